This is an optimization exercise on Yosys and OpenROAD, whose aim is small area, not a production implementation. The RTL was checked by simulation tests, not by an equivalence proof against the original design. Order is by start time. A run may have started before the one above it ended, and the first run may already hold edits. Some runs may be left out. An edit can pass the tests and still lose a function that they never use.

==> flow/config.mk <==
export PLATFORM = sky130hd
export DESIGN_NAME = fir_reload_sat
export DESIGN_NICKNAME = fir_reload_sat
export VERILOG_FILES = /design/flow/design.v
export SDC_FILE = /design/flow/constraint.sdc
export NUM_CORES = 4
export LEC_CHECK = 0
export CAP_MARGIN = 20
export CORE_MARGIN = 2
export CORE_UTILIZATION = 40
export SLEW_MARGIN = 20
export SYNTH_HIERARCHICAL = 1
==> flow/constraint.sdc <==
create_clock -name core_clock -period 12.0 [get_ports {aclk}]
set_input_delay 2.4000 -clock core_clock [delete_from_list [all_inputs] [get_ports {aclk}]]
set_output_delay 2.4000 -clock core_clock [all_outputs]
set_load 0.01 [all_outputs]
==> flow/design.v <==
module fir_reload_sat #(
    parameter int    C_S_DATA_TDATA_WIDTH = 16,
    parameter int    C_M_DATA_TDATA_WIDTH = 16,
    parameter int    C_RELOAD_TDATA_WIDTH = 16,
    parameter int    DATA_PATH            = 2,
    parameter int    C_NUM_TAPS           = 4,
    parameter int    C_OUT_SHIFT          = C_RELOAD_TDATA_WIDTH - 1,
    parameter        C_COEF_FILE          = ""
) (
    input  logic        aclk,
    input  logic        aresetn,
    input  logic        s_axis_reload_tvalid,
    input  logic        s_axis_reload_tlast,
    input  logic [15:0] s_axis_reload_tdata,
    input  logic        s_axis_config_tvalid,
    input  logic        s_axis_data_tvalid,
    input  logic [31:0] s_axis_data_tdata,
    output logic        m_axis_data_tvalid,
    output logic [31:0] m_axis_data_tdata,
    output logic        event_reload_err,
    output logic        event_config_ignored
);
    logic [63:0] bank0;
    logic [63:0] bank1;
    logic        sel;
    logic [2:0]  idx;
    logic        shadow_valid;
    logic        swap;
    logic        wr_en;
    logic        tlast_ok;
    assign swap     = s_axis_config_tvalid && shadow_valid;
    assign wr_en    = s_axis_reload_tvalid && !idx[2];
    assign tlast_ok = (idx == 3'd3);
    always_ff @(posedge aclk or negedge aresetn) begin
        if (!aresetn) begin
            idx                  <= '0;
            shadow_valid         <= 1'b0;
            event_reload_err     <= 1'b0;
            event_config_ignored <= 1'b0;
        end else begin
            event_reload_err     <= s_axis_reload_tvalid && s_axis_reload_tlast
                                    && !tlast_ok;
            event_config_ignored <= s_axis_config_tvalid && !shadow_valid;
            if (swap) shadow_valid <= 1'b0;
            if (s_axis_reload_tvalid) begin
                if (s_axis_reload_tlast) begin
                    idx          <= '0;
                    shadow_valid <= tlast_ok;
                end else if (wr_en) begin
                    idx <= idx + 1'b1;
                end
            end
        end
    end
    always_ff @(posedge aclk) begin
        if (aresetn) begin
            if (wr_en) begin
                if (sel) bank0[idx[1:0]*16 +: 16] <= s_axis_reload_tdata;
                else     bank1[idx[1:0]*16 +: 16] <= s_axis_reload_tdata;
            end
            if (swap) sel <= ~sel;
        end
    end
    logic [15:0] x0 [4];
    logic [15:0] x1 [4];
    logic [3:0]  hist;
    logic        v1;
    always_ff @(posedge aclk or negedge aresetn) begin
        if (!aresetn) begin
            hist <= '0;
        end else if (s_axis_data_tvalid) begin
            hist <= {hist[2:0], 1'b1};
        end
    end
    always_ff @(posedge aclk) begin
        if (aresetn && s_axis_data_tvalid) begin
            x0[0] <= s_axis_data_tdata[15:0];
            x1[0] <= s_axis_data_tdata[31:16];
            for (int j = 1; j < 4; j++) begin
                x0[j] <= x0[j-1];
                x1[j] <= x1[j-1];
            end
        end
    end
    logic [15:0] c [4];
    always_comb begin
        for (int j = 0; j < 4; j++) begin
            if (j == 0 || hist[j])
                c[j] = sel ? bank1[j*16 +: 16] : bank0[j*16 +: 16];
            else
                c[j] = '0;
        end
    end
    logic [7:0] b_one [4];
    logic [7:0] b_two [4];
    logic [7:0] b_neg [4];
    always_comb begin
        for (int j = 0; j < 4; j++) begin
            for (int i = 0; i < 8; i++) begin
                logic lo, mid, hi;
                lo  = (i == 0) ? 1'b0 : c[j][(i == 0 ? 0 : 2*i-1)];
                mid = c[j][2*i];
                hi  = c[j][2*i+1];
                b_one[j][i] = mid ^ lo;
                b_two[j][i] = (hi & ~mid & ~lo) | (~hi & mid & lo);
                b_neg[j][i] = hi;
            end
        end
    end
    logic [135:0] pp0_0;
    fir_booth_pp u_pp0_0 (.x(x0[0]), .one(b_one[0]), .two(b_two[0]), .neg(b_neg[0]), .pp(pp0_0));
    logic [135:0] pp0_1;
    fir_booth_pp u_pp0_1 (.x(x0[1]), .one(b_one[1]), .two(b_two[1]), .neg(b_neg[1]), .pp(pp0_1));
    logic [135:0] pp0_2;
    fir_booth_pp u_pp0_2 (.x(x0[2]), .one(b_one[2]), .two(b_two[2]), .neg(b_neg[2]), .pp(pp0_2));
    logic [135:0] pp0_3;
    fir_booth_pp u_pp0_3 (.x(x0[3]), .one(b_one[3]), .two(b_two[3]), .neg(b_neg[3]), .pp(pp0_3));
    logic [15:0] y0;
    fir_csa u_csa0 (.pp0(pp0_0), .pp1(pp0_1), .pp2(pp0_2), .pp3(pp0_3),
                   .neg({b_neg[3], b_neg[2], b_neg[1], b_neg[0]}), .y(y0));
    logic [135:0] pp1_0;
    fir_booth_pp u_pp1_0 (.x(x1[0]), .one(b_one[0]), .two(b_two[0]), .neg(b_neg[0]), .pp(pp1_0));
    logic [135:0] pp1_1;
    fir_booth_pp u_pp1_1 (.x(x1[1]), .one(b_one[1]), .two(b_two[1]), .neg(b_neg[1]), .pp(pp1_1));
    logic [135:0] pp1_2;
    fir_booth_pp u_pp1_2 (.x(x1[2]), .one(b_one[2]), .two(b_two[2]), .neg(b_neg[2]), .pp(pp1_2));
    logic [135:0] pp1_3;
    fir_booth_pp u_pp1_3 (.x(x1[3]), .one(b_one[3]), .two(b_two[3]), .neg(b_neg[3]), .pp(pp1_3));
    logic [15:0] y1;
    fir_csa u_csa1 (.pp0(pp1_0), .pp1(pp1_1), .pp2(pp1_2), .pp3(pp1_3),
                   .neg({b_neg[3], b_neg[2], b_neg[1], b_neg[0]}), .y(y1));
    always_ff @(posedge aclk or negedge aresetn) begin
        if (!aresetn) begin
            v1                 <= 1'b0;
            m_axis_data_tvalid <= 1'b0;
            m_axis_data_tdata  <= '0;
        end else begin
            v1                 <= s_axis_data_tvalid;
            m_axis_data_tvalid <= v1;
            if (v1) m_axis_data_tdata <= {y1, y0};
        end
    end
endmodule
module fir_booth_pp (
    input  logic [15:0]  x,
    input  logic [7:0]   one,
    input  logic [7:0]   two,
    input  logic [7:0]   neg,
    output logic [135:0] pp
);
    assign pp[0] = (x[0] & one[0]) ^ neg[0];
    assign pp[1] = ((x[1] & one[0]) | (x[0] & two[0])) ^ neg[0];
    assign pp[2] = ((x[2] & one[0]) | (x[1] & two[0])) ^ neg[0];
    assign pp[3] = ((x[3] & one[0]) | (x[2] & two[0])) ^ neg[0];
    assign pp[4] = ((x[4] & one[0]) | (x[3] & two[0])) ^ neg[0];
    assign pp[5] = ((x[5] & one[0]) | (x[4] & two[0])) ^ neg[0];
    assign pp[6] = ((x[6] & one[0]) | (x[5] & two[0])) ^ neg[0];
    assign pp[7] = ((x[7] & one[0]) | (x[6] & two[0])) ^ neg[0];
    assign pp[8] = ((x[8] & one[0]) | (x[7] & two[0])) ^ neg[0];
    assign pp[9] = ((x[9] & one[0]) | (x[8] & two[0])) ^ neg[0];
    assign pp[10] = ((x[10] & one[0]) | (x[9] & two[0])) ^ neg[0];
    assign pp[11] = ((x[11] & one[0]) | (x[10] & two[0])) ^ neg[0];
    assign pp[12] = ((x[12] & one[0]) | (x[11] & two[0])) ^ neg[0];
    assign pp[13] = ((x[13] & one[0]) | (x[12] & two[0])) ^ neg[0];
    assign pp[14] = ((x[14] & one[0]) | (x[13] & two[0])) ^ neg[0];
    assign pp[15] = ((x[15] & one[0]) | (x[14] & two[0])) ^ neg[0];
    assign pp[16] = ((x[15] & one[0]) | (x[15] & two[0])) ^ neg[0];
    assign pp[17] = (x[0] & one[1]) ^ neg[1];
    assign pp[18] = ((x[1] & one[1]) | (x[0] & two[1])) ^ neg[1];
    assign pp[19] = ((x[2] & one[1]) | (x[1] & two[1])) ^ neg[1];
    assign pp[20] = ((x[3] & one[1]) | (x[2] & two[1])) ^ neg[1];
    assign pp[21] = ((x[4] & one[1]) | (x[3] & two[1])) ^ neg[1];
    assign pp[22] = ((x[5] & one[1]) | (x[4] & two[1])) ^ neg[1];
    assign pp[23] = ((x[6] & one[1]) | (x[5] & two[1])) ^ neg[1];
    assign pp[24] = ((x[7] & one[1]) | (x[6] & two[1])) ^ neg[1];
    assign pp[25] = ((x[8] & one[1]) | (x[7] & two[1])) ^ neg[1];
    assign pp[26] = ((x[9] & one[1]) | (x[8] & two[1])) ^ neg[1];
    assign pp[27] = ((x[10] & one[1]) | (x[9] & two[1])) ^ neg[1];
    assign pp[28] = ((x[11] & one[1]) | (x[10] & two[1])) ^ neg[1];
    assign pp[29] = ((x[12] & one[1]) | (x[11] & two[1])) ^ neg[1];
    assign pp[30] = ((x[13] & one[1]) | (x[12] & two[1])) ^ neg[1];
    assign pp[31] = ((x[14] & one[1]) | (x[13] & two[1])) ^ neg[1];
    assign pp[32] = ((x[15] & one[1]) | (x[14] & two[1])) ^ neg[1];
    assign pp[33] = ((x[15] & one[1]) | (x[15] & two[1])) ^ neg[1];
    assign pp[34] = (x[0] & one[2]) ^ neg[2];
    assign pp[35] = ((x[1] & one[2]) | (x[0] & two[2])) ^ neg[2];
    assign pp[36] = ((x[2] & one[2]) | (x[1] & two[2])) ^ neg[2];
    assign pp[37] = ((x[3] & one[2]) | (x[2] & two[2])) ^ neg[2];
    assign pp[38] = ((x[4] & one[2]) | (x[3] & two[2])) ^ neg[2];
    assign pp[39] = ((x[5] & one[2]) | (x[4] & two[2])) ^ neg[2];
    assign pp[40] = ((x[6] & one[2]) | (x[5] & two[2])) ^ neg[2];
    assign pp[41] = ((x[7] & one[2]) | (x[6] & two[2])) ^ neg[2];
    assign pp[42] = ((x[8] & one[2]) | (x[7] & two[2])) ^ neg[2];
    assign pp[43] = ((x[9] & one[2]) | (x[8] & two[2])) ^ neg[2];
    assign pp[44] = ((x[10] & one[2]) | (x[9] & two[2])) ^ neg[2];
    assign pp[45] = ((x[11] & one[2]) | (x[10] & two[2])) ^ neg[2];
    assign pp[46] = ((x[12] & one[2]) | (x[11] & two[2])) ^ neg[2];
    assign pp[47] = ((x[13] & one[2]) | (x[12] & two[2])) ^ neg[2];
    assign pp[48] = ((x[14] & one[2]) | (x[13] & two[2])) ^ neg[2];
    assign pp[49] = ((x[15] & one[2]) | (x[14] & two[2])) ^ neg[2];
    assign pp[50] = ((x[15] & one[2]) | (x[15] & two[2])) ^ neg[2];
    assign pp[51] = (x[0] & one[3]) ^ neg[3];
    assign pp[52] = ((x[1] & one[3]) | (x[0] & two[3])) ^ neg[3];
    assign pp[53] = ((x[2] & one[3]) | (x[1] & two[3])) ^ neg[3];
    assign pp[54] = ((x[3] & one[3]) | (x[2] & two[3])) ^ neg[3];
    assign pp[55] = ((x[4] & one[3]) | (x[3] & two[3])) ^ neg[3];
    assign pp[56] = ((x[5] & one[3]) | (x[4] & two[3])) ^ neg[3];
    assign pp[57] = ((x[6] & one[3]) | (x[5] & two[3])) ^ neg[3];
    assign pp[58] = ((x[7] & one[3]) | (x[6] & two[3])) ^ neg[3];
    assign pp[59] = ((x[8] & one[3]) | (x[7] & two[3])) ^ neg[3];
    assign pp[60] = ((x[9] & one[3]) | (x[8] & two[3])) ^ neg[3];
    assign pp[61] = ((x[10] & one[3]) | (x[9] & two[3])) ^ neg[3];
    assign pp[62] = ((x[11] & one[3]) | (x[10] & two[3])) ^ neg[3];
    assign pp[63] = ((x[12] & one[3]) | (x[11] & two[3])) ^ neg[3];
    assign pp[64] = ((x[13] & one[3]) | (x[12] & two[3])) ^ neg[3];
    assign pp[65] = ((x[14] & one[3]) | (x[13] & two[3])) ^ neg[3];
    assign pp[66] = ((x[15] & one[3]) | (x[14] & two[3])) ^ neg[3];
    assign pp[67] = ((x[15] & one[3]) | (x[15] & two[3])) ^ neg[3];
    assign pp[68] = (x[0] & one[4]) ^ neg[4];
    assign pp[69] = ((x[1] & one[4]) | (x[0] & two[4])) ^ neg[4];
    assign pp[70] = ((x[2] & one[4]) | (x[1] & two[4])) ^ neg[4];
    assign pp[71] = ((x[3] & one[4]) | (x[2] & two[4])) ^ neg[4];
    assign pp[72] = ((x[4] & one[4]) | (x[3] & two[4])) ^ neg[4];
    assign pp[73] = ((x[5] & one[4]) | (x[4] & two[4])) ^ neg[4];
    assign pp[74] = ((x[6] & one[4]) | (x[5] & two[4])) ^ neg[4];
    assign pp[75] = ((x[7] & one[4]) | (x[6] & two[4])) ^ neg[4];
    assign pp[76] = ((x[8] & one[4]) | (x[7] & two[4])) ^ neg[4];
    assign pp[77] = ((x[9] & one[4]) | (x[8] & two[4])) ^ neg[4];
    assign pp[78] = ((x[10] & one[4]) | (x[9] & two[4])) ^ neg[4];
    assign pp[79] = ((x[11] & one[4]) | (x[10] & two[4])) ^ neg[4];
    assign pp[80] = ((x[12] & one[4]) | (x[11] & two[4])) ^ neg[4];
    assign pp[81] = ((x[13] & one[4]) | (x[12] & two[4])) ^ neg[4];
    assign pp[82] = ((x[14] & one[4]) | (x[13] & two[4])) ^ neg[4];
    assign pp[83] = ((x[15] & one[4]) | (x[14] & two[4])) ^ neg[4];
    assign pp[84] = ((x[15] & one[4]) | (x[15] & two[4])) ^ neg[4];
    assign pp[85] = (x[0] & one[5]) ^ neg[5];
    assign pp[86] = ((x[1] & one[5]) | (x[0] & two[5])) ^ neg[5];
    assign pp[87] = ((x[2] & one[5]) | (x[1] & two[5])) ^ neg[5];
    assign pp[88] = ((x[3] & one[5]) | (x[2] & two[5])) ^ neg[5];
    assign pp[89] = ((x[4] & one[5]) | (x[3] & two[5])) ^ neg[5];
    assign pp[90] = ((x[5] & one[5]) | (x[4] & two[5])) ^ neg[5];
    assign pp[91] = ((x[6] & one[5]) | (x[5] & two[5])) ^ neg[5];
    assign pp[92] = ((x[7] & one[5]) | (x[6] & two[5])) ^ neg[5];
    assign pp[93] = ((x[8] & one[5]) | (x[7] & two[5])) ^ neg[5];
    assign pp[94] = ((x[9] & one[5]) | (x[8] & two[5])) ^ neg[5];
    assign pp[95] = ((x[10] & one[5]) | (x[9] & two[5])) ^ neg[5];
    assign pp[96] = ((x[11] & one[5]) | (x[10] & two[5])) ^ neg[5];
    assign pp[97] = ((x[12] & one[5]) | (x[11] & two[5])) ^ neg[5];
    assign pp[98] = ((x[13] & one[5]) | (x[12] & two[5])) ^ neg[5];
    assign pp[99] = ((x[14] & one[5]) | (x[13] & two[5])) ^ neg[5];
    assign pp[100] = ((x[15] & one[5]) | (x[14] & two[5])) ^ neg[5];
    assign pp[101] = ((x[15] & one[5]) | (x[15] & two[5])) ^ neg[5];
    assign pp[102] = (x[0] & one[6]) ^ neg[6];
    assign pp[103] = ((x[1] & one[6]) | (x[0] & two[6])) ^ neg[6];
    assign pp[104] = ((x[2] & one[6]) | (x[1] & two[6])) ^ neg[6];
    assign pp[105] = ((x[3] & one[6]) | (x[2] & two[6])) ^ neg[6];
    assign pp[106] = ((x[4] & one[6]) | (x[3] & two[6])) ^ neg[6];
    assign pp[107] = ((x[5] & one[6]) | (x[4] & two[6])) ^ neg[6];
    assign pp[108] = ((x[6] & one[6]) | (x[5] & two[6])) ^ neg[6];
    assign pp[109] = ((x[7] & one[6]) | (x[6] & two[6])) ^ neg[6];
    assign pp[110] = ((x[8] & one[6]) | (x[7] & two[6])) ^ neg[6];
    assign pp[111] = ((x[9] & one[6]) | (x[8] & two[6])) ^ neg[6];
    assign pp[112] = ((x[10] & one[6]) | (x[9] & two[6])) ^ neg[6];
    assign pp[113] = ((x[11] & one[6]) | (x[10] & two[6])) ^ neg[6];
    assign pp[114] = ((x[12] & one[6]) | (x[11] & two[6])) ^ neg[6];
    assign pp[115] = ((x[13] & one[6]) | (x[12] & two[6])) ^ neg[6];
    assign pp[116] = ((x[14] & one[6]) | (x[13] & two[6])) ^ neg[6];
    assign pp[117] = ((x[15] & one[6]) | (x[14] & two[6])) ^ neg[6];
    assign pp[118] = ((x[15] & one[6]) | (x[15] & two[6])) ^ neg[6];
    assign pp[119] = (x[0] & one[7]) ^ neg[7];
    assign pp[120] = ((x[1] & one[7]) | (x[0] & two[7])) ^ neg[7];
    assign pp[121] = ((x[2] & one[7]) | (x[1] & two[7])) ^ neg[7];
    assign pp[122] = ((x[3] & one[7]) | (x[2] & two[7])) ^ neg[7];
    assign pp[123] = ((x[4] & one[7]) | (x[3] & two[7])) ^ neg[7];
    assign pp[124] = ((x[5] & one[7]) | (x[4] & two[7])) ^ neg[7];
    assign pp[125] = ((x[6] & one[7]) | (x[5] & two[7])) ^ neg[7];
    assign pp[126] = ((x[7] & one[7]) | (x[6] & two[7])) ^ neg[7];
    assign pp[127] = ((x[8] & one[7]) | (x[7] & two[7])) ^ neg[7];
    assign pp[128] = ((x[9] & one[7]) | (x[8] & two[7])) ^ neg[7];
    assign pp[129] = ((x[10] & one[7]) | (x[9] & two[7])) ^ neg[7];
    assign pp[130] = ((x[11] & one[7]) | (x[10] & two[7])) ^ neg[7];
    assign pp[131] = ((x[12] & one[7]) | (x[11] & two[7])) ^ neg[7];
    assign pp[132] = ((x[13] & one[7]) | (x[12] & two[7])) ^ neg[7];
    assign pp[133] = ((x[14] & one[7]) | (x[13] & two[7])) ^ neg[7];
    assign pp[134] = ((x[15] & one[7]) | (x[14] & two[7])) ^ neg[7];
    assign pp[135] = ((x[15] & one[7]) | (x[15] & two[7])) ^ neg[7];
endmodule
module fir_csa (
    input  logic [135:0] pp0,
    input  logic [135:0] pp1,
    input  logic [135:0] pp2,
    input  logic [135:0] pp3,
    input  logic [31:0]  neg,
    output logic [15:0]  y
);
    logic s1, k2;
    assign s1 = neg[0] ^ neg[8] ^ neg[16];
    assign k2 = (neg[0] & neg[8]) | (neg[16] & (neg[0] ^ neg[8]));
    logic s3, k4;
    assign s3 = neg[24] ^ pp0[0] ^ pp1[0];
    assign k4 = (neg[24] & pp0[0]) | (pp1[0] & (neg[24] ^ pp0[0]));
    logic s5, k6;
    assign s5 = pp2[0] ^ pp3[0] ^ s1;
    assign k6 = (pp2[0] & pp3[0]) | (s1 & (pp2[0] ^ pp3[0]));
    logic s7, k8;
    assign s7 = pp0[1] ^ pp1[1] ^ pp2[1];
    assign k8 = (pp0[1] & pp1[1]) | (pp2[1] & (pp0[1] ^ pp1[1]));
    logic s9, k10;
    assign s9 = pp3[1] ^ k2 ^ k4;
    assign k10 = (pp3[1] & k2) | (k4 & (pp3[1] ^ k2));
    logic s11, k12;
    assign s11 = s7 ^ k6 ^ s9;
    assign k12 = (s7 & k6) | (s9 & (s7 ^ k6));
    logic s13, k14;
    assign s13 = neg[1] ^ neg[9] ^ neg[17];
    assign k14 = (neg[1] & neg[9]) | (neg[17] & (neg[1] ^ neg[9]));
    logic s15, k16;
    assign s15 = neg[25] ^ pp0[2] ^ pp0[17];
    assign k16 = (neg[25] & pp0[2]) | (pp0[17] & (neg[25] ^ pp0[2]));
    logic s17, k18;
    assign s17 = pp1[2] ^ pp1[17] ^ pp2[2];
    assign k18 = (pp1[2] & pp1[17]) | (pp2[2] & (pp1[2] ^ pp1[17]));
    logic s19, k20;
    assign s19 = pp2[17] ^ pp3[2] ^ pp3[17];
    assign k20 = (pp2[17] & pp3[2]) | (pp3[17] & (pp2[17] ^ pp3[2]));
    logic s21, k22;
    assign s21 = s13 ^ k8 ^ s15;
    assign k22 = (s13 & k8) | (s15 & (s13 ^ k8));
    logic s23, k24;
    assign s23 = s17 ^ s19 ^ k10;
    assign k24 = (s17 & s19) | (k10 & (s17 ^ s19));
    logic s25, k26;
    assign s25 = s21 ^ k12 ^ s23;
    assign k26 = (s21 & k12) | (s23 & (s21 ^ k12));
    logic s27, k28;
    assign s27 = pp0[3] ^ pp0[18] ^ pp1[3];
    assign k28 = (pp0[3] & pp0[18]) | (pp1[3] & (pp0[3] ^ pp0[18]));
    logic s29, k30;
    assign s29 = pp1[18] ^ pp2[3] ^ pp2[18];
    assign k30 = (pp1[18] & pp2[3]) | (pp2[18] & (pp1[18] ^ pp2[3]));
    logic s31, k32;
    assign s31 = pp3[3] ^ pp3[18] ^ k14;
    assign k32 = (pp3[3] & pp3[18]) | (k14 & (pp3[3] ^ pp3[18]));
    logic s33, k34;
    assign s33 = k16 ^ k18 ^ k20;
    assign k34 = (k16 & k18) | (k20 & (k16 ^ k18));
    logic s35, k36;
    assign s35 = s27 ^ s29 ^ s31;
    assign k36 = (s27 & s29) | (s31 & (s27 ^ s29));
    logic s37, k38;
    assign s37 = k22 ^ s33 ^ s35;
    assign k38 = (k22 & s33) | (s35 & (k22 ^ s33));
    logic s39, k40;
    assign s39 = k24 ^ s37 ^ k26;
    assign k40 = (k24 & s37) | (k26 & (k24 ^ s37));
    logic s41, k42;
    assign s41 = neg[2] ^ neg[10] ^ neg[18];
    assign k42 = (neg[2] & neg[10]) | (neg[18] & (neg[2] ^ neg[10]));
    logic s43, k44;
    assign s43 = neg[26] ^ pp0[4] ^ pp0[19];
    assign k44 = (neg[26] & pp0[4]) | (pp0[19] & (neg[26] ^ pp0[4]));
    logic s45, k46;
    assign s45 = pp0[34] ^ pp1[4] ^ pp1[19];
    assign k46 = (pp0[34] & pp1[4]) | (pp1[19] & (pp0[34] ^ pp1[4]));
    logic s47, k48;
    assign s47 = pp1[34] ^ pp2[4] ^ pp2[19];
    assign k48 = (pp1[34] & pp2[4]) | (pp2[19] & (pp1[34] ^ pp2[4]));
    logic s49, k50;
    assign s49 = pp2[34] ^ pp3[4] ^ pp3[19];
    assign k50 = (pp2[34] & pp3[4]) | (pp3[19] & (pp2[34] ^ pp3[4]));
    logic s51, k52;
    assign s51 = pp3[34] ^ s41 ^ k28;
    assign k52 = (pp3[34] & s41) | (k28 & (pp3[34] ^ s41));
    logic s53, k54;
    assign s53 = k30 ^ s43 ^ s45;
    assign k54 = (k30 & s43) | (s45 & (k30 ^ s43));
    logic s55, k56;
    assign s55 = s47 ^ s49 ^ k32;
    assign k56 = (s47 & s49) | (k32 & (s47 ^ s49));
    logic s57, k58;
    assign s57 = k34 ^ s51 ^ s53;
    assign k58 = (k34 & s51) | (s53 & (k34 ^ s51));
    logic s59, k60;
    assign s59 = k36 ^ s55 ^ s57;
    assign k60 = (k36 & s55) | (s57 & (k36 ^ s55));
    logic s61, k62;
    assign s61 = k38 ^ s59 ^ k40;
    assign k62 = (k38 & s59) | (k40 & (k38 ^ s59));
    logic s63, k64;
    assign s63 = pp0[5] ^ pp0[20] ^ pp0[35];
    assign k64 = (pp0[5] & pp0[20]) | (pp0[35] & (pp0[5] ^ pp0[20]));
    logic s65, k66;
    assign s65 = pp1[5] ^ pp1[20] ^ pp1[35];
    assign k66 = (pp1[5] & pp1[20]) | (pp1[35] & (pp1[5] ^ pp1[20]));
    logic s67, k68;
    assign s67 = pp2[5] ^ pp2[20] ^ pp2[35];
    assign k68 = (pp2[5] & pp2[20]) | (pp2[35] & (pp2[5] ^ pp2[20]));
    logic s69, k70;
    assign s69 = pp3[5] ^ pp3[20] ^ pp3[35];
    assign k70 = (pp3[5] & pp3[20]) | (pp3[35] & (pp3[5] ^ pp3[20]));
    logic s71, k72;
    assign s71 = k42 ^ k44 ^ k46;
    assign k72 = (k42 & k44) | (k46 & (k42 ^ k44));
    logic s73, k74;
    assign s73 = k48 ^ k50 ^ s63;
    assign k74 = (k48 & k50) | (s63 & (k48 ^ k50));
    logic s75, k76;
    assign s75 = s65 ^ s67 ^ s69;
    assign k76 = (s65 & s67) | (s69 & (s65 ^ s67));
    logic s77, k78;
    assign s77 = k52 ^ k54 ^ s71;
    assign k78 = (k52 & k54) | (s71 & (k52 ^ k54));
    logic s79, k80;
    assign s79 = k56 ^ s73 ^ s75;
    assign k80 = (k56 & s73) | (s75 & (k56 ^ s73));
    logic s81, k82;
    assign s81 = k58 ^ s77 ^ s79;
    assign k82 = (k58 & s77) | (s79 & (k58 ^ s77));
    logic s83, k84;
    assign s83 = k60 ^ s81 ^ k62;
    assign k84 = (k60 & s81) | (k62 & (k60 ^ s81));
    logic s85, k86;
    assign s85 = neg[3] ^ neg[11] ^ neg[19];
    assign k86 = (neg[3] & neg[11]) | (neg[19] & (neg[3] ^ neg[11]));
    logic s87, k88;
    assign s87 = neg[27] ^ pp0[6] ^ pp0[21];
    assign k88 = (neg[27] & pp0[6]) | (pp0[21] & (neg[27] ^ pp0[6]));
    logic s89, k90;
    assign s89 = pp0[36] ^ pp0[51] ^ pp1[6];
    assign k90 = (pp0[36] & pp0[51]) | (pp1[6] & (pp0[36] ^ pp0[51]));
    logic s91, k92;
    assign s91 = pp1[21] ^ pp1[36] ^ pp1[51];
    assign k92 = (pp1[21] & pp1[36]) | (pp1[51] & (pp1[21] ^ pp1[36]));
    logic s93, k94;
    assign s93 = pp2[6] ^ pp2[21] ^ pp2[36];
    assign k94 = (pp2[6] & pp2[21]) | (pp2[36] & (pp2[6] ^ pp2[21]));
    logic s95, k96;
    assign s95 = pp2[51] ^ pp3[6] ^ pp3[21];
    assign k96 = (pp2[51] & pp3[6]) | (pp3[21] & (pp2[51] ^ pp3[6]));
    logic s97, k98;
    assign s97 = pp3[36] ^ pp3[51] ^ s85;
    assign k98 = (pp3[36] & pp3[51]) | (s85 & (pp3[36] ^ pp3[51]));
    logic s99, k100;
    assign s99 = k64 ^ k66 ^ k68;
    assign k100 = (k64 & k66) | (k68 & (k64 ^ k66));
    logic s101, k102;
    assign s101 = k70 ^ s87 ^ s89;
    assign k102 = (k70 & s87) | (s89 & (k70 ^ s87));
    logic s103, k104;
    assign s103 = s91 ^ s93 ^ s95;
    assign k104 = (s91 & s93) | (s95 & (s91 ^ s93));
    logic s105, k106;
    assign s105 = s97 ^ k72 ^ k74;
    assign k106 = (s97 & k72) | (k74 & (s97 ^ k72));
    logic s107, k108;
    assign s107 = k76 ^ s99 ^ s101;
    assign k108 = (k76 & s99) | (s101 & (k76 ^ s99));
    logic s109, k110;
    assign s109 = s103 ^ k78 ^ k80;
    assign k110 = (s103 & k78) | (k80 & (s103 ^ k78));
    logic s111, k112;
    assign s111 = s105 ^ s107 ^ k82;
    assign k112 = (s105 & s107) | (k82 & (s105 ^ s107));
    logic s113, k114;
    assign s113 = s109 ^ s111 ^ k84;
    assign k114 = (s109 & s111) | (k84 & (s109 ^ s111));
    logic s115, k116;
    assign s115 = pp0[7] ^ pp0[22] ^ pp0[37];
    assign k116 = (pp0[7] & pp0[22]) | (pp0[37] & (pp0[7] ^ pp0[22]));
    logic s117, k118;
    assign s117 = pp0[52] ^ pp1[7] ^ pp1[22];
    assign k118 = (pp0[52] & pp1[7]) | (pp1[22] & (pp0[52] ^ pp1[7]));
    logic s119, k120;
    assign s119 = pp1[37] ^ pp1[52] ^ pp2[7];
    assign k120 = (pp1[37] & pp1[52]) | (pp2[7] & (pp1[37] ^ pp1[52]));
    logic s121, k122;
    assign s121 = pp2[22] ^ pp2[37] ^ pp2[52];
    assign k122 = (pp2[22] & pp2[37]) | (pp2[52] & (pp2[22] ^ pp2[37]));
    logic s123, k124;
    assign s123 = pp3[7] ^ pp3[22] ^ pp3[37];
    assign k124 = (pp3[7] & pp3[22]) | (pp3[37] & (pp3[7] ^ pp3[22]));
    logic s125, k126;
    assign s125 = pp3[52] ^ k86 ^ k88;
    assign k126 = (pp3[52] & k86) | (k88 & (pp3[52] ^ k86));
    logic s127, k128;
    assign s127 = k90 ^ k92 ^ k94;
    assign k128 = (k90 & k92) | (k94 & (k90 ^ k92));
    logic s129, k130;
    assign s129 = k96 ^ s115 ^ s117;
    assign k130 = (k96 & s115) | (s117 & (k96 ^ s115));
    logic s131, k132;
    assign s131 = s119 ^ s121 ^ s123;
    assign k132 = (s119 & s121) | (s123 & (s119 ^ s121));
    logic s133, k134;
    assign s133 = k98 ^ k100 ^ k102;
    assign k134 = (k98 & k100) | (k102 & (k98 ^ k100));
    logic s135, k136;
    assign s135 = k104 ^ s125 ^ s127;
    assign k136 = (k104 & s125) | (s127 & (k104 ^ s125));
    logic s137, k138;
    assign s137 = s129 ^ s131 ^ k106;
    assign k138 = (s129 & s131) | (k106 & (s129 ^ s131));
    logic s139, k140;
    assign s139 = k108 ^ s133 ^ s135;
    assign k140 = (k108 & s133) | (s135 & (k108 ^ s133));
    logic s141, k142;
    assign s141 = k110 ^ s137 ^ s139;
    assign k142 = (k110 & s137) | (s139 & (k110 ^ s137));
    logic s143, k144;
    assign s143 = k112 ^ s141 ^ k114;
    assign k144 = (k112 & s141) | (k114 & (k112 ^ s141));
    logic s145, k146;
    assign s145 = neg[4] ^ neg[12] ^ neg[20];
    assign k146 = (neg[4] & neg[12]) | (neg[20] & (neg[4] ^ neg[12]));
    logic s147, k148;
    assign s147 = neg[28] ^ pp0[8] ^ pp0[23];
    assign k148 = (neg[28] & pp0[8]) | (pp0[23] & (neg[28] ^ pp0[8]));
    logic s149, k150;
    assign s149 = pp0[38] ^ pp0[53] ^ pp0[68];
    assign k150 = (pp0[38] & pp0[53]) | (pp0[68] & (pp0[38] ^ pp0[53]));
    logic s151, k152;
    assign s151 = pp1[8] ^ pp1[23] ^ pp1[38];
    assign k152 = (pp1[8] & pp1[23]) | (pp1[38] & (pp1[8] ^ pp1[23]));
    logic s153, k154;
    assign s153 = pp1[53] ^ pp1[68] ^ pp2[8];
    assign k154 = (pp1[53] & pp1[68]) | (pp2[8] & (pp1[53] ^ pp1[68]));
    logic s155, k156;
    assign s155 = pp2[23] ^ pp2[38] ^ pp2[53];
    assign k156 = (pp2[23] & pp2[38]) | (pp2[53] & (pp2[23] ^ pp2[38]));
    logic s157, k158;
    assign s157 = pp2[68] ^ pp3[8] ^ pp3[23];
    assign k158 = (pp2[68] & pp3[8]) | (pp3[23] & (pp2[68] ^ pp3[8]));
    logic s159, k160;
    assign s159 = pp3[38] ^ pp3[53] ^ pp3[68];
    assign k160 = (pp3[38] & pp3[53]) | (pp3[68] & (pp3[38] ^ pp3[53]));
    logic s161, k162;
    assign s161 = s145 ^ k116 ^ k118;
    assign k162 = (s145 & k116) | (k118 & (s145 ^ k116));
    logic s163, k164;
    assign s163 = k120 ^ k122 ^ k124;
    assign k164 = (k120 & k122) | (k124 & (k120 ^ k122));
    logic s165, k166;
    assign s165 = s147 ^ s149 ^ s151;
    assign k166 = (s147 & s149) | (s151 & (s147 ^ s149));
    logic s167, k168;
    assign s167 = s153 ^ s155 ^ s157;
    assign k168 = (s153 & s155) | (s157 & (s153 ^ s155));
    logic s169, k170;
    assign s169 = s159 ^ k126 ^ k128;
    assign k170 = (s159 & k126) | (k128 & (s159 ^ k126));
    logic s171, k172;
    assign s171 = k130 ^ k132 ^ s161;
    assign k172 = (k130 & k132) | (s161 & (k130 ^ k132));
    logic s173, k174;
    assign s173 = s163 ^ s165 ^ s167;
    assign k174 = (s163 & s165) | (s167 & (s163 ^ s165));
    logic s175, k176;
    assign s175 = k134 ^ k136 ^ s169;
    assign k176 = (k134 & k136) | (s169 & (k134 ^ k136));
    logic s177, k178;
    assign s177 = s171 ^ s173 ^ k138;
    assign k178 = (s171 & s173) | (k138 & (s171 ^ s173));
    logic s179, k180;
    assign s179 = k140 ^ s175 ^ s177;
    assign k180 = (k140 & s175) | (s177 & (k140 ^ s175));
    logic s181, k182;
    assign s181 = k142 ^ s179 ^ k144;
    assign k182 = (k142 & s179) | (k144 & (k142 ^ s179));
    logic s183, k184;
    assign s183 = pp0[9] ^ pp0[24] ^ pp0[39];
    assign k184 = (pp0[9] & pp0[24]) | (pp0[39] & (pp0[9] ^ pp0[24]));
    logic s185, k186;
    assign s185 = pp0[54] ^ pp0[69] ^ pp1[9];
    assign k186 = (pp0[54] & pp0[69]) | (pp1[9] & (pp0[54] ^ pp0[69]));
    logic s187, k188;
    assign s187 = pp1[24] ^ pp1[39] ^ pp1[54];
    assign k188 = (pp1[24] & pp1[39]) | (pp1[54] & (pp1[24] ^ pp1[39]));
    logic s189, k190;
    assign s189 = pp1[69] ^ pp2[9] ^ pp2[24];
    assign k190 = (pp1[69] & pp2[9]) | (pp2[24] & (pp1[69] ^ pp2[9]));
    logic s191, k192;
    assign s191 = pp2[39] ^ pp2[54] ^ pp2[69];
    assign k192 = (pp2[39] & pp2[54]) | (pp2[69] & (pp2[39] ^ pp2[54]));
    logic s193, k194;
    assign s193 = pp3[9] ^ pp3[24] ^ pp3[39];
    assign k194 = (pp3[9] & pp3[24]) | (pp3[39] & (pp3[9] ^ pp3[24]));
    logic s195, k196;
    assign s195 = pp3[54] ^ pp3[69] ^ k146;
    assign k196 = (pp3[54] & pp3[69]) | (k146 & (pp3[54] ^ pp3[69]));
    logic s197, k198;
    assign s197 = k148 ^ k150 ^ k152;
    assign k198 = (k148 & k150) | (k152 & (k148 ^ k150));
    logic s199, k200;
    assign s199 = k154 ^ k156 ^ k158;
    assign k200 = (k154 & k156) | (k158 & (k154 ^ k156));
    logic s201, k202;
    assign s201 = k160 ^ s183 ^ s185;
    assign k202 = (k160 & s183) | (s185 & (k160 ^ s183));
    logic s203, k204;
    assign s203 = s187 ^ s189 ^ s191;
    assign k204 = (s187 & s189) | (s191 & (s187 ^ s189));
    logic s205, k206;
    assign s205 = s193 ^ s195 ^ k162;
    assign k206 = (s193 & s195) | (k162 & (s193 ^ s195));
    logic s207, k208;
    assign s207 = k164 ^ k166 ^ k168;
    assign k208 = (k164 & k166) | (k168 & (k164 ^ k166));
    logic s209, k210;
    assign s209 = s197 ^ s199 ^ s201;
    assign k210 = (s197 & s199) | (s201 & (s197 ^ s199));
    logic s211, k212;
    assign s211 = s203 ^ k170 ^ k172;
    assign k212 = (s203 & k170) | (k172 & (s203 ^ k170));
    logic s213, k214;
    assign s213 = s205 ^ k174 ^ s207;
    assign k214 = (s205 & k174) | (s207 & (s205 ^ k174));
    logic s215, k216;
    assign s215 = s209 ^ k176 ^ s211;
    assign k216 = (s209 & k176) | (s211 & (s209 ^ k176));
    logic s217, k218;
    assign s217 = s213 ^ k178 ^ s215;
    assign k218 = (s213 & k178) | (s215 & (s213 ^ k178));
    logic s219, k220;
    assign s219 = k180 ^ s217 ^ k182;
    assign k220 = (k180 & s217) | (k182 & (k180 ^ s217));
    logic s221, k222;
    assign s221 = neg[5] ^ neg[13] ^ neg[21];
    assign k222 = (neg[5] & neg[13]) | (neg[21] & (neg[5] ^ neg[13]));
    logic s223, k224;
    assign s223 = neg[29] ^ pp0[10] ^ pp0[25];
    assign k224 = (neg[29] & pp0[10]) | (pp0[25] & (neg[29] ^ pp0[10]));
    logic s225, k226;
    assign s225 = pp0[40] ^ pp0[55] ^ pp0[70];
    assign k226 = (pp0[40] & pp0[55]) | (pp0[70] & (pp0[40] ^ pp0[55]));
    logic s227, k228;
    assign s227 = pp0[85] ^ pp1[10] ^ pp1[25];
    assign k228 = (pp0[85] & pp1[10]) | (pp1[25] & (pp0[85] ^ pp1[10]));
    logic s229, k230;
    assign s229 = pp1[40] ^ pp1[55] ^ pp1[70];
    assign k230 = (pp1[40] & pp1[55]) | (pp1[70] & (pp1[40] ^ pp1[55]));
    logic s231, k232;
    assign s231 = pp1[85] ^ pp2[10] ^ pp2[25];
    assign k232 = (pp1[85] & pp2[10]) | (pp2[25] & (pp1[85] ^ pp2[10]));
    logic s233, k234;
    assign s233 = pp2[40] ^ pp2[55] ^ pp2[70];
    assign k234 = (pp2[40] & pp2[55]) | (pp2[70] & (pp2[40] ^ pp2[55]));
    logic s235, k236;
    assign s235 = pp2[85] ^ pp3[10] ^ pp3[25];
    assign k236 = (pp2[85] & pp3[10]) | (pp3[25] & (pp2[85] ^ pp3[10]));
    logic s237, k238;
    assign s237 = pp3[40] ^ pp3[55] ^ pp3[70];
    assign k238 = (pp3[40] & pp3[55]) | (pp3[70] & (pp3[40] ^ pp3[55]));
    logic s239, k240;
    assign s239 = pp3[85] ^ s221 ^ k184;
    assign k240 = (pp3[85] & s221) | (k184 & (pp3[85] ^ s221));
    logic s241, k242;
    assign s241 = k186 ^ k188 ^ k190;
    assign k242 = (k186 & k188) | (k190 & (k186 ^ k188));
    logic s243, k244;
    assign s243 = k192 ^ k194 ^ s223;
    assign k244 = (k192 & k194) | (s223 & (k192 ^ k194));
    logic s245, k246;
    assign s245 = s225 ^ s227 ^ s229;
    assign k246 = (s225 & s227) | (s229 & (s225 ^ s227));
    logic s247, k248;
    assign s247 = s231 ^ s233 ^ s235;
    assign k248 = (s231 & s233) | (s235 & (s231 ^ s233));
    logic s249, k250;
    assign s249 = s237 ^ k196 ^ k198;
    assign k250 = (s237 & k196) | (k198 & (s237 ^ k196));
    logic s251, k252;
    assign s251 = k200 ^ k202 ^ k204;
    assign k252 = (k200 & k202) | (k204 & (k200 ^ k202));
    logic s253, k254;
    assign s253 = s239 ^ s241 ^ s243;
    assign k254 = (s239 & s241) | (s243 & (s239 ^ s241));
    logic s255, k256;
    assign s255 = s245 ^ s247 ^ k206;
    assign k256 = (s245 & s247) | (k206 & (s245 ^ s247));
    logic s257, k258;
    assign s257 = k208 ^ s249 ^ k210;
    assign k258 = (k208 & s249) | (k210 & (k208 ^ s249));
    logic s259, k260;
    assign s259 = s251 ^ s253 ^ k212;
    assign k260 = (s251 & s253) | (k212 & (s251 ^ s253));
    logic s261, k262;
    assign s261 = s255 ^ k214 ^ s257;
    assign k262 = (s255 & k214) | (s257 & (s255 ^ k214));
    logic s263, k264;
    assign s263 = k216 ^ s259 ^ s261;
    assign k264 = (k216 & s259) | (s261 & (k216 ^ s259));
    logic s265, k266;
    assign s265 = k218 ^ s263 ^ k220;
    assign k266 = (k218 & s263) | (k220 & (k218 ^ s263));
    logic s267, k268;
    assign s267 = pp0[11] ^ pp0[26] ^ pp0[41];
    assign k268 = (pp0[11] & pp0[26]) | (pp0[41] & (pp0[11] ^ pp0[26]));
    logic s269, k270;
    assign s269 = pp0[56] ^ pp0[71] ^ pp0[86];
    assign k270 = (pp0[56] & pp0[71]) | (pp0[86] & (pp0[56] ^ pp0[71]));
    logic s271, k272;
    assign s271 = pp1[11] ^ pp1[26] ^ pp1[41];
    assign k272 = (pp1[11] & pp1[26]) | (pp1[41] & (pp1[11] ^ pp1[26]));
    logic s273, k274;
    assign s273 = pp1[56] ^ pp1[71] ^ pp1[86];
    assign k274 = (pp1[56] & pp1[71]) | (pp1[86] & (pp1[56] ^ pp1[71]));
    logic s275, k276;
    assign s275 = pp2[11] ^ pp2[26] ^ pp2[41];
    assign k276 = (pp2[11] & pp2[26]) | (pp2[41] & (pp2[11] ^ pp2[26]));
    logic s277, k278;
    assign s277 = pp2[56] ^ pp2[71] ^ pp2[86];
    assign k278 = (pp2[56] & pp2[71]) | (pp2[86] & (pp2[56] ^ pp2[71]));
    logic s279, k280;
    assign s279 = pp3[11] ^ pp3[26] ^ pp3[41];
    assign k280 = (pp3[11] & pp3[26]) | (pp3[41] & (pp3[11] ^ pp3[26]));
    logic s281, k282;
    assign s281 = pp3[56] ^ pp3[71] ^ pp3[86];
    assign k282 = (pp3[56] & pp3[71]) | (pp3[86] & (pp3[56] ^ pp3[71]));
    logic s283, k284;
    assign s283 = k222 ^ k224 ^ k226;
    assign k284 = (k222 & k224) | (k226 & (k222 ^ k224));
    logic s285, k286;
    assign s285 = k228 ^ k230 ^ k232;
    assign k286 = (k228 & k230) | (k232 & (k228 ^ k230));
    logic s287, k288;
    assign s287 = k234 ^ k236 ^ k238;
    assign k288 = (k234 & k236) | (k238 & (k234 ^ k236));
    logic s289, k290;
    assign s289 = s267 ^ s269 ^ s271;
    assign k290 = (s267 & s269) | (s271 & (s267 ^ s269));
    logic s291, k292;
    assign s291 = s273 ^ s275 ^ s277;
    assign k292 = (s273 & s275) | (s277 & (s273 ^ s275));
    logic s293, k294;
    assign s293 = s279 ^ s281 ^ k240;
    assign k294 = (s279 & s281) | (k240 & (s279 ^ s281));
    logic s295, k296;
    assign s295 = k242 ^ k244 ^ k246;
    assign k296 = (k242 & k244) | (k246 & (k242 ^ k244));
    logic s297, k298;
    assign s297 = k248 ^ s283 ^ s285;
    assign k298 = (k248 & s283) | (s285 & (k248 ^ s283));
    logic s299, k300;
    assign s299 = s287 ^ s289 ^ s291;
    assign k300 = (s287 & s289) | (s291 & (s287 ^ s289));
    logic s301, k302;
    assign s301 = k250 ^ k252 ^ s293;
    assign k302 = (k250 & k252) | (s293 & (k250 ^ k252));
    logic s303, k304;
    assign s303 = k254 ^ s295 ^ s297;
    assign k304 = (k254 & s295) | (s297 & (k254 ^ s295));
    logic s305, k306;
    assign s305 = s299 ^ k256 ^ k258;
    assign k306 = (s299 & k256) | (k258 & (s299 ^ k256));
    logic s307, k308;
    assign s307 = s301 ^ s303 ^ k260;
    assign k308 = (s301 & s303) | (k260 & (s301 ^ s303));
    logic s309, k310;
    assign s309 = k262 ^ s305 ^ s307;
    assign k310 = (k262 & s305) | (s307 & (k262 ^ s305));
    logic s311, k312;
    assign s311 = k264 ^ s309 ^ k266;
    assign k312 = (k264 & s309) | (k266 & (k264 ^ s309));
    logic s313, k314;
    assign s313 = neg[6] ^ neg[14] ^ neg[22];
    assign k314 = (neg[6] & neg[14]) | (neg[22] & (neg[6] ^ neg[14]));
    logic s315, k316;
    assign s315 = neg[30] ^ pp0[12] ^ pp0[27];
    assign k316 = (neg[30] & pp0[12]) | (pp0[27] & (neg[30] ^ pp0[12]));
    logic s317, k318;
    assign s317 = pp0[42] ^ pp0[57] ^ pp0[72];
    assign k318 = (pp0[42] & pp0[57]) | (pp0[72] & (pp0[42] ^ pp0[57]));
    logic s319, k320;
    assign s319 = pp0[87] ^ pp0[102] ^ pp1[12];
    assign k320 = (pp0[87] & pp0[102]) | (pp1[12] & (pp0[87] ^ pp0[102]));
    logic s321, k322;
    assign s321 = pp1[27] ^ pp1[42] ^ pp1[57];
    assign k322 = (pp1[27] & pp1[42]) | (pp1[57] & (pp1[27] ^ pp1[42]));
    logic s323, k324;
    assign s323 = pp1[72] ^ pp1[87] ^ pp1[102];
    assign k324 = (pp1[72] & pp1[87]) | (pp1[102] & (pp1[72] ^ pp1[87]));
    logic s325, k326;
    assign s325 = pp2[12] ^ pp2[27] ^ pp2[42];
    assign k326 = (pp2[12] & pp2[27]) | (pp2[42] & (pp2[12] ^ pp2[27]));
    logic s327, k328;
    assign s327 = pp2[57] ^ pp2[72] ^ pp2[87];
    assign k328 = (pp2[57] & pp2[72]) | (pp2[87] & (pp2[57] ^ pp2[72]));
    logic s329, k330;
    assign s329 = pp2[102] ^ pp3[12] ^ pp3[27];
    assign k330 = (pp2[102] & pp3[12]) | (pp3[27] & (pp2[102] ^ pp3[12]));
    logic s331, k332;
    assign s331 = pp3[42] ^ pp3[57] ^ pp3[72];
    assign k332 = (pp3[42] & pp3[57]) | (pp3[72] & (pp3[42] ^ pp3[57]));
    logic s333, k334;
    assign s333 = pp3[87] ^ pp3[102] ^ s313;
    assign k334 = (pp3[87] & pp3[102]) | (s313 & (pp3[87] ^ pp3[102]));
    logic s335, k336;
    assign s335 = k268 ^ k270 ^ k272;
    assign k336 = (k268 & k270) | (k272 & (k268 ^ k270));
    logic s337, k338;
    assign s337 = k274 ^ k276 ^ k278;
    assign k338 = (k274 & k276) | (k278 & (k274 ^ k276));
    logic s339, k340;
    assign s339 = k280 ^ k282 ^ s315;
    assign k340 = (k280 & k282) | (s315 & (k280 ^ k282));
    logic s341, k342;
    assign s341 = s317 ^ s319 ^ s321;
    assign k342 = (s317 & s319) | (s321 & (s317 ^ s319));
    logic s343, k344;
    assign s343 = s323 ^ s325 ^ s327;
    assign k344 = (s323 & s325) | (s327 & (s323 ^ s325));
    logic s345, k346;
    assign s345 = s329 ^ s331 ^ s333;
    assign k346 = (s329 & s331) | (s333 & (s329 ^ s331));
    logic s347, k348;
    assign s347 = k284 ^ k286 ^ k288;
    assign k348 = (k284 & k286) | (k288 & (k284 ^ k286));
    logic s349, k350;
    assign s349 = k290 ^ k292 ^ s335;
    assign k350 = (k290 & k292) | (s335 & (k290 ^ k292));
    logic s351, k352;
    assign s351 = s337 ^ s339 ^ s341;
    assign k352 = (s337 & s339) | (s341 & (s337 ^ s339));
    logic s353, k354;
    assign s353 = s343 ^ k294 ^ s345;
    assign k354 = (s343 & k294) | (s345 & (s343 ^ k294));
    logic s355, k356;
    assign s355 = k296 ^ k298 ^ s347;
    assign k356 = (k296 & k298) | (s347 & (k296 ^ k298));
    logic s357, k358;
    assign s357 = k300 ^ s349 ^ s351;
    assign k358 = (k300 & s349) | (s351 & (k300 ^ s349));
    logic s359, k360;
    assign s359 = k302 ^ s353 ^ k304;
    assign k360 = (k302 & s353) | (k304 & (k302 ^ s353));
    logic s361, k362;
    assign s361 = s355 ^ s357 ^ k306;
    assign k362 = (s355 & s357) | (k306 & (s355 ^ s357));
    logic s363, k364;
    assign s363 = s359 ^ k308 ^ s361;
    assign k364 = (s359 & k308) | (s361 & (s359 ^ k308));
    logic s365, k366;
    assign s365 = k310 ^ s363 ^ k312;
    assign k366 = (k310 & s363) | (k312 & (k310 ^ s363));
    logic s367, k368;
    assign s367 = pp0[13] ^ pp0[28] ^ pp0[43];
    assign k368 = (pp0[13] & pp0[28]) | (pp0[43] & (pp0[13] ^ pp0[28]));
    logic s369, k370;
    assign s369 = pp0[58] ^ pp0[73] ^ pp0[88];
    assign k370 = (pp0[58] & pp0[73]) | (pp0[88] & (pp0[58] ^ pp0[73]));
    logic s371, k372;
    assign s371 = pp0[103] ^ pp1[13] ^ pp1[28];
    assign k372 = (pp0[103] & pp1[13]) | (pp1[28] & (pp0[103] ^ pp1[13]));
    logic s373, k374;
    assign s373 = pp1[43] ^ pp1[58] ^ pp1[73];
    assign k374 = (pp1[43] & pp1[58]) | (pp1[73] & (pp1[43] ^ pp1[58]));
    logic s375, k376;
    assign s375 = pp1[88] ^ pp1[103] ^ pp2[13];
    assign k376 = (pp1[88] & pp1[103]) | (pp2[13] & (pp1[88] ^ pp1[103]));
    logic s377, k378;
    assign s377 = pp2[28] ^ pp2[43] ^ pp2[58];
    assign k378 = (pp2[28] & pp2[43]) | (pp2[58] & (pp2[28] ^ pp2[43]));
    logic s379, k380;
    assign s379 = pp2[73] ^ pp2[88] ^ pp2[103];
    assign k380 = (pp2[73] & pp2[88]) | (pp2[103] & (pp2[73] ^ pp2[88]));
    logic s381, k382;
    assign s381 = pp3[13] ^ pp3[28] ^ pp3[43];
    assign k382 = (pp3[13] & pp3[28]) | (pp3[43] & (pp3[13] ^ pp3[28]));
    logic s383, k384;
    assign s383 = pp3[58] ^ pp3[73] ^ pp3[88];
    assign k384 = (pp3[58] & pp3[73]) | (pp3[88] & (pp3[58] ^ pp3[73]));
    logic s385, k386;
    assign s385 = pp3[103] ^ k314 ^ k316;
    assign k386 = (pp3[103] & k314) | (k316 & (pp3[103] ^ k314));
    logic s387, k388;
    assign s387 = k318 ^ k320 ^ k322;
    assign k388 = (k318 & k320) | (k322 & (k318 ^ k320));
    logic s389, k390;
    assign s389 = k324 ^ k326 ^ k328;
    assign k390 = (k324 & k326) | (k328 & (k324 ^ k326));
    logic s391, k392;
    assign s391 = k330 ^ k332 ^ s367;
    assign k392 = (k330 & k332) | (s367 & (k330 ^ k332));
    logic s393, k394;
    assign s393 = s369 ^ s371 ^ s373;
    assign k394 = (s369 & s371) | (s373 & (s369 ^ s371));
    logic s395, k396;
    assign s395 = s375 ^ s377 ^ s379;
    assign k396 = (s375 & s377) | (s379 & (s375 ^ s377));
    logic s397, k398;
    assign s397 = s381 ^ s383 ^ k334;
    assign k398 = (s381 & s383) | (k334 & (s381 ^ s383));
    logic s399, k400;
    assign s399 = k336 ^ k338 ^ k340;
    assign k400 = (k336 & k338) | (k340 & (k336 ^ k338));
    logic s401, k402;
    assign s401 = k342 ^ k344 ^ s385;
    assign k402 = (k342 & k344) | (s385 & (k342 ^ k344));
    logic s403, k404;
    assign s403 = s387 ^ s389 ^ s391;
    assign k404 = (s387 & s389) | (s391 & (s387 ^ s389));
    logic s405, k406;
    assign s405 = s393 ^ s395 ^ k346;
    assign k406 = (s393 & s395) | (k346 & (s393 ^ s395));
    logic s407, k408;
    assign s407 = s397 ^ k348 ^ k350;
    assign k408 = (s397 & k348) | (k350 & (s397 ^ k348));
    logic s409, k410;
    assign s409 = k352 ^ s399 ^ s401;
    assign k410 = (k352 & s399) | (s401 & (k352 ^ s399));
    logic s411, k412;
    assign s411 = s403 ^ k354 ^ s405;
    assign k412 = (s403 & k354) | (s405 & (s403 ^ k354));
    logic s413, k414;
    assign s413 = k356 ^ s407 ^ k358;
    assign k414 = (k356 & s407) | (k358 & (k356 ^ s407));
    logic s415, k416;
    assign s415 = s409 ^ s411 ^ k360;
    assign k416 = (s409 & s411) | (k360 & (s409 ^ s411));
    logic s417, k418;
    assign s417 = s413 ^ k362 ^ s415;
    assign k418 = (s413 & k362) | (s415 & (s413 ^ k362));
    logic s419, k420;
    assign s419 = k364 ^ s417 ^ k366;
    assign k420 = (k364 & s417) | (k366 & (k364 ^ s417));
    logic s421, k422;
    assign s421 = 1'b1 ^ neg[7] ^ neg[15];
    assign k422 = (1'b1 & neg[7]) | (neg[15] & (1'b1 ^ neg[7]));
    logic s423, k424;
    assign s423 = neg[23] ^ neg[31] ^ pp0[14];
    assign k424 = (neg[23] & neg[31]) | (pp0[14] & (neg[23] ^ neg[31]));
    logic s425, k426;
    assign s425 = pp0[29] ^ pp0[44] ^ pp0[59];
    assign k426 = (pp0[29] & pp0[44]) | (pp0[59] & (pp0[29] ^ pp0[44]));
    logic s427, k428;
    assign s427 = pp0[74] ^ pp0[89] ^ pp0[104];
    assign k428 = (pp0[74] & pp0[89]) | (pp0[104] & (pp0[74] ^ pp0[89]));
    logic s429, k430;
    assign s429 = pp0[119] ^ pp1[14] ^ pp1[29];
    assign k430 = (pp0[119] & pp1[14]) | (pp1[29] & (pp0[119] ^ pp1[14]));
    logic s431, k432;
    assign s431 = pp1[44] ^ pp1[59] ^ pp1[74];
    assign k432 = (pp1[44] & pp1[59]) | (pp1[74] & (pp1[44] ^ pp1[59]));
    logic s433, k434;
    assign s433 = pp1[89] ^ pp1[104] ^ pp1[119];
    assign k434 = (pp1[89] & pp1[104]) | (pp1[119] & (pp1[89] ^ pp1[104]));
    logic s435, k436;
    assign s435 = pp2[14] ^ pp2[29] ^ pp2[44];
    assign k436 = (pp2[14] & pp2[29]) | (pp2[44] & (pp2[14] ^ pp2[29]));
    logic s437, k438;
    assign s437 = pp2[59] ^ pp2[74] ^ pp2[89];
    assign k438 = (pp2[59] & pp2[74]) | (pp2[89] & (pp2[59] ^ pp2[74]));
    logic s439, k440;
    assign s439 = pp2[104] ^ pp2[119] ^ pp3[14];
    assign k440 = (pp2[104] & pp2[119]) | (pp3[14] & (pp2[104] ^ pp2[119]));
    logic s441, k442;
    assign s441 = pp3[29] ^ pp3[44] ^ pp3[59];
    assign k442 = (pp3[29] & pp3[44]) | (pp3[59] & (pp3[29] ^ pp3[44]));
    logic s443, k444;
    assign s443 = pp3[74] ^ pp3[89] ^ pp3[104];
    assign k444 = (pp3[74] & pp3[89]) | (pp3[104] & (pp3[74] ^ pp3[89]));
    logic s445, k446;
    assign s445 = pp3[119] ^ s421 ^ k368;
    assign k446 = (pp3[119] & s421) | (k368 & (pp3[119] ^ s421));
    logic s447, k448;
    assign s447 = k370 ^ k372 ^ k374;
    assign k448 = (k370 & k372) | (k374 & (k370 ^ k372));
    logic s449, k450;
    assign s449 = k376 ^ k378 ^ k380;
    assign k450 = (k376 & k378) | (k380 & (k376 ^ k378));
    logic s451, k452;
    assign s451 = k382 ^ k384 ^ s423;
    assign k452 = (k382 & k384) | (s423 & (k382 ^ k384));
    logic s453, k454;
    assign s453 = s425 ^ s427 ^ s429;
    assign k454 = (s425 & s427) | (s429 & (s425 ^ s427));
    logic s455, k456;
    assign s455 = s431 ^ s433 ^ s435;
    assign k456 = (s431 & s433) | (s435 & (s431 ^ s433));
    logic s457, k458;
    assign s457 = s437 ^ s439 ^ s441;
    assign k458 = (s437 & s439) | (s441 & (s437 ^ s439));
    logic s459, k460;
    assign s459 = s443 ^ k386 ^ k388;
    assign k460 = (s443 & k386) | (k388 & (s443 ^ k386));
    logic s461, k462;
    assign s461 = k390 ^ k392 ^ k394;
    assign k462 = (k390 & k392) | (k394 & (k390 ^ k392));
    logic s463, k464;
    assign s463 = k396 ^ s445 ^ s447;
    assign k464 = (k396 & s445) | (s447 & (k396 ^ s445));
    logic s465, k466;
    assign s465 = s449 ^ s451 ^ s453;
    assign k466 = (s449 & s451) | (s453 & (s449 ^ s451));
    logic s467, k468;
    assign s467 = s455 ^ s457 ^ k398;
    assign k468 = (s455 & s457) | (k398 & (s455 ^ s457));
    logic s469, k470;
    assign s469 = k400 ^ k402 ^ s459;
    assign k470 = (k400 & k402) | (s459 & (k400 ^ k402));
    logic s471, k472;
    assign s471 = k404 ^ s461 ^ s463;
    assign k472 = (k404 & s461) | (s463 & (k404 ^ s461));
    logic s473, k474;
    assign s473 = s465 ^ k406 ^ s467;
    assign k474 = (s465 & k406) | (s467 & (s465 ^ k406));
    logic s475, k476;
    assign s475 = k408 ^ k410 ^ s469;
    assign k476 = (k408 & k410) | (s469 & (k408 ^ k410));
    logic s477, k478;
    assign s477 = s471 ^ k412 ^ s473;
    assign k478 = (s471 & k412) | (s473 & (s471 ^ k412));
    logic s479, k480;
    assign s479 = k414 ^ s475 ^ s477;
    assign k480 = (k414 & s475) | (s477 & (k414 ^ s475));
    logic s481, k482;
    assign s481 = k416 ^ s479 ^ k418;
    assign k482 = (k416 & s479) | (k418 & (k416 ^ s479));
    logic s483, k484;
    assign s483 = pp0[15] ^ pp0[30] ^ pp0[45];
    assign k484 = (pp0[15] & pp0[30]) | (pp0[45] & (pp0[15] ^ pp0[30]));
    logic s485, k486;
    assign s485 = pp0[60] ^ pp0[75] ^ pp0[90];
    assign k486 = (pp0[60] & pp0[75]) | (pp0[90] & (pp0[60] ^ pp0[75]));
    logic s487, k488;
    assign s487 = pp0[105] ^ pp0[120] ^ pp1[15];
    assign k488 = (pp0[105] & pp0[120]) | (pp1[15] & (pp0[105] ^ pp0[120]));
    logic s489, k490;
    assign s489 = pp1[30] ^ pp1[45] ^ pp1[60];
    assign k490 = (pp1[30] & pp1[45]) | (pp1[60] & (pp1[30] ^ pp1[45]));
    logic s491, k492;
    assign s491 = pp1[75] ^ pp1[90] ^ pp1[105];
    assign k492 = (pp1[75] & pp1[90]) | (pp1[105] & (pp1[75] ^ pp1[90]));
    logic s493, k494;
    assign s493 = pp1[120] ^ pp2[15] ^ pp2[30];
    assign k494 = (pp1[120] & pp2[15]) | (pp2[30] & (pp1[120] ^ pp2[15]));
    logic s495, k496;
    assign s495 = pp2[45] ^ pp2[60] ^ pp2[75];
    assign k496 = (pp2[45] & pp2[60]) | (pp2[75] & (pp2[45] ^ pp2[60]));
    logic s497, k498;
    assign s497 = pp2[90] ^ pp2[105] ^ pp2[120];
    assign k498 = (pp2[90] & pp2[105]) | (pp2[120] & (pp2[90] ^ pp2[105]));
    logic s499, k500;
    assign s499 = pp3[15] ^ pp3[30] ^ pp3[45];
    assign k500 = (pp3[15] & pp3[30]) | (pp3[45] & (pp3[15] ^ pp3[30]));
    logic s501, k502;
    assign s501 = pp3[60] ^ pp3[75] ^ pp3[90];
    assign k502 = (pp3[60] & pp3[75]) | (pp3[90] & (pp3[60] ^ pp3[75]));
    logic s503, k504;
    assign s503 = pp3[105] ^ pp3[120] ^ k422;
    assign k504 = (pp3[105] & pp3[120]) | (k422 & (pp3[105] ^ pp3[120]));
    logic s505, k506;
    assign s505 = k424 ^ k426 ^ k428;
    assign k506 = (k424 & k426) | (k428 & (k424 ^ k426));
    logic s507, k508;
    assign s507 = k430 ^ k432 ^ k434;
    assign k508 = (k430 & k432) | (k434 & (k430 ^ k432));
    logic s509, k510;
    assign s509 = k436 ^ k438 ^ k440;
    assign k510 = (k436 & k438) | (k440 & (k436 ^ k438));
    logic s511, k512;
    assign s511 = k442 ^ k444 ^ s483;
    assign k512 = (k442 & k444) | (s483 & (k442 ^ k444));
    logic s513, k514;
    assign s513 = s485 ^ s487 ^ s489;
    assign k514 = (s485 & s487) | (s489 & (s485 ^ s487));
    logic s515, k516;
    assign s515 = s491 ^ s493 ^ s495;
    assign k516 = (s491 & s493) | (s495 & (s491 ^ s493));
    logic s517, k518;
    assign s517 = s497 ^ s499 ^ s501;
    assign k518 = (s497 & s499) | (s501 & (s497 ^ s499));
    logic s519, k520;
    assign s519 = s503 ^ k446 ^ k448;
    assign k520 = (s503 & k446) | (k448 & (s503 ^ k446));
    logic s521, k522;
    assign s521 = k450 ^ k452 ^ k454;
    assign k522 = (k450 & k452) | (k454 & (k450 ^ k452));
    logic s523, k524;
    assign s523 = k456 ^ k458 ^ s505;
    assign k524 = (k456 & k458) | (s505 & (k456 ^ k458));
    logic s525, k526;
    assign s525 = s507 ^ s509 ^ s511;
    assign k526 = (s507 & s509) | (s511 & (s507 ^ s509));
    logic s527, k528;
    assign s527 = s513 ^ s515 ^ s517;
    assign k528 = (s513 & s515) | (s517 & (s513 ^ s515));
    logic s529, k530;
    assign s529 = k460 ^ k462 ^ k464;
    assign k530 = (k460 & k462) | (k464 & (k460 ^ k462));
    logic s531, k532;
    assign s531 = s519 ^ k466 ^ s521;
    assign k532 = (s519 & k466) | (s521 & (s519 ^ k466));
    logic s533, k534;
    assign s533 = s523 ^ k468 ^ s525;
    assign k534 = (s523 & k468) | (s525 & (s523 ^ k468));
    logic s535, k536;
    assign s535 = s527 ^ k470 ^ k472;
    assign k536 = (s527 & k470) | (k472 & (s527 ^ k470));
    logic s537, k538;
    assign s537 = s529 ^ s531 ^ k474;
    assign k538 = (s529 & s531) | (k474 & (s529 ^ s531));
    logic s539, k540;
    assign s539 = s533 ^ k476 ^ s535;
    assign k540 = (s533 & k476) | (s535 & (s533 ^ k476));
    logic s541, k542;
    assign s541 = k478 ^ s537 ^ s539;
    assign k542 = (k478 & s537) | (s539 & (k478 ^ s537));
    logic s543, k544;
    assign s543 = k480 ^ s541 ^ k482;
    assign k544 = (k480 & s541) | (k482 & (k480 ^ s541));
    logic s545, k546;
    assign s545 = ~pp0[16] ^ pp0[31] ^ pp0[46];
    assign k546 = (~pp0[16] & pp0[31]) | (pp0[46] & (~pp0[16] ^ pp0[31]));
    logic s547, k548;
    assign s547 = pp0[61] ^ pp0[76] ^ pp0[91];
    assign k548 = (pp0[61] & pp0[76]) | (pp0[91] & (pp0[61] ^ pp0[76]));
    logic s549, k550;
    assign s549 = pp0[106] ^ pp0[121] ^ ~pp1[16];
    assign k550 = (pp0[106] & pp0[121]) | (~pp1[16] & (pp0[106] ^ pp0[121]));
    logic s551, k552;
    assign s551 = pp1[31] ^ pp1[46] ^ pp1[61];
    assign k552 = (pp1[31] & pp1[46]) | (pp1[61] & (pp1[31] ^ pp1[46]));
    logic s553, k554;
    assign s553 = pp1[76] ^ pp1[91] ^ pp1[106];
    assign k554 = (pp1[76] & pp1[91]) | (pp1[106] & (pp1[76] ^ pp1[91]));
    logic s555, k556;
    assign s555 = pp1[121] ^ ~pp2[16] ^ pp2[31];
    assign k556 = (pp1[121] & ~pp2[16]) | (pp2[31] & (pp1[121] ^ ~pp2[16]));
    logic s557, k558;
    assign s557 = pp2[46] ^ pp2[61] ^ pp2[76];
    assign k558 = (pp2[46] & pp2[61]) | (pp2[76] & (pp2[46] ^ pp2[61]));
    logic s559, k560;
    assign s559 = pp2[91] ^ pp2[106] ^ pp2[121];
    assign k560 = (pp2[91] & pp2[106]) | (pp2[121] & (pp2[91] ^ pp2[106]));
    logic s561, k562;
    assign s561 = ~pp3[16] ^ pp3[31] ^ pp3[46];
    assign k562 = (~pp3[16] & pp3[31]) | (pp3[46] & (~pp3[16] ^ pp3[31]));
    logic s563, k564;
    assign s563 = pp3[61] ^ pp3[76] ^ pp3[91];
    assign k564 = (pp3[61] & pp3[76]) | (pp3[91] & (pp3[61] ^ pp3[76]));
    logic s565, k566;
    assign s565 = pp3[106] ^ pp3[121] ^ k484;
    assign k566 = (pp3[106] & pp3[121]) | (k484 & (pp3[106] ^ pp3[121]));
    logic s567, k568;
    assign s567 = k486 ^ k488 ^ k490;
    assign k568 = (k486 & k488) | (k490 & (k486 ^ k488));
    logic s569, k570;
    assign s569 = k492 ^ k494 ^ k496;
    assign k570 = (k492 & k494) | (k496 & (k492 ^ k494));
    logic s571, k572;
    assign s571 = k498 ^ k500 ^ k502;
    assign k572 = (k498 & k500) | (k502 & (k498 ^ k500));
    logic s573, k574;
    assign s573 = s545 ^ s547 ^ s549;
    assign k574 = (s545 & s547) | (s549 & (s545 ^ s547));
    logic s575, k576;
    assign s575 = s551 ^ s553 ^ s555;
    assign k576 = (s551 & s553) | (s555 & (s551 ^ s553));
    logic s577, k578;
    assign s577 = s557 ^ s559 ^ s561;
    assign k578 = (s557 & s559) | (s561 & (s557 ^ s559));
    logic s579, k580;
    assign s579 = s563 ^ k504 ^ k506;
    assign k580 = (s563 & k504) | (k506 & (s563 ^ k504));
    logic s581, k582;
    assign s581 = k508 ^ k510 ^ k512;
    assign k582 = (k508 & k510) | (k512 & (k508 ^ k510));
    logic s583, k584;
    assign s583 = k514 ^ k516 ^ k518;
    assign k584 = (k514 & k516) | (k518 & (k514 ^ k516));
    logic s585, k586;
    assign s585 = s565 ^ s567 ^ s569;
    assign k586 = (s565 & s567) | (s569 & (s565 ^ s567));
    logic s587, k588;
    assign s587 = s571 ^ s573 ^ s575;
    assign k588 = (s571 & s573) | (s575 & (s571 ^ s573));
    logic s589, k590;
    assign s589 = s577 ^ k520 ^ k522;
    assign k590 = (s577 & k520) | (k522 & (s577 ^ k520));
    logic s591, k592;
    assign s591 = k524 ^ s579 ^ k526;
    assign k592 = (k524 & s579) | (k526 & (k524 ^ s579));
    logic s593, k594;
    assign s593 = k528 ^ s581 ^ s583;
    assign k594 = (k528 & s581) | (s583 & (k528 ^ s581));
    logic s595, k596;
    assign s595 = s585 ^ s587 ^ k530;
    assign k596 = (s585 & s587) | (k530 & (s585 ^ s587));
    logic s597, k598;
    assign s597 = k532 ^ s589 ^ k534;
    assign k598 = (k532 & s589) | (k534 & (k532 ^ s589));
    logic s599, k600;
    assign s599 = s591 ^ s593 ^ k536;
    assign k600 = (s591 & s593) | (k536 & (s591 ^ s593));
    logic s601, k602;
    assign s601 = s595 ^ k538 ^ s597;
    assign k602 = (s595 & k538) | (s597 & (s595 ^ k538));
    logic s603, k604;
    assign s603 = k540 ^ s599 ^ s601;
    assign k604 = (k540 & s599) | (s601 & (k540 ^ s599));
    logic s605, k606;
    assign s605 = k542 ^ s603 ^ k544;
    assign k606 = (k542 & s603) | (k544 & (k542 ^ s603));
    logic s607, k608;
    assign s607 = pp0[32] ^ pp0[47] ^ pp0[62];
    assign k608 = (pp0[32] & pp0[47]) | (pp0[62] & (pp0[32] ^ pp0[47]));
    logic s609, k610;
    assign s609 = pp0[77] ^ pp0[92] ^ pp0[107];
    assign k610 = (pp0[77] & pp0[92]) | (pp0[107] & (pp0[77] ^ pp0[92]));
    logic s611, k612;
    assign s611 = pp0[122] ^ pp1[32] ^ pp1[47];
    assign k612 = (pp0[122] & pp1[32]) | (pp1[47] & (pp0[122] ^ pp1[32]));
    logic s613, k614;
    assign s613 = pp1[62] ^ pp1[77] ^ pp1[92];
    assign k614 = (pp1[62] & pp1[77]) | (pp1[92] & (pp1[62] ^ pp1[77]));
    logic s615, k616;
    assign s615 = pp1[107] ^ pp1[122] ^ pp2[32];
    assign k616 = (pp1[107] & pp1[122]) | (pp2[32] & (pp1[107] ^ pp1[122]));
    logic s617, k618;
    assign s617 = pp2[47] ^ pp2[62] ^ pp2[77];
    assign k618 = (pp2[47] & pp2[62]) | (pp2[77] & (pp2[47] ^ pp2[62]));
    logic s619, k620;
    assign s619 = pp2[92] ^ pp2[107] ^ pp2[122];
    assign k620 = (pp2[92] & pp2[107]) | (pp2[122] & (pp2[92] ^ pp2[107]));
    logic s621, k622;
    assign s621 = pp3[32] ^ pp3[47] ^ pp3[62];
    assign k622 = (pp3[32] & pp3[47]) | (pp3[62] & (pp3[32] ^ pp3[47]));
    logic s623, k624;
    assign s623 = pp3[77] ^ pp3[92] ^ pp3[107];
    assign k624 = (pp3[77] & pp3[92]) | (pp3[107] & (pp3[77] ^ pp3[92]));
    logic s625, k626;
    assign s625 = pp3[122] ^ k546 ^ k548;
    assign k626 = (pp3[122] & k546) | (k548 & (pp3[122] ^ k546));
    logic s627, k628;
    assign s627 = k550 ^ k552 ^ k554;
    assign k628 = (k550 & k552) | (k554 & (k550 ^ k552));
    logic s629, k630;
    assign s629 = k556 ^ k558 ^ k560;
    assign k630 = (k556 & k558) | (k560 & (k556 ^ k558));
    logic s631, k632;
    assign s631 = k562 ^ k564 ^ s607;
    assign k632 = (k562 & k564) | (s607 & (k562 ^ k564));
    logic s633, k634;
    assign s633 = s609 ^ s611 ^ s613;
    assign k634 = (s609 & s611) | (s613 & (s609 ^ s611));
    logic s635, k636;
    assign s635 = s615 ^ s617 ^ s619;
    assign k636 = (s615 & s617) | (s619 & (s615 ^ s617));
    logic s637, k638;
    assign s637 = s621 ^ s623 ^ k566;
    assign k638 = (s621 & s623) | (k566 & (s621 ^ s623));
    logic s639, k640;
    assign s639 = k568 ^ k570 ^ k572;
    assign k640 = (k568 & k570) | (k572 & (k568 ^ k570));
    logic s641, k642;
    assign s641 = k574 ^ k576 ^ k578;
    assign k642 = (k574 & k576) | (k578 & (k574 ^ k576));
    logic s643, k644;
    assign s643 = s625 ^ s627 ^ s629;
    assign k644 = (s625 & s627) | (s629 & (s625 ^ s627));
    logic s645, k646;
    assign s645 = s631 ^ s633 ^ s635;
    assign k646 = (s631 & s633) | (s635 & (s631 ^ s633));
    logic s647, k648;
    assign s647 = k580 ^ k582 ^ k584;
    assign k648 = (k580 & k582) | (k584 & (k580 ^ k582));
    logic s649, k650;
    assign s649 = k586 ^ s637 ^ s639;
    assign k650 = (k586 & s637) | (s639 & (k586 ^ s637));
    logic s651, k652;
    assign s651 = k588 ^ s641 ^ s643;
    assign k652 = (k588 & s641) | (s643 & (k588 ^ s641));
    logic s653, k654;
    assign s653 = s645 ^ k590 ^ k592;
    assign k654 = (s645 & k590) | (k592 & (s645 ^ k590));
    logic s655, k656;
    assign s655 = k594 ^ s647 ^ s649;
    assign k656 = (k594 & s647) | (s649 & (k594 ^ s647));
    logic s657, k658;
    assign s657 = s651 ^ k596 ^ k598;
    assign k658 = (s651 & k596) | (k598 & (s651 ^ k596));
    logic s659, k660;
    assign s659 = s653 ^ s655 ^ k600;
    assign k660 = (s653 & s655) | (k600 & (s653 ^ s655));
    logic s661, k662;
    assign s661 = k602 ^ s657 ^ s659;
    assign k662 = (k602 & s657) | (s659 & (k602 ^ s657));
    logic s663, k664;
    assign s663 = k604 ^ s661 ^ k606;
    assign k664 = (k604 & s661) | (k606 & (k604 ^ s661));
    logic s665, k666;
    assign s665 = 1'b1 ^ ~pp0[33] ^ pp0[48];
    assign k666 = (1'b1 & ~pp0[33]) | (pp0[48] & (1'b1 ^ ~pp0[33]));
    logic s667, k668;
    assign s667 = pp0[63] ^ pp0[78] ^ pp0[93];
    assign k668 = (pp0[63] & pp0[78]) | (pp0[93] & (pp0[63] ^ pp0[78]));
    logic s669, k670;
    assign s669 = pp0[108] ^ pp0[123] ^ ~pp1[33];
    assign k670 = (pp0[108] & pp0[123]) | (~pp1[33] & (pp0[108] ^ pp0[123]));
    logic s671, k672;
    assign s671 = pp1[48] ^ pp1[63] ^ pp1[78];
    assign k672 = (pp1[48] & pp1[63]) | (pp1[78] & (pp1[48] ^ pp1[63]));
    logic s673, k674;
    assign s673 = pp1[93] ^ pp1[108] ^ pp1[123];
    assign k674 = (pp1[93] & pp1[108]) | (pp1[123] & (pp1[93] ^ pp1[108]));
    logic s675, k676;
    assign s675 = ~pp2[33] ^ pp2[48] ^ pp2[63];
    assign k676 = (~pp2[33] & pp2[48]) | (pp2[63] & (~pp2[33] ^ pp2[48]));
    logic s677, k678;
    assign s677 = pp2[78] ^ pp2[93] ^ pp2[108];
    assign k678 = (pp2[78] & pp2[93]) | (pp2[108] & (pp2[78] ^ pp2[93]));
    logic s679, k680;
    assign s679 = pp2[123] ^ ~pp3[33] ^ pp3[48];
    assign k680 = (pp2[123] & ~pp3[33]) | (pp3[48] & (pp2[123] ^ ~pp3[33]));
    logic s681, k682;
    assign s681 = pp3[63] ^ pp3[78] ^ pp3[93];
    assign k682 = (pp3[63] & pp3[78]) | (pp3[93] & (pp3[63] ^ pp3[78]));
    logic s683, k684;
    assign s683 = pp3[108] ^ pp3[123] ^ k608;
    assign k684 = (pp3[108] & pp3[123]) | (k608 & (pp3[108] ^ pp3[123]));
    logic s685, k686;
    assign s685 = k610 ^ k612 ^ k614;
    assign k686 = (k610 & k612) | (k614 & (k610 ^ k612));
    logic s687, k688;
    assign s687 = k616 ^ k618 ^ k620;
    assign k688 = (k616 & k618) | (k620 & (k616 ^ k618));
    logic s689, k690;
    assign s689 = k622 ^ k624 ^ s665;
    assign k690 = (k622 & k624) | (s665 & (k622 ^ k624));
    logic s691, k692;
    assign s691 = s667 ^ s669 ^ s671;
    assign k692 = (s667 & s669) | (s671 & (s667 ^ s669));
    logic s693, k694;
    assign s693 = s673 ^ s675 ^ s677;
    assign k694 = (s673 & s675) | (s677 & (s673 ^ s675));
    logic s695, k696;
    assign s695 = s679 ^ s681 ^ k626;
    assign k696 = (s679 & s681) | (k626 & (s679 ^ s681));
    logic s697, k698;
    assign s697 = k628 ^ k630 ^ k632;
    assign k698 = (k628 & k630) | (k632 & (k628 ^ k630));
    logic s699, k700;
    assign s699 = k634 ^ k636 ^ s683;
    assign k700 = (k634 & k636) | (s683 & (k634 ^ k636));
    logic s701, k702;
    assign s701 = s685 ^ s687 ^ s689;
    assign k702 = (s685 & s687) | (s689 & (s685 ^ s687));
    logic s703, k704;
    assign s703 = s691 ^ s693 ^ k638;
    assign k704 = (s691 & s693) | (k638 & (s691 ^ s693));
    logic s705, k706;
    assign s705 = k640 ^ k642 ^ k644;
    assign k706 = (k640 & k642) | (k644 & (k640 ^ k642));
    logic s707, k708;
    assign s707 = s695 ^ k646 ^ s697;
    assign k708 = (s695 & k646) | (s697 & (s695 ^ k646));
    logic s709, k710;
    assign s709 = s699 ^ s701 ^ k648;
    assign k710 = (s699 & s701) | (k648 & (s699 ^ s701));
    logic s711, k712;
    assign s711 = k650 ^ s703 ^ k652;
    assign k712 = (k650 & s703) | (k652 & (k650 ^ s703));
    logic s713, k714;
    assign s713 = s705 ^ s707 ^ k654;
    assign k714 = (s705 & s707) | (k654 & (s705 ^ s707));
    logic s715, k716;
    assign s715 = k656 ^ s709 ^ s711;
    assign k716 = (k656 & s709) | (s711 & (k656 ^ s709));
    logic s717, k718;
    assign s717 = k658 ^ s713 ^ s715;
    assign k718 = (k658 & s713) | (s715 & (k658 ^ s713));
    logic s719, k720;
    assign s719 = k660 ^ s717 ^ k662;
    assign k720 = (k660 & s717) | (k662 & (k660 ^ s717));
    logic s721, k722;
    assign s721 = 1'b1 ^ pp0[49] ^ pp0[64];
    assign k722 = (1'b1 & pp0[49]) | (pp0[64] & (1'b1 ^ pp0[49]));
    logic s723, k724;
    assign s723 = pp0[79] ^ pp0[94] ^ pp0[109];
    assign k724 = (pp0[79] & pp0[94]) | (pp0[109] & (pp0[79] ^ pp0[94]));
    logic s725, k726;
    assign s725 = pp0[124] ^ pp1[49] ^ pp1[64];
    assign k726 = (pp0[124] & pp1[49]) | (pp1[64] & (pp0[124] ^ pp1[49]));
    logic s727, k728;
    assign s727 = pp1[79] ^ pp1[94] ^ pp1[109];
    assign k728 = (pp1[79] & pp1[94]) | (pp1[109] & (pp1[79] ^ pp1[94]));
    logic s729, k730;
    assign s729 = pp1[124] ^ pp2[49] ^ pp2[64];
    assign k730 = (pp1[124] & pp2[49]) | (pp2[64] & (pp1[124] ^ pp2[49]));
    logic s731, k732;
    assign s731 = pp2[79] ^ pp2[94] ^ pp2[109];
    assign k732 = (pp2[79] & pp2[94]) | (pp2[109] & (pp2[79] ^ pp2[94]));
    logic s733, k734;
    assign s733 = pp2[124] ^ pp3[49] ^ pp3[64];
    assign k734 = (pp2[124] & pp3[49]) | (pp3[64] & (pp2[124] ^ pp3[49]));
    logic s735, k736;
    assign s735 = pp3[79] ^ pp3[94] ^ pp3[109];
    assign k736 = (pp3[79] & pp3[94]) | (pp3[109] & (pp3[79] ^ pp3[94]));
    logic s737, k738;
    assign s737 = pp3[124] ^ k666 ^ k668;
    assign k738 = (pp3[124] & k666) | (k668 & (pp3[124] ^ k666));
    logic s739, k740;
    assign s739 = k670 ^ k672 ^ k674;
    assign k740 = (k670 & k672) | (k674 & (k670 ^ k672));
    logic s741, k742;
    assign s741 = k676 ^ k678 ^ k680;
    assign k742 = (k676 & k678) | (k680 & (k676 ^ k678));
    logic s743, k744;
    assign s743 = k682 ^ s721 ^ s723;
    assign k744 = (k682 & s721) | (s723 & (k682 ^ s721));
    logic s745, k746;
    assign s745 = s725 ^ s727 ^ s729;
    assign k746 = (s725 & s727) | (s729 & (s725 ^ s727));
    logic s747, k748;
    assign s747 = s731 ^ s733 ^ s735;
    assign k748 = (s731 & s733) | (s735 & (s731 ^ s733));
    logic s749, k750;
    assign s749 = k684 ^ k686 ^ k688;
    assign k750 = (k684 & k686) | (k688 & (k684 ^ k686));
    logic s751, k752;
    assign s751 = k690 ^ k692 ^ k694;
    assign k752 = (k690 & k692) | (k694 & (k690 ^ k692));
    logic s753, k754;
    assign s753 = s737 ^ s739 ^ s741;
    assign k754 = (s737 & s739) | (s741 & (s737 ^ s739));
    logic s755, k756;
    assign s755 = s743 ^ s745 ^ s747;
    assign k756 = (s743 & s745) | (s747 & (s743 ^ s745));
    logic s757, k758;
    assign s757 = k696 ^ k698 ^ k700;
    assign k758 = (k696 & k698) | (k700 & (k696 ^ k698));
    logic s759, k760;
    assign s759 = s749 ^ k702 ^ s751;
    assign k760 = (s749 & k702) | (s751 & (s749 ^ k702));
    logic s761, k762;
    assign s761 = s753 ^ s755 ^ k704;
    assign k762 = (s753 & s755) | (k704 & (s753 ^ s755));
    logic s763, k764;
    assign s763 = k706 ^ k708 ^ s757;
    assign k764 = (k706 & k708) | (s757 & (k706 ^ k708));
    logic s765, k766;
    assign s765 = s759 ^ k710 ^ s761;
    assign k766 = (s759 & k710) | (s761 & (s759 ^ k710));
    logic s767, k768;
    assign s767 = k712 ^ s763 ^ k714;
    assign k768 = (k712 & s763) | (k714 & (k712 ^ s763));
    logic s769, k770;
    assign s769 = s765 ^ k716 ^ s767;
    assign k770 = (s765 & k716) | (s767 & (s765 ^ k716));
    logic s771, k772;
    assign s771 = k718 ^ s769 ^ k720;
    assign k772 = (k718 & s769) | (k720 & (k718 ^ s769));
    logic s773, k774;
    assign s773 = ~pp0[50] ^ pp0[65] ^ pp0[80];
    assign k774 = (~pp0[50] & pp0[65]) | (pp0[80] & (~pp0[50] ^ pp0[65]));
    logic s775, k776;
    assign s775 = pp0[95] ^ pp0[110] ^ pp0[125];
    assign k776 = (pp0[95] & pp0[110]) | (pp0[125] & (pp0[95] ^ pp0[110]));
    logic s777, k778;
    assign s777 = ~pp1[50] ^ pp1[65] ^ pp1[80];
    assign k778 = (~pp1[50] & pp1[65]) | (pp1[80] & (~pp1[50] ^ pp1[65]));
    logic s779, k780;
    assign s779 = pp1[95] ^ pp1[110] ^ pp1[125];
    assign k780 = (pp1[95] & pp1[110]) | (pp1[125] & (pp1[95] ^ pp1[110]));
    logic s781, k782;
    assign s781 = ~pp2[50] ^ pp2[65] ^ pp2[80];
    assign k782 = (~pp2[50] & pp2[65]) | (pp2[80] & (~pp2[50] ^ pp2[65]));
    logic s783, k784;
    assign s783 = pp2[95] ^ pp2[110] ^ pp2[125];
    assign k784 = (pp2[95] & pp2[110]) | (pp2[125] & (pp2[95] ^ pp2[110]));
    logic s785, k786;
    assign s785 = ~pp3[50] ^ pp3[65] ^ pp3[80];
    assign k786 = (~pp3[50] & pp3[65]) | (pp3[80] & (~pp3[50] ^ pp3[65]));
    logic s787, k788;
    assign s787 = pp3[95] ^ pp3[110] ^ pp3[125];
    assign k788 = (pp3[95] & pp3[110]) | (pp3[125] & (pp3[95] ^ pp3[110]));
    logic s789, k790;
    assign s789 = k722 ^ k724 ^ k726;
    assign k790 = (k722 & k724) | (k726 & (k722 ^ k724));
    logic s791, k792;
    assign s791 = k728 ^ k730 ^ k732;
    assign k792 = (k728 & k730) | (k732 & (k728 ^ k730));
    logic s793, k794;
    assign s793 = k734 ^ k736 ^ s773;
    assign k794 = (k734 & k736) | (s773 & (k734 ^ k736));
    logic s795, k796;
    assign s795 = s775 ^ s777 ^ s779;
    assign k796 = (s775 & s777) | (s779 & (s775 ^ s777));
    logic s797, k798;
    assign s797 = s781 ^ s783 ^ s785;
    assign k798 = (s781 & s783) | (s785 & (s781 ^ s783));
    logic s799, k800;
    assign s799 = s787 ^ k738 ^ k740;
    assign k800 = (s787 & k738) | (k740 & (s787 ^ k738));
    logic s801, k802;
    assign s801 = k742 ^ k744 ^ k746;
    assign k802 = (k742 & k744) | (k746 & (k742 ^ k744));
    logic s803, k804;
    assign s803 = k748 ^ s789 ^ s791;
    assign k804 = (k748 & s789) | (s791 & (k748 ^ s789));
    logic s805, k806;
    assign s805 = s793 ^ s795 ^ s797;
    assign k806 = (s793 & s795) | (s797 & (s793 ^ s795));
    logic s807, k808;
    assign s807 = k750 ^ k752 ^ k754;
    assign k808 = (k750 & k752) | (k754 & (k750 ^ k752));
    logic s809, k810;
    assign s809 = s799 ^ k756 ^ s801;
    assign k810 = (s799 & k756) | (s801 & (s799 ^ k756));
    logic s811, k812;
    assign s811 = s803 ^ s805 ^ k758;
    assign k812 = (s803 & s805) | (k758 & (s803 ^ s805));
    logic s813, k814;
    assign s813 = k760 ^ s807 ^ s809;
    assign k814 = (k760 & s807) | (s809 & (k760 ^ s807));
    logic s815, k816;
    assign s815 = k762 ^ k764 ^ s811;
    assign k816 = (k762 & k764) | (s811 & (k762 ^ k764));
    logic s817, k818;
    assign s817 = s813 ^ k766 ^ s815;
    assign k818 = (s813 & k766) | (s815 & (s813 ^ k766));
    logic s819, k820;
    assign s819 = k768 ^ s817 ^ k770;
    assign k820 = (k768 & s817) | (k770 & (k768 ^ s817));
    logic s821, k822;
    assign s821 = 1'b1 ^ pp0[66] ^ pp0[81];
    assign k822 = (1'b1 & pp0[66]) | (pp0[81] & (1'b1 ^ pp0[66]));
    logic s823, k824;
    assign s823 = pp0[96] ^ pp0[111] ^ pp0[126];
    assign k824 = (pp0[96] & pp0[111]) | (pp0[126] & (pp0[96] ^ pp0[111]));
    logic s825, k826;
    assign s825 = pp1[66] ^ pp1[81] ^ pp1[96];
    assign k826 = (pp1[66] & pp1[81]) | (pp1[96] & (pp1[66] ^ pp1[81]));
    logic s827, k828;
    assign s827 = pp1[111] ^ pp1[126] ^ pp2[66];
    assign k828 = (pp1[111] & pp1[126]) | (pp2[66] & (pp1[111] ^ pp1[126]));
    logic s829, k830;
    assign s829 = pp2[81] ^ pp2[96] ^ pp2[111];
    assign k830 = (pp2[81] & pp2[96]) | (pp2[111] & (pp2[81] ^ pp2[96]));
    logic s831, k832;
    assign s831 = pp2[126] ^ pp3[66] ^ pp3[81];
    assign k832 = (pp2[126] & pp3[66]) | (pp3[81] & (pp2[126] ^ pp3[66]));
    logic s833, k834;
    assign s833 = pp3[96] ^ pp3[111] ^ pp3[126];
    assign k834 = (pp3[96] & pp3[111]) | (pp3[126] & (pp3[96] ^ pp3[111]));
    logic s835, k836;
    assign s835 = k774 ^ k776 ^ k778;
    assign k836 = (k774 & k776) | (k778 & (k774 ^ k776));
    logic s837, k838;
    assign s837 = k780 ^ k782 ^ k784;
    assign k838 = (k780 & k782) | (k784 & (k780 ^ k782));
    logic s839, k840;
    assign s839 = k786 ^ k788 ^ s821;
    assign k840 = (k786 & k788) | (s821 & (k786 ^ k788));
    logic s841, k842;
    assign s841 = s823 ^ s825 ^ s827;
    assign k842 = (s823 & s825) | (s827 & (s823 ^ s825));
    logic s843, k844;
    assign s843 = s829 ^ s831 ^ s833;
    assign k844 = (s829 & s831) | (s833 & (s829 ^ s831));
    logic s845, k846;
    assign s845 = k790 ^ k792 ^ k794;
    assign k846 = (k790 & k792) | (k794 & (k790 ^ k792));
    logic s847, k848;
    assign s847 = k796 ^ k798 ^ s835;
    assign k848 = (k796 & k798) | (s835 & (k796 ^ k798));
    logic s849, k850;
    assign s849 = s837 ^ s839 ^ s841;
    assign k850 = (s837 & s839) | (s841 & (s837 ^ s839));
    logic s851, k852;
    assign s851 = s843 ^ k800 ^ k802;
    assign k852 = (s843 & k800) | (k802 & (s843 ^ k800));
    logic s853, k854;
    assign s853 = k804 ^ k806 ^ s845;
    assign k854 = (k804 & k806) | (s845 & (k804 ^ k806));
    logic s855, k856;
    assign s855 = s847 ^ s849 ^ k808;
    assign k856 = (s847 & s849) | (k808 & (s847 ^ s849));
    logic s857, k858;
    assign s857 = k810 ^ s851 ^ s853;
    assign k858 = (k810 & s851) | (s853 & (k810 ^ s851));
    logic s859, k860;
    assign s859 = k812 ^ s855 ^ k814;
    assign k860 = (k812 & s855) | (k814 & (k812 ^ s855));
    logic s861, k862;
    assign s861 = s857 ^ k816 ^ s859;
    assign k862 = (s857 & k816) | (s859 & (s857 ^ k816));
    logic s863, k864;
    assign s863 = k818 ^ s861 ^ k820;
    assign k864 = (k818 & s861) | (k820 & (k818 ^ s861));
    logic s865, k866;
    assign s865 = ~pp0[67] ^ pp0[82] ^ pp0[97];
    assign k866 = (~pp0[67] & pp0[82]) | (pp0[97] & (~pp0[67] ^ pp0[82]));
    logic s867, k868;
    assign s867 = pp0[112] ^ pp0[127] ^ ~pp1[67];
    assign k868 = (pp0[112] & pp0[127]) | (~pp1[67] & (pp0[112] ^ pp0[127]));
    logic s869, k870;
    assign s869 = pp1[82] ^ pp1[97] ^ pp1[112];
    assign k870 = (pp1[82] & pp1[97]) | (pp1[112] & (pp1[82] ^ pp1[97]));
    logic s871, k872;
    assign s871 = pp1[127] ^ ~pp2[67] ^ pp2[82];
    assign k872 = (pp1[127] & ~pp2[67]) | (pp2[82] & (pp1[127] ^ ~pp2[67]));
    logic s873, k874;
    assign s873 = pp2[97] ^ pp2[112] ^ pp2[127];
    assign k874 = (pp2[97] & pp2[112]) | (pp2[127] & (pp2[97] ^ pp2[112]));
    logic s875, k876;
    assign s875 = ~pp3[67] ^ pp3[82] ^ pp3[97];
    assign k876 = (~pp3[67] & pp3[82]) | (pp3[97] & (~pp3[67] ^ pp3[82]));
    logic s877, k878;
    assign s877 = pp3[112] ^ pp3[127] ^ k822;
    assign k878 = (pp3[112] & pp3[127]) | (k822 & (pp3[112] ^ pp3[127]));
    logic s879, k880;
    assign s879 = k824 ^ k826 ^ k828;
    assign k880 = (k824 & k826) | (k828 & (k824 ^ k826));
    logic s881, k882;
    assign s881 = k830 ^ k832 ^ k834;
    assign k882 = (k830 & k832) | (k834 & (k830 ^ k832));
    logic s883, k884;
    assign s883 = s865 ^ s867 ^ s869;
    assign k884 = (s865 & s867) | (s869 & (s865 ^ s867));
    logic s885, k886;
    assign s885 = s871 ^ s873 ^ s875;
    assign k886 = (s871 & s873) | (s875 & (s871 ^ s873));
    logic s887, k888;
    assign s887 = k836 ^ k838 ^ k840;
    assign k888 = (k836 & k838) | (k840 & (k836 ^ k838));
    logic s889, k890;
    assign s889 = k842 ^ k844 ^ s877;
    assign k890 = (k842 & k844) | (s877 & (k842 ^ k844));
    logic s891, k892;
    assign s891 = s879 ^ s881 ^ s883;
    assign k892 = (s879 & s881) | (s883 & (s879 ^ s881));
    logic s893, k894;
    assign s893 = s885 ^ k846 ^ k848;
    assign k894 = (s885 & k846) | (k848 & (s885 ^ k846));
    logic s895, k896;
    assign s895 = k850 ^ s887 ^ s889;
    assign k896 = (k850 & s887) | (s889 & (k850 ^ s887));
    logic s897, k898;
    assign s897 = s891 ^ k852 ^ k854;
    assign k898 = (s891 & k852) | (k854 & (s891 ^ k852));
    logic s899, k900;
    assign s899 = s893 ^ s895 ^ k856;
    assign k900 = (s893 & s895) | (k856 & (s893 ^ s895));
    logic s901, k902;
    assign s901 = k858 ^ s897 ^ s899;
    assign k902 = (k858 & s897) | (s899 & (k858 ^ s897));
    logic s903, k904;
    assign s903 = k860 ^ s901 ^ k862;
    assign k904 = (k860 & s901) | (k862 & (k860 ^ s901));
    logic s905, k906;
    assign s905 = 1'b1 ^ pp0[83] ^ pp0[98];
    assign k906 = (1'b1 & pp0[83]) | (pp0[98] & (1'b1 ^ pp0[83]));
    logic s907, k908;
    assign s907 = pp0[113] ^ pp0[128] ^ pp1[83];
    assign k908 = (pp0[113] & pp0[128]) | (pp1[83] & (pp0[113] ^ pp0[128]));
    logic s909, k910;
    assign s909 = pp1[98] ^ pp1[113] ^ pp1[128];
    assign k910 = (pp1[98] & pp1[113]) | (pp1[128] & (pp1[98] ^ pp1[113]));
    logic s911, k912;
    assign s911 = pp2[83] ^ pp2[98] ^ pp2[113];
    assign k912 = (pp2[83] & pp2[98]) | (pp2[113] & (pp2[83] ^ pp2[98]));
    logic s913, k914;
    assign s913 = pp2[128] ^ pp3[83] ^ pp3[98];
    assign k914 = (pp2[128] & pp3[83]) | (pp3[98] & (pp2[128] ^ pp3[83]));
    logic s915, k916;
    assign s915 = pp3[113] ^ pp3[128] ^ k866;
    assign k916 = (pp3[113] & pp3[128]) | (k866 & (pp3[113] ^ pp3[128]));
    logic s917, k918;
    assign s917 = k868 ^ k870 ^ k872;
    assign k918 = (k868 & k870) | (k872 & (k868 ^ k870));
    logic s919, k920;
    assign s919 = k874 ^ k876 ^ s905;
    assign k920 = (k874 & k876) | (s905 & (k874 ^ k876));
    logic s921, k922;
    assign s921 = s907 ^ s909 ^ s911;
    assign k922 = (s907 & s909) | (s911 & (s907 ^ s909));
    logic s923, k924;
    assign s923 = s913 ^ k878 ^ k880;
    assign k924 = (s913 & k878) | (k880 & (s913 ^ k878));
    logic s925, k926;
    assign s925 = k882 ^ k884 ^ k886;
    assign k926 = (k882 & k884) | (k886 & (k882 ^ k884));
    logic s927, k928;
    assign s927 = s915 ^ s917 ^ s919;
    assign k928 = (s915 & s917) | (s919 & (s915 ^ s917));
    logic s929, k930;
    assign s929 = s921 ^ k888 ^ k890;
    assign k930 = (s921 & k888) | (k890 & (s921 ^ k888));
    logic s931, k932;
    assign s931 = s923 ^ k892 ^ s925;
    assign k932 = (s923 & k892) | (s925 & (s923 ^ k892));
    logic s933, k934;
    assign s933 = s927 ^ k894 ^ k896;
    assign k934 = (s927 & k894) | (k896 & (s927 ^ k894));
    logic s935, k936;
    assign s935 = s929 ^ s931 ^ k898;
    assign k936 = (s929 & s931) | (k898 & (s929 ^ s931));
    logic s937, k938;
    assign s937 = s933 ^ k900 ^ s935;
    assign k938 = (s933 & k900) | (s935 & (s933 ^ k900));
    logic s939, k940;
    assign s939 = k902 ^ s937 ^ k904;
    assign k940 = (k902 & s937) | (k904 & (k902 ^ s937));
    logic s941, k942;
    assign s941 = ~pp0[84] ^ pp0[99] ^ pp0[114];
    assign k942 = (~pp0[84] & pp0[99]) | (pp0[114] & (~pp0[84] ^ pp0[99]));
    logic s943, k944;
    assign s943 = pp0[129] ^ ~pp1[84] ^ pp1[99];
    assign k944 = (pp0[129] & ~pp1[84]) | (pp1[99] & (pp0[129] ^ ~pp1[84]));
    logic s945, k946;
    assign s945 = pp1[114] ^ pp1[129] ^ ~pp2[84];
    assign k946 = (pp1[114] & pp1[129]) | (~pp2[84] & (pp1[114] ^ pp1[129]));
    logic s947, k948;
    assign s947 = pp2[99] ^ pp2[114] ^ pp2[129];
    assign k948 = (pp2[99] & pp2[114]) | (pp2[129] & (pp2[99] ^ pp2[114]));
    logic s949, k950;
    assign s949 = ~pp3[84] ^ pp3[99] ^ pp3[114];
    assign k950 = (~pp3[84] & pp3[99]) | (pp3[114] & (~pp3[84] ^ pp3[99]));
    logic s951, k952;
    assign s951 = pp3[129] ^ k906 ^ k908;
    assign k952 = (pp3[129] & k906) | (k908 & (pp3[129] ^ k906));
    logic s953, k954;
    assign s953 = k910 ^ k912 ^ k914;
    assign k954 = (k910 & k912) | (k914 & (k910 ^ k912));
    logic s955, k956;
    assign s955 = s941 ^ s943 ^ s945;
    assign k956 = (s941 & s943) | (s945 & (s941 ^ s943));
    logic s957, k958;
    assign s957 = s947 ^ s949 ^ k916;
    assign k958 = (s947 & s949) | (k916 & (s947 ^ s949));
    logic s959, k960;
    assign s959 = k918 ^ k920 ^ k922;
    assign k960 = (k918 & k920) | (k922 & (k918 ^ k920));
    logic s961, k962;
    assign s961 = s951 ^ s953 ^ s955;
    assign k962 = (s951 & s953) | (s955 & (s951 ^ s953));
    logic s963, k964;
    assign s963 = k924 ^ k926 ^ s957;
    assign k964 = (k924 & k926) | (s957 & (k924 ^ k926));
    logic s965, k966;
    assign s965 = k928 ^ s959 ^ s961;
    assign k966 = (k928 & s959) | (s961 & (k928 ^ s959));
    logic s967, k968;
    assign s967 = k930 ^ k932 ^ s963;
    assign k968 = (k930 & k932) | (s963 & (k930 ^ k932));
    logic s969, k970;
    assign s969 = s965 ^ k934 ^ s967;
    assign k970 = (s965 & k934) | (s967 & (s965 ^ k934));
    logic s971, k972;
    assign s971 = k936 ^ s969 ^ k938;
    assign k972 = (k936 & s969) | (k938 & (k936 ^ s969));
    logic s973, k974;
    assign s973 = 1'b1 ^ pp0[100] ^ pp0[115];
    assign k974 = (1'b1 & pp0[100]) | (pp0[115] & (1'b1 ^ pp0[100]));
    logic s975, k976;
    assign s975 = pp0[130] ^ pp1[100] ^ pp1[115];
    assign k976 = (pp0[130] & pp1[100]) | (pp1[115] & (pp0[130] ^ pp1[100]));
    logic s977, k978;
    assign s977 = pp1[130] ^ pp2[100] ^ pp2[115];
    assign k978 = (pp1[130] & pp2[100]) | (pp2[115] & (pp1[130] ^ pp2[100]));
    logic s979, k980;
    assign s979 = pp2[130] ^ pp3[100] ^ pp3[115];
    assign k980 = (pp2[130] & pp3[100]) | (pp3[115] & (pp2[130] ^ pp3[100]));
    logic s981, k982;
    assign s981 = pp3[130] ^ k942 ^ k944;
    assign k982 = (pp3[130] & k942) | (k944 & (pp3[130] ^ k942));
    logic s983, k984;
    assign s983 = k946 ^ k948 ^ k950;
    assign k984 = (k946 & k948) | (k950 & (k946 ^ k948));
    logic s985, k986;
    assign s985 = s973 ^ s975 ^ s977;
    assign k986 = (s973 & s975) | (s977 & (s973 ^ s975));
    logic s987, k988;
    assign s987 = s979 ^ k952 ^ k954;
    assign k988 = (s979 & k952) | (k954 & (s979 ^ k952));
    logic s989, k990;
    assign s989 = k956 ^ s981 ^ s983;
    assign k990 = (k956 & s981) | (s983 & (k956 ^ s981));
    logic s991, k992;
    assign s991 = s985 ^ k958 ^ k960;
    assign k992 = (s985 & k958) | (k960 & (s985 ^ k958));
    logic s993, k994;
    assign s993 = s987 ^ k962 ^ s989;
    assign k994 = (s987 & k962) | (s989 & (s987 ^ k962));
    logic s995, k996;
    assign s995 = k964 ^ s991 ^ k966;
    assign k996 = (k964 & s991) | (k966 & (k964 ^ s991));
    logic s997, k998;
    assign s997 = s993 ^ k968 ^ s995;
    assign k998 = (s993 & k968) | (s995 & (s993 ^ k968));
    logic s999, k1000;
    assign s999 = k970 ^ s997 ^ k972;
    assign k1000 = (k970 & s997) | (k972 & (k970 ^ s997));
    logic s1001, k1002;
    assign s1001 = ~pp0[101] ^ pp0[116] ^ pp0[131];
    assign k1002 = (~pp0[101] & pp0[116]) | (pp0[131] & (~pp0[101] ^ pp0[116]));
    logic s1003, k1004;
    assign s1003 = ~pp1[101] ^ pp1[116] ^ pp1[131];
    assign k1004 = (~pp1[101] & pp1[116]) | (pp1[131] & (~pp1[101] ^ pp1[116]));
    logic s1005, k1006;
    assign s1005 = ~pp2[101] ^ pp2[116] ^ pp2[131];
    assign k1006 = (~pp2[101] & pp2[116]) | (pp2[131] & (~pp2[101] ^ pp2[116]));
    logic s1007, k1008;
    assign s1007 = ~pp3[101] ^ pp3[116] ^ pp3[131];
    assign k1008 = (~pp3[101] & pp3[116]) | (pp3[131] & (~pp3[101] ^ pp3[116]));
    logic s1009, k1010;
    assign s1009 = k974 ^ k976 ^ k978;
    assign k1010 = (k974 & k976) | (k978 & (k974 ^ k976));
    logic s1011, k1012;
    assign s1011 = k980 ^ s1001 ^ s1003;
    assign k1012 = (k980 & s1001) | (s1003 & (k980 ^ s1001));
    logic s1013, k1014;
    assign s1013 = s1005 ^ s1007 ^ k982;
    assign k1014 = (s1005 & s1007) | (k982 & (s1005 ^ s1007));
    logic s1015, k1016;
    assign s1015 = k984 ^ k986 ^ s1009;
    assign k1016 = (k984 & k986) | (s1009 & (k984 ^ k986));
    logic s1017, k1018;
    assign s1017 = s1011 ^ k988 ^ k990;
    assign k1018 = (s1011 & k988) | (k990 & (s1011 ^ k988));
    logic s1019, k1020;
    assign s1019 = s1013 ^ s1015 ^ k992;
    assign k1020 = (s1013 & s1015) | (k992 & (s1013 ^ s1015));
    logic s1021, k1022;
    assign s1021 = k994 ^ s1017 ^ s1019;
    assign k1022 = (k994 & s1017) | (s1019 & (k994 ^ s1017));
    logic s1023, k1024;
    assign s1023 = k996 ^ s1021 ^ k998;
    assign k1024 = (k996 & s1021) | (k998 & (k996 ^ s1021));
    logic s1025, k1026;
    assign s1025 = 1'b1 ^ pp0[117] ^ pp0[132];
    assign k1026 = (1'b1 & pp0[117]) | (pp0[132] & (1'b1 ^ pp0[117]));
    logic s1027, k1028;
    assign s1027 = pp1[117] ^ pp1[132] ^ pp2[117];
    assign k1028 = (pp1[117] & pp1[132]) | (pp2[117] & (pp1[117] ^ pp1[132]));
    logic s1029, k1030;
    assign s1029 = pp2[132] ^ pp3[117] ^ pp3[132];
    assign k1030 = (pp2[132] & pp3[117]) | (pp3[132] & (pp2[132] ^ pp3[117]));
    logic s1031, k1032;
    assign s1031 = k1002 ^ k1004 ^ k1006;
    assign k1032 = (k1002 & k1004) | (k1006 & (k1002 ^ k1004));
    logic s1033, k1034;
    assign s1033 = k1008 ^ s1025 ^ s1027;
    assign k1034 = (k1008 & s1025) | (s1027 & (k1008 ^ s1025));
    logic s1035, k1036;
    assign s1035 = s1029 ^ k1010 ^ k1012;
    assign k1036 = (s1029 & k1010) | (k1012 & (s1029 ^ k1010));
    logic s1037, k1038;
    assign s1037 = s1031 ^ s1033 ^ k1014;
    assign k1038 = (s1031 & s1033) | (k1014 & (s1031 ^ s1033));
    logic s1039, k1040;
    assign s1039 = k1016 ^ s1035 ^ k1018;
    assign k1040 = (k1016 & s1035) | (k1018 & (k1016 ^ s1035));
    logic s1041, k1042;
    assign s1041 = s1037 ^ k1020 ^ s1039;
    assign k1042 = (s1037 & k1020) | (s1039 & (s1037 ^ k1020));
    logic s1043, k1044;
    assign s1043 = k1022 ^ s1041 ^ k1024;
    assign k1044 = (k1022 & s1041) | (k1024 & (k1022 ^ s1041));
    logic s1045, k1046;
    assign s1045 = ~pp0[118] ^ pp0[133] ^ ~pp1[118];
    assign k1046 = (~pp0[118] & pp0[133]) | (~pp1[118] & (~pp0[118] ^ pp0[133]));
    logic s1047, k1048;
    assign s1047 = pp1[133] ^ ~pp2[118] ^ pp2[133];
    assign k1048 = (pp1[133] & ~pp2[118]) | (pp2[133] & (pp1[133] ^ ~pp2[118]));
    logic s1049, k1050;
    assign s1049 = ~pp3[118] ^ pp3[133] ^ k1026;
    assign k1050 = (~pp3[118] & pp3[133]) | (k1026 & (~pp3[118] ^ pp3[133]));
    logic s1051, k1052;
    assign s1051 = k1028 ^ k1030 ^ s1045;
    assign k1052 = (k1028 & k1030) | (s1045 & (k1028 ^ k1030));
    logic s1053, k1054;
    assign s1053 = s1047 ^ k1032 ^ k1034;
    assign k1054 = (s1047 & k1032) | (k1034 & (s1047 ^ k1032));
    logic s1055, k1056;
    assign s1055 = s1049 ^ s1051 ^ k1036;
    assign k1056 = (s1049 & s1051) | (k1036 & (s1049 ^ s1051));
    logic s1057, k1058;
    assign s1057 = s1053 ^ k1038 ^ s1055;
    assign k1058 = (s1053 & k1038) | (s1055 & (s1053 ^ k1038));
    logic s1059, k1060;
    assign s1059 = k1040 ^ s1057 ^ k1042;
    assign k1060 = (k1040 & s1057) | (k1042 & (k1040 ^ s1057));
    logic s1061, k1062;
    assign s1061 = 1'b1 ^ pp0[134] ^ pp1[134];
    assign k1062 = (1'b1 & pp0[134]) | (pp1[134] & (1'b1 ^ pp0[134]));
    logic s1063, k1064;
    assign s1063 = pp2[134] ^ pp3[134] ^ k1046;
    assign k1064 = (pp2[134] & pp3[134]) | (k1046 & (pp2[134] ^ pp3[134]));
    logic s1065, k1066;
    assign s1065 = k1048 ^ s1061 ^ k1050;
    assign k1066 = (k1048 & s1061) | (k1050 & (k1048 ^ s1061));
    logic s1067, k1068;
    assign s1067 = k1052 ^ s1063 ^ k1054;
    assign k1068 = (k1052 & s1063) | (k1054 & (k1052 ^ s1063));
    logic s1069, k1070;
    assign s1069 = s1065 ^ k1056 ^ s1067;
    assign k1070 = (s1065 & k1056) | (s1067 & (s1065 ^ k1056));
    logic s1071, k1072;
    assign s1071 = k1058 ^ s1069 ^ k1060;
    assign k1072 = (k1058 & s1069) | (k1060 & (k1058 ^ s1069));
    logic s1073, k1074;
    assign s1073 = ~pp0[135] ^ ~pp1[135] ^ ~pp2[135];
    assign k1074 = (~pp0[135] & ~pp1[135]) | (~pp2[135] & (~pp0[135] ^ ~pp1[135]));
    logic s1075, k1076;
    assign s1075 = ~pp3[135] ^ k1062 ^ s1073;
    assign k1076 = (~pp3[135] & k1062) | (s1073 & (~pp3[135] ^ k1062));
    logic s1077, k1078;
    assign s1077 = k1064 ^ s1075 ^ k1066;
    assign k1078 = (k1064 & s1075) | (k1066 & (k1064 ^ s1075));
    logic s1079, k1080;
    assign s1079 = k1068 ^ s1077 ^ k1070;
    assign k1080 = (k1068 & s1077) | (k1070 & (k1068 ^ s1077));
    logic s1081, k1082;
    assign s1081 = 1'b1 ^ k1074 ^ k1076;
    assign k1082 = (1'b1 & k1074) | (k1076 & (1'b1 ^ k1074));
    logic s1083, k1084;
    assign s1083 = s1081 ^ k1078 ^ k1080;
    assign k1084 = (s1081 & k1078) | (k1080 & (s1081 ^ k1078));
    logic s1085, k1086;
    assign s1085 = s3 ^ s5;
    assign k1086 = s3 & s5;
    logic s1087, k1088;
    assign s1087 = s11 ^ k1086;
    assign k1088 = s11 & k1086;
    logic s1089, k1090;
    assign s1089 = s25 ^ k1088;
    assign k1090 = s25 & k1088;
    logic s1091, k1092;
    assign s1091 = s39 ^ k1090;
    assign k1092 = s39 & k1090;
    logic s1093, k1094;
    assign s1093 = s61 ^ k1092;
    assign k1094 = s61 & k1092;
    logic s1095, k1096;
    assign s1095 = s83 ^ k1094;
    assign k1096 = s83 & k1094;
    logic s1097, k1098;
    assign s1097 = s113 ^ k1096;
    assign k1098 = s113 & k1096;
    logic s1099, k1100;
    assign s1099 = s143 ^ k1098;
    assign k1100 = s143 & k1098;
    logic s1101, k1102;
    assign s1101 = s181 ^ k1100;
    assign k1102 = s181 & k1100;
    logic s1103, k1104;
    assign s1103 = s219 ^ k1102;
    assign k1104 = s219 & k1102;
    logic s1105, k1106;
    assign s1105 = s265 ^ k1104;
    assign k1106 = s265 & k1104;
    logic s1107, k1108;
    assign s1107 = s311 ^ k1106;
    assign k1108 = s311 & k1106;
    logic s1109, k1110;
    assign s1109 = s365 ^ k1108;
    assign k1110 = s365 & k1108;
    logic s1111, k1112;
    assign s1111 = s419 ^ k1110;
    assign k1112 = s419 & k1110;
    wire r0 = s1085;
    wire r1 = s1087;
    wire r2 = s1089;
    wire r3 = s1091;
    wire r4 = s1093;
    wire r5 = s1095;
    wire r6 = s1097;
    wire r7 = s1099;
    wire r8 = s1101;
    wire r9 = s1103;
    wire r10 = s1105;
    wire r11 = s1107;
    wire r12 = s1109;
    wire r13 = s1111;
    wire [19:0] ua = {1'b1, k1082, s1083, k1072, s1071, k1044, s1043, k1000, s999, k940, s939, k864, s863, k772, s771, k664, s663, s605, s543, k420};
    wire [19:0] ub = {1'b0, k1084, 1'b0, s1079, 1'b0, s1059, 1'b0, s1023, 1'b0, s971, 1'b0, s903, 1'b0, s819, 1'b0, s719, 1'b0, 1'b0, 1'b0, s481};
    wire [19:0] us = ua + ub + {19'b0, k1112};
    wire r14 = us[0];
    wire r15 = us[1];
    wire r16 = us[2];
    wire r17 = us[3];
    wire r18 = us[4];
    wire r19 = us[5];
    wire r20 = us[6];
    wire r21 = us[7];
    wire r22 = us[8];
    wire r23 = us[9];
    wire r24 = us[10];
    wire r25 = us[11];
    wire r26 = us[12];
    wire r27 = us[13];
    wire r28 = us[14];
    wire r29 = us[15];
    wire r30 = us[16];
    wire r31 = us[17];
    wire r32 = us[18];
    wire r33 = us[19];
    wire [33:0] sum = {r33, r32, r31, r30, r29, r28, r27, r26, r25, r24, r23, r22, r21, r20, r19, r18, r17, r16, r15, r14, r13, r12, r11, r10, r9, r8, r7, r6, r5, r4, r3, r2, r1, r0};
    always_comb begin
        if (sum[33:30] == 4'b0000 || sum[33:30] == 4'b1111)
            y = sum[30:15];
        else
            y = {sum[33], {15{~sum[33]}}};
    end
endmodule
==> flow/run.sh <==
#!/bin/bash
# synth_recipe.tcl (not shown) runs the flow's synth.tcl, then flattens the netlist and writes it again
# the make line also repeats each setting of config.mk as NAME=value (left out here)
make -C /OpenROAD-flow-scripts/flow DESIGN_CONFIG=/design/flow/config.mk WORK_HOME=/design/flow/orfs CLKGATE_MAP_FILE= SYNTH_SCRIPT=/design/flow/synth_recipe.tcl finish
==> impl_metrics.ini, run 1 <==
[floorplanning]
dieArea_um2 = 174000
placeableCoreArea_um2 = 169000
die_width_um = 417
die-height_um = 417
core.rowCount = 151
boundaryPins = 89
initial_core_util = 0.403

[synth]
number_of_warnings_reported_in_the_yosys_synthesis_log = 20
synth_cell_type_count = 68
synth.yosys.seq_area_share = 0.129
synth.cells.most_frequent = inv_1 (1333), xnor2_1 (1119), fa_1 (1066)
synth.largest_area_cell = fa_1
ys_ff_latch = 301
number_of_cells_produced_by_synthesis = 6328
synthTopCellsByArea = fa_1 (31%), xnor2_1 (14%), a22oi_2 (13%), edfxtp_1 (11%), inv_1 (7.3%)
synth_largest_type_area_fraction = 0.313
synth-edff-count = 257
cell_area_after_synthesis_um2 = 68300
yosys_most_used_dff = edfxtp_1
synth_nets = 7492
synth-async-reset-ratio = 0.146
avgSynthCellArea_um2 = 10.8
cell_with_the_most_instances_after_synthesis = inv_1

[clock_network]
tritoncts = done
cts_buffers = 45
clock_slew_seen_by_the_registers_of_the_worst_setup_and_hold_paths_ns = 0.06
clk_latency_ns = 0.68
cts_buffer_depth = 3
cts_root_buf = clkbuf_16
clock_sinks = 301
clock_tree.htree_level_count = 2

[layout]
fillerInstances = 16161
area_growth_pct = 3.88
finalNetCount = 7361
layout.cell_area.non_filler_um2 = 70900
layout-drive-gt1-share = 0.221
final_core_util = 0.419
final_cell_count_no_fill = 8464

[critical_path]
timing.rr.start = sel$_DFFE_PP_
critical_path.max_stage_delay_ns = 0.54
worst_setup_path_startpoint = sel$_DFFE_PP_
rr_worst_depth = 37
critical_path_data_arrival_time_ns = 12.14
path_common_cell = fa_1
timing.critical_path.slowest_stage_cell = fa_1
worst_ep_required_time_ns = 12.56
worst-setup-path-type = reg -> reg
crit_fanout = 30
start_kind = register
worst_setup_path_end_kind = register

[timing]
final-max-slew-violation-count = 0
final_hold_vios = 0
post-route-period-util = 0.964
max_freq_mhz = 86.4
setup_viol_count_final = 0
relSlewSlack = 0.250
final.min_clock_period_ns = 11.57
timing_worst_slew_pin_value_ns = 1.13
finClkSkew_ns = 0.0588
setup_slack_ns = 0.426

[placement]
preCtsSetupSlack_ns = 0.206
dp.cells = 8352
hpwl_mm = 195
port_buffers = 88
globalplace.congestion = 0.987
placed_area_um2 = 69200

[min_path]
worst_hold_path_type = reg -> reg
hold_depth = 1
holdCritStartpoint = shadow_valid$_DFF_PN0_

[detailed_routing]
detail_route.iter0.violations = 5497
final_antenna_net_count = 0
average_via_count_per_standard_cell = 5.79
detail_route.drc_violations = 0
avgRoutedWirePerCell_um = 30.0
first_pass_iters = 6
num_vias = 48986
wl_mm = 254

[outcome]
run_status = timing/DRC/antenna clean

[global_route]
first_global_vias = 50900
grt_first_pass_wirelength_mm = 367
number_of_antenna_violations_at_the_first_check_in_global_routing = 12
grtUsageTotal = 0.292
gr-total-overflow = 0
pin_count_of_the_biggest_net_entering_global_routing = 61

[job]
max-cap-violations = 0
## modules after synthesis, one instance, submodules excluded
module          copies in the design  flops+latches  area [um2]  cells
fir_csa                            2              0       14000   1275
fir_reload_sat                     1            301       13200   1026
fir_booth_pp                       8              0        3380    344
## metal layers
metal  routed length (um)  share of wire  up-vias  global-route usage
li1                     -              -    19842                   -
met1               101000           0.40    25396               0.397
met2               109000           0.43     3110               0.424
met3                30600           0.12      612              0.0866
met4                13600          0.054       26               0.138
met5                  337         0.0013        -             0.00722
## final timing paths
check / end / slack (ns)
min in group asynchronous: m_axis_data_tdata[7]$_DFFE_PN0P_ / 2.03
min reg2reg: event_config_ignored$_DFF_PN0_ / 0.45
max reg2reg: m_axis_data_tdata[16]$_DFFE_PN0P_ / 0.43
min: event_config_ignored$_DFF_PN0_ / 0.45
max: m_axis_data_tdata[16]$_DFFE_PN0P_ / 0.43
max in group asynchronous: m_axis_data_tdata[26]$_DFFE_PN0P_ / 9.42
## worst max-delay path, delay by kind of cell (launching register included)
kind            cells  cell delay, ns
compound gates      7            1.48
xor+xnor            2            0.36
fa+ha+maj          16            6.47
buf+inv             6            0.98
flops               1            0.45
mux                 3            1.03
simple gates        3            0.67
## flip-flops by register name, indices dropped and copies added (netlist names), 3 cells and up
name               cells
idx                    3
m_axis_data_tdata     32
hist                   4
x0                    64
x1                    64
bank1                 64
bank0                 64
## cell families after synthesis
| group | synth area share |
|---|---|
| muxes | 0.0179 |
| DFF | 0.129 |
| AOI/OAI and AO/OA | 0.196 |
| and+or+nand+nor | 0.0254 |
| xor gates and xnor gates | 0.147 |
| adders and majority gates | 0.321 |
| buffers and inverters | 0.164 |
## cell type report
class,instances,area [um2],area share
clock inverter,31,322,0.00453
inverter,1336,5020,0.0707
tap,2218,2780,0.0391
clock buffer,53,1160,0.0163
antenna,12,30.0,0.000423
timing repair buffer,452,3670,0.0518
sequential,301,8820,0.124
multi-input combinational,4061,49100,0.693
## per-stage QoR
stage	TNS, ns	hold slack, ns
6_report	0	0.451
5_1_grt	-0.00579	0.473
4_1_cts	0	0.458
3_5_place_dp	0	0.454
3_3_place_gp	0	0.445
2_1_floorplan	0	0.352
## cell usage in the layout, fill, tap and decap left out, drive strengths merged, types with 42 or more instances in the layout
cell,n
nand2,200
edfxtp,257
fa,1066
dfrtp,44
buf,364
a31oi,42
o21ai,244
inv,1341
mux2,72
clkbuf,54
clkdlybuf4s50,87
xnor2,1119
a21oi,48
a22oi,967
ha,44
## timing repair
action                     CTS  global route
setup endpoints to repair    0            30
resized for setup            0            10
setup buffers                0            15
hold buffers                 0             0
Power of run 1 is not shown: default switching activity piles up to over one toggle a cycle in this logic, so the estimate is an artifact.
==> inputs of run 2 (changes only) <==
--- a/flow/config.mk
+++ b/flow/config.mk
@@ -9,3 +9,4 @@
 export CORE_MARGIN = 2
-export CORE_UTILIZATION = 40
+export CORE_UTILIZATION = 60
+export PLACE_DENSITY = 0.72
 export SLEW_MARGIN = 20
==> run 2 against run 1 <==
Effect of this change: core utilization grew 20 points; flip-flop and latch count unchanged; still clean; critical endpoint is now m_axis_data_tdata[26]$_DFFE_PN0P_; synthesized area unchanged.
==> impl_metrics.ini, run 2 <==
[critical_path]
worst-r2r-setup-slack_ns = 0.39
timing.rr.start = sel$_DFFE_PP_
worst_setup_path_startpoint = sel$_DFFE_PP_
path_common_cell = fa_1
worst_setup_path_end_kind = register
critical_path_data_arrival_time_ns = 12.13
worst_ep_required_time_ns = 12.52
critical_path.max_stage_delay_ns = 0.56
timing.critical_path.slowest_stage_cell = fa_1
rr_worst_depth = 35
worst-setup-path-type = reg -> reg
start_kind = register
crit_fanout = 41
critical_path.endpoint = m_axis_data_tdata[26]$_DFFE_PN0P_
rr_endpoint = m_axis_data_tdata[26]$_DFFE_PN0P_

[timing]
max_freq_mhz = 86.2
relSlewSlack = 0.249
final-max-slew-violation-count = 0
finClkSkew_ns = 0.0513
final.min_clock_period_ns = 11.61
setup_viol_count_final = 0
final_hold_vios = 0
timing_worst_slew_pin_value_ns = 1.13
post-route-period-util = 0.967

[global_route]
number_of_antenna_violations_at_the_first_check_in_global_routing = 2
gr-total-overflow = 0
pin_count_of_the_biggest_net_entering_global_routing = 66
first_global_vias = 52134
grtUsageTotal = 0.416
grt_first_pass_wirelength_mm = 352

[synth]
cell_area_after_synthesis_um2 = 68300
post_synth_and_or_nand_nor_area_fraction = 0.0254
synth_nets = 7492
synthXorXnorAreaFrac = 0.147
number_of_warnings_reported_in_the_yosys_synthesis_log = 20
synth_largest_type_area_fraction = 0.313
yosys_most_used_dff = edfxtp_1
ys_ff_latch = 301
synthTopCellsByArea = fa_1 (31%), xnor2_1 (14%), a22oi_2 (13%), edfxtp_1 (11%), inv_1 (7.3%)
synth_compound_gate_area_share = 0.196
synth.cells.most_frequent = inv_1 (1333), xnor2_1 (1119), fa_1 (1066)
synth_fa_ha_area_frac = 0.321
synth_comb_area_leader = adder cells
synth-edff-count = 257
cell_with_the_most_instances_after_synthesis = inv_1
avgSynthCellArea_um2 = 10.8
synth_cell_type_count = 68
synth.mux.area_fraction = 0.0179
synth.yosys.seq_area_share = 0.129
synth-async-reset-ratio = 0.146
number_of_cells_produced_by_synthesis = 6328
synth.largest_area_cell = fa_1

[detailed_routing]
wl_mm = 239
final_antenna_net_count = 0
detail_route.drc_violations = 0
detail_route.iter0.violations = 6625
first_pass_iters = 9
avgRoutedWirePerCell_um = 31.0
average_via_count_per_standard_cell = 6.45
num_vias = 49867

[placement]
dp.cells = 7640
port_buffers = 88
globalplace.congestion = 1.05
hpwl_mm = 181

[floorplanning]
die_width_um = 341
core.rowCount = 123
initial_core_util = 0.606
die-height_um = 341
dieArea_um2 = 117000
placeableCoreArea_um2 = 113000
boundaryPins = 89

[min_path]
worst_hold_path_type = reg -> reg
holdCritStartpoint = hist[0]$_DFFE_PN0P_

[clock_network]
cts_buffer_depth = 3
cts_buffers = 41
cts_root_buf = clkbuf_16
clock_tree.htree_level_count = 2
clock_sinks = 301
clock_slew_seen_by_the_registers_of_the_worst_setup_and_hold_paths_ns = 0.06
clk_latency_ns = 0.65
cts_hold_buf = 0
tritoncts = done

[layout]
area_growth_pct = 2.41
most-common-layout-cells = inv_1 (1309), xnor2_1 (1112), fa_1 (1066)
layout-drive-gt1-share = 0.220
final_cell_count_no_fill = 7727
fillerInstances = 9267
finalNetCount = 7353
most_common_library_cell_in_the_layout_ignoring_fill_and_taps = inv_1

[outcome]
run_status = timing/DRC/antenna clean

[job]
max-cap-violations = 0
-- run 2: cell counts after synthesis --
Identical to the previous run, type by type.
-- run 2: worst min path at each step --
stage	slack, ns	cells after the start	end
2_1_floorplan	0.35	0	m_axis_data_tvalid$_DFF_PN0_
3_3_place_gp	0.45	1	hist[0]$_DFFE_PN0P_
3_5_place_dp	0.45	1	hist[0]$_DFFE_PN0P_
4_1_cts	0.47	1	hist[0]$_DFFE_PN0P_
5_1_grt	0.50	1	hist[0]$_DFFE_PN0P_
6_report	0.48	1	hist[0]$_DFFE_PN0P_
-- run 2: cell families after synthesis --
kind of cell	Yosys count
AND/OR/NAND/NOR	351
adder cells (fa/ha/maj)	1110
AO/OA/AOI/OAI	1341
flip-flops	301
XOR/XNOR	1146
buffers and inverters	1966
multiplexers	113
-- run 2: per-module statistics from Yosys, one instance, submodules excluded --
module,copies in the design,cells inside,area [um2]
fir_booth_pp,8,344,3380
fir_csa,2,1275,14000
fir_reload_sat,1,1026,13200
-- run 2: metrics by stage --
stage | worst slack [ns] | hold slack (ns) | utilization | instance area [um2] | setup TNS [ns]
floorplan | 0.539 | 0.352 | - | 68300 | 0
global placement | 0.471 | 0.448 | 0.607 | 68400 | 0
detailed placement | 0.358 | 0.453 | 0.607 | 68400 | 0
CTS | 0.302 | 0.471 | 0.620 | 69800 | 0
global route | -0.000838 | 0.500 | 0.621 | 69900 | -0.000838
finish | 0.394 | 0.476 | 0.621 | 69900 | 0
-- run 2: worst max-delay path: cells and delay by family, from the launching register on --
| family | cells | cell delay (ns) |
|---|---|---|
| AND/OR/NAND/NOR | 3 | 0.77 |
| adder cells (fa/ha/maj) | 16 | 6.51 |
| buffers and inverters | 4 | 0.65 |
| flip-flops | 1 | 0.38 |
| AO/OA/AOI/OAI | 7 | 1.60 |
| XOR/XNOR | 3 | 0.89 |
| multiplexers | 2 | 0.65 |
-- run 2: per-layer routing --
layer | routed length, um | up-vias | GRT usage
li1 | - | 19801 | -
met4 | 17600 | 6 | 0.247
met2 | 100000 | 3933 | 0.591
met3 | 33100 | 856 | 0.126
met1 | 88500 | 25271 | 0.562
met5 | 101 | - | 0.00449
-- run 2: layout make-up --
class | instances | area, um2 | area share
multi-input cells | 4061 | 49100 | 0.702
flip-flops and latches | 301 | 8820 | 0.126
inverters | 1336 | 5010 | 0.0717
repair buffers | 448 | 3690 | 0.0528
well taps | 1500 | 1880 | 0.0268
clock buffers | 53 | 1130 | 0.0162
clock inverters | 23 | 262 | 0.00374
diodes | 5 | 12.5 | 0.000179
-- run 2: timing repair --
action                                  CTS  global route
setup buffers                             0             6
resized for setup                         0             5
endpoints found under the setup margin    0            26
Power of run 2 is left out for the same reason.

==> port drivers added, routing unchanged <==
The results above use ideal ports. As a check the final layouts listed here were re-extracted and re-timed, cells and wires unchanged. Step 1 assumes that a clkbuf_16 drives the clock port and a buf_2 every other input. Step 2 times the ports against the registers' clock, not the clock port: input delays grow and output delays shrink by t, the midpoint of the rising clock arrivals with the driver on. Three values: no drivers, after step 1, after step 2; two values: the first two.
run	shift t [ns]	setup WS [ns]	latest minus earliest clock arrival (ns)
run 1	0.734	0.426 / 0.426 / 0.426	0.060 / 0.060
run 2	0.709	0.394 / 0.394 / 0.394	0.053 / 0.053
After both steps every run listed still meets setup and hold.
